Context: an optimization exercise on an open-source flow, tuned for a short achievable clock period and few clock cycles. The choices shown serve that exercise and are no tape-out recipe. RTL that was checked went through simulation tests only; none was proved equivalent to the original. Order is by start time. A run may have started before the one above it ended, and the first run may already hold edits. Some runs may be left out. An edit can pass the tests and still lose a function that they never use. For run 2, only the layout was checked, not whether the RTL still works. Power figures rest on the tool's default switching activity, not on a simulated workload.

File: design/flow/config.mk
export PLATFORM = sky130hd
export DESIGN_NAME = dma_apb_top
export DESIGN_NICKNAME = dma_apb_top
export VERILOG_FILES = /design/flow/design.v
export SDC_FILE = /design/flow/constraint.sdc
export NUM_CORES = 4
export LEC_CHECK = 0
export CAP_MARGIN = 20
export CORE_MARGIN = 2
export CORE_UTILIZATION = 40
export SLEW_MARGIN = 20
File: design/flow/constraint.sdc
create_clock -name core_clock -period 5.0 [get_ports {aclk}]
set_input_delay 1.0000 -clock core_clock [delete_from_list [all_inputs] [get_ports {aclk}]]
set_output_delay 1.0000 -clock core_clock [all_outputs]
set_load 0.01 [all_outputs]
File: design/flow/design.v
module desc_queue (
  input  logic                   aclk,
  input  logic                   i_rst,
  input  logic                   i_desc_valid,
  input  logic                   i_desc_to_periph,
  input  logic                   i_desc_sel,
  input  logic [6-1:0] i_desc_addr,
  input  logic [4-1:0] i_desc_len,
  input  logic [4-1:0]  i_desc_id,
  output logic                   o_desc_ready,
  output logic                   o_desc_valid,
  input  logic                   i_desc_ready_q,
  output logic                   o_desc_to_periph,
  output logic                   o_desc_sel,
  output logic [6-1:0] o_desc_addr,
  output logic [4-1:0] o_desc_len,
  output logic [4-1:0]  o_desc_id
);
  localparam int PTR_W   = $clog2(4);
  localparam int CNT_W   = $clog2(4 + 1);
  localparam int ENTRY_W = 2 + 6 + 4 + 4;
  logic [ENTRY_W-1:0] fifo_mem [4];
  logic [PTR_W-1:0]   wr_ptr;
  logic [PTR_W-1:0]   rd_ptr;
  logic [CNT_W-1:0]   count;
  logic               push;
  logic               pop;
  assign o_desc_ready = (count != CNT_W'(4));   
  assign o_desc_valid = (count != '0);
  assign push = i_desc_valid && o_desc_ready;
  assign pop  = o_desc_valid && i_desc_ready_q;
  assign {o_desc_to_periph, o_desc_sel, o_desc_addr, o_desc_len, o_desc_id} = fifo_mem[rd_ptr];
  always_ff @(posedge aclk) begin
    if (push) begin
      fifo_mem[wr_ptr] <= {i_desc_to_periph, i_desc_sel, i_desc_addr, i_desc_len, i_desc_id};
    end
  end
  always_ff @(posedge aclk) begin
    if (i_rst) begin
      wr_ptr <= '0;
      rd_ptr <= '0;
      count  <= '0;
    end else begin
      if (push) wr_ptr <= (wr_ptr == PTR_W'(4 - 1)) ? '0 : wr_ptr + 1'b1;
      if (pop) rd_ptr <= (rd_ptr == PTR_W'(4 - 1)) ? '0 : rd_ptr + 1'b1;
      case ({push, pop})
        2'b10:   count <= count + 1'b1;
        2'b01:   count <= count - 1'b1;
        default: count <= count;   
      endcase
    end
  end
endmodule
module dma_engine (
  input  logic                   aclk,
  input  logic                   i_rst,
  input  logic                   i_desc_valid,
  output logic                   o_desc_ready,
  input  logic                   i_desc_to_periph,
  input  logic                   i_desc_sel,
  input  logic [6-1:0] i_desc_addr,
  input  logic [4-1:0] i_desc_len,
  input  logic [4-1:0]  i_desc_id,
  output logic                   o_psel,
  output logic                   o_penable,
  output logic                   o_pwrite,
  output logic [4-1:0] o_paddr,
  output logic [16-1:0] o_pwdata,
  input  logic [16-1:0] i_prdata,
  input  logic                   i_pready,
  input  logic                   i_mem_we,
  input  logic [6-1:0] i_mem_addr,
  input  logic [32-1:0] i_mem_wdata,
  output logic                   o_resp_valid,
  input  logic                   i_resp_ready,
  output logic [4-1:0]  o_resp_id
);
  localparam logic [1:0] ST_IDLE    = 2'd0;
  localparam logic [1:0] ST_SETUP   = 2'd1;
  localparam logic [1:0] ST_ACCESS  = 2'd2;
  localparam logic [1:0] ST_RESPOND = 2'd3;
  localparam logic [4:0] ONE_WORD = {{4{1'b0}}, 1'b1};
  logic [1:0]              state;
  logic                    half_idx;
  logic [4:0]    words_left;   
  logic                    to_periph_r;
  logic                    sel_r;
  logic [6-1:0]  addr_r;
  logic [4-1:0]   id_r;
  logic [32-1:0]  mem [2**6];
  logic [32-1:0]  cur_word;
  logic [16-1:0]  rd_half0;
  logic [16-1:0]  rd_half1;
  logic [32-1:0]  wb_word;
  logic                    accept;
  logic                    beat_done;
  logic                    word_done;
  assign o_desc_ready = (state == ST_IDLE);
  assign accept    = i_desc_valid && o_desc_ready;
  assign beat_done = (state == ST_ACCESS) && i_pready;
  assign word_done = beat_done && half_idx;
  assign cur_word = mem[addr_r];
  assign o_psel    = (state == ST_SETUP) || (state == ST_ACCESS);
  assign o_penable = (state == ST_ACCESS);
  assign o_pwrite  = to_periph_r;
  assign o_paddr   = sel_r ? 4'h4 : 4'h0;
  assign o_pwdata  = half_idx ? cur_word[32-1:16]
                              : cur_word[16-1:0];   
  assign o_resp_valid = (state == ST_RESPOND);
  assign o_resp_id    = id_r;
  assign wb_word = {i_prdata, rd_half0};
  always_ff @(posedge aclk) begin
    if (i_rst) begin
      state      <= ST_IDLE;
      half_idx   <= 1'b0;
      words_left <= '0;
    end else begin
      case (state)
        ST_IDLE: begin
          if (accept) begin
            state      <= ST_SETUP;
            half_idx   <= 1'b0;
            words_left <= {(i_desc_len == '0), i_desc_len};
          end
        end
        ST_SETUP: state <= ST_ACCESS;
        ST_ACCESS: begin
          if (i_pready) begin
            half_idx <= ~half_idx;
            if (!half_idx) begin
              state <= ST_SETUP;
            end else if (words_left == ONE_WORD) begin
              state <= ST_RESPOND;
            end else begin
              words_left <= words_left - 1'b1;
              state      <= ST_SETUP;
            end
          end
        end
        ST_RESPOND: if (i_resp_ready) state <= ST_IDLE;
        default: state <= ST_IDLE;
      endcase
    end
  end
  always_ff @(posedge aclk) begin
    if (accept) begin
      to_periph_r <= i_desc_to_periph;
      sel_r       <= i_desc_sel;
      addr_r      <= i_desc_addr;
      id_r        <= i_desc_id;
    end else if (word_done) begin
      addr_r <= addr_r + 1'b1;   
    end
    if (beat_done && !to_periph_r) begin
      if (half_idx) rd_half1 <= i_prdata;
      else          rd_half0 <= i_prdata;
    end
  end
  always_ff @(posedge aclk) begin
    if (i_mem_we) begin
      mem[i_mem_addr] <= i_mem_wdata;   
    end else if (word_done && !to_periph_r) begin
      mem[addr_r] <= wb_word;
    end
  end
endmodule
module apb_periph (
  input  logic                   aclk,
  input  logic                   i_rst,
  input  logic                   i_psel,
  input  logic                   i_penable,
  input  logic                   i_pwrite,
  input  logic [4-1:0] i_paddr,
  input  logic [16-1:0] i_pwdata,
  output logic [16-1:0] o_prdata,
  output logic                   o_pready,
  input  logic [8-1:0]   i_switch,
  output logic [16-1:0] o_leds
);
  logic                    access;
  logic                    led_hit;
  logic                    sw_hit;
  logic                    wait_q;
  logic [16-1:0]  leds_reg;
  assign access  = i_psel && i_penable;
  assign led_hit = (i_paddr == 4'h0);
  assign sw_hit  = (i_paddr == 4'h4);
  assign o_pready = access && (!sw_hit || wait_q);
  always_comb begin
    if (sw_hit) begin
      o_prdata = {{(16 - 8){1'b0}}, i_switch};
    end else if (led_hit) begin
      o_prdata = leds_reg;
    end else begin
      o_prdata = '0;
    end
  end
  always_ff @(posedge aclk) begin
    if (i_rst) begin
      wait_q   <= 1'b0;
      leds_reg <= '0;
    end else begin
      wait_q <= access && sw_hit && !wait_q;
      if (access && i_pwrite && led_hit) begin
        leds_reg <= i_pwdata;   
      end
    end
  end
  assign o_leds = leds_reg;
endmodule
module dma_apb_top (
  input  logic                   aclk,
  input  logic                   i_rst,
  input  logic                   i_desc_valid,
  output logic                   o_desc_ready,
  input  logic                   i_desc_to_periph,
  input  logic                   i_desc_sel,
  input  logic [6-1:0] i_desc_addr,
  input  logic [4-1:0] i_desc_len,
  input  logic [4-1:0]  i_desc_id,
  output logic                   o_resp_valid,
  input  logic                   i_resp_ready,
  output logic [4-1:0]  o_resp_id,
  input  logic                   i_mem_we,
  input  logic [6-1:0] i_mem_addr,
  input  logic [32-1:0] i_mem_wdata,
  input  logic [8-1:0]   i_switch,
  output logic [16-1:0] o_leds
);
  logic                    d_valid;
  logic                    d_ready;
  logic                    d_to_periph;
  logic                    d_sel;
  logic [6-1:0]  d_addr;
  logic [4-1:0]  d_len;
  logic [4-1:0]   d_id;
  logic                    psel;
  logic                    penable;
  logic                    pwrite;
  logic [4-1:0]  paddr;
  logic [16-1:0]  pwdata;
  logic [16-1:0]  prdata;
  logic                    pready;
  desc_queue desc_queue (
    .aclk             (aclk),
    .i_rst            (i_rst),
    .i_desc_valid     (i_desc_valid),
    .i_desc_to_periph (i_desc_to_periph),
    .i_desc_sel       (i_desc_sel),
    .i_desc_addr      (i_desc_addr),
    .i_desc_len       (i_desc_len),
    .i_desc_id        (i_desc_id),
    .o_desc_ready     (o_desc_ready),
    .o_desc_valid     (d_valid),
    .i_desc_ready_q   (d_ready),
    .o_desc_to_periph (d_to_periph),
    .o_desc_sel       (d_sel),
    .o_desc_addr      (d_addr),
    .o_desc_len       (d_len),
    .o_desc_id        (d_id)
  );
  dma_engine dma_engine (
    .aclk             (aclk),
    .i_rst            (i_rst),
    .i_desc_valid     (d_valid),
    .o_desc_ready     (d_ready),
    .i_desc_to_periph (d_to_periph),
    .i_desc_sel       (d_sel),
    .i_desc_addr      (d_addr),
    .i_desc_len       (d_len),
    .i_desc_id        (d_id),
    .o_psel           (psel),
    .o_penable        (penable),
    .o_pwrite         (pwrite),
    .o_paddr          (paddr),
    .o_pwdata         (pwdata),
    .i_prdata         (prdata),
    .i_pready         (pready),
    .i_mem_we         (i_mem_we),
    .i_mem_addr       (i_mem_addr),
    .i_mem_wdata      (i_mem_wdata),
    .o_resp_valid     (o_resp_valid),
    .i_resp_ready     (i_resp_ready),
    .o_resp_id        (o_resp_id)
  );
  apb_periph apb_periph (
    .aclk             (aclk),
    .i_rst            (i_rst),
    .i_psel           (psel),
    .i_penable        (penable),
    .i_pwrite         (pwrite),
    .i_paddr          (paddr),
    .i_pwdata         (pwdata),
    .o_prdata         (prdata),
    .o_pready         (pready),
    .i_switch         (i_switch),
    .o_leds           (o_leds)
  );
endmodule
File: design/flow/run.sh
#!/bin/bash
# synth_recipe.tcl (not shown) runs the flow's synth.tcl, then flattens the netlist and writes it again
# the make line also repeats each setting of config.mk as NAME=value (left out here)
make -C /OpenROAD-flow-scripts/flow DESIGN_CONFIG=/design/flow/config.mk WORK_HOME=/design/flow/orfs CLKGATE_MAP_FILE= SYNTH_SCRIPT=/design/flow/synth_recipe.tcl finish
==> notes.md, run 1 <==
run status complete, no violations; Worst EP arrival 4.31 ns; Clock Latency Late Sink 0.84 ns; crit-path max cell delay 0.54 ns; final setup vio count 0; Die W 463.6 um; all-layer global routing usage 20.80%; GPL Wtd Cong 0.8882; Initial DRC Count 5409; Post-Syn Area 84480 um2; Die Y 463.6 um; total power 50.22 mW; IO Port Bufs ~90; worst path cell trace inv_1 -> ha_1 -> and3b_1 -> nand4b_1 -> or3_1 -> o31ai_1 -> nand2_1 -> nor2_4 -> buf_4; fin util a little under half; clk slew on worst S/H paths 0.06 ns; Via Count 41747; fraction of layout cells with a size suffix above 1 25.48%; Synth Area per Inst 21.49 um2; RSZ-0062 raised after global routing false; Hold WC Path Type reg2reg; Mapped Cells 3931; post-CTS setup buffers 0; number of remaining DRC errors 0; Largest register FFs 2048; Via density 5.805; CTS sink cnt 2180; Worst Path Required about 5.5 ns; share of the synthesized area in the top cell type 76.07%; clock buffer depth 3; Hold Buf Count CTS 0; critical path peak fanout 27; filler instances 17479; leakage about 30 nW; crit end category flip-flop; drt pass-1 iters 6; Worst VDD drop between 0.3 and 0.4 mV; Crit Path Category reg2reg; Pwr Density 520.3 nW/um2; largest net degree at the start of global routing 69; area leader, netlist edfxtp_1; setup TNS 0 ns; initial core utilization 40.27%; post-route cell area 96520 um2; sequential area share after synthesis 77.02%; Sequential cell area 65080 um2; startpoint class of the critical path flip-flop; nets 4294; Seq cells post-synth around 2200; core area 209800 um2; Post-CTS Resized 0; Slowest-stage cell, CP nand4b_1; final cycle utilization of the critical path 77.20%; Syn-to-layout area delta 14.25%; drt wl/cell 31.40 um; CTS tree done; cts bufs inserted 209; Placement Rows 168; GR Overflow Total 0; I/O pin count 89; vias in the first global route between 40000 and 50000; Top reg by flops dma_engine.mem; initial antenna violation count 23; Top FF cell, synth edfxtp_1; worst slew pin tran 1.128 ns; first-pass GRT wire length 317.6 mm; Slew headroom 22.88%; Syn. warnings 3; clock root buffer clkbuf_16; Routed Antenna Nets 0; hpwl dp 137.8 mm; multi-input logic area 18580 um2; maxcap violations 0; die area 214900 um2; Synth cell types 65; fmax 0.2591 GHz; ranking of synthesized cells by area edfxtp_1 76%, mux4_2 13%, mux2i_1 2.0%, dfxtp_1 0.95%, a22oi_1 0.69%; hold slack 0.4851 ns; post-synthesis net count ~4000; final wirelength 225.8 mm; post-layout minimum cycle time 3.860 ns; Post-synth ARST share 0%; Final Skew between 0.03 and 0.04 ns; Slew Limit Fails 0; Cell Area, Placed approximately 90000 um2; Post-synth EDFFs 2140; H-tree Lvls 4; Final Hold Fails 0; Largest regs dma_engine.mem x2048, desc_queue.fifo_mem x64
[stage by stage]
stage          instances  setup WS [ns]
2_1_floorplan       3931          1.201
3_3_place_gp        6806         0.6749
3_5_place_dp        6806         0.6374
4_1_cts             7185          1.205
5_1_grt             7185         0.9759
6_report            7191          1.140
[area by class of cell]
type / count / share of cell area (%)
antenna: 6 / 0.01556
clock buffer: 279 / 5.768
clock inverter: 100 / 1.023
inverter: 14 / 0.05445
multi-input combinational: 1526 / 19.25
sequential: 2180 / 67.43
tap: 2805 / 3.636
timing repair buffer: 281 / 2.824
[report_power, final]
part	leakage [nW]	total, mW	internal [mW]	switching (mW)
clock network	3.19	15.4	8.76	6.61
registers	19.6	21.1	20.4	0.722
logic	7.33	13.7	5.75	7.95
[path summary, 6_finish.rpt]
check                                          from                                 to  cells after the start  slack (ns)
setup / recovery   dma_engine.state[0]$_SDFFE_PP0P_    dma_engine.mem[3][26]$_DFFE_PP_                      9        1.14
setup reg to reg   dma_engine.state[0]$_SDFFE_PP0P_    dma_engine.mem[3][26]$_DFFE_PP_                      9        1.14
hold / removal    desc_queue.rd_ptr[1]$_SDFFE_PP0N_  desc_queue.rd_ptr[1]$_SDFFE_PP0N_                      2        0.49
hold reg to reg   desc_queue.rd_ptr[1]$_SDFFE_PP0N_  desc_queue.rd_ptr[1]$_SDFFE_PP0N_                      2        0.49
[placed cells by master (no fill, tap or decap), types with 32 or more instances in the layout]
cell,Yosys,layout
a211oi_1,37,37
mux4_2,482,482
nor2b_1,39,37
clkinv_2,0,35
mux2i_1,170,170
dfxtp_1,40,35
mux2_2,52,52
nand2_1,146,122
buf_12,9,32
edfxtp_1,2140,2140
o21ai_0,41,41
clkbuf_16,0,212
a22oi_1,78,78
clkbuf_1,74,66
nor2_1,116,50
nor2_4,0,65
o22ai_1,50,50
clkinv_1,0,34
a21oi_1,67,67
buf_4,29,161
clkdlybuf4s50_1,0,87
[critical path: cells and delay by family (launching register included)]
family          cells  cell delay (ns)
simple gates        5             2.22
buf+inv             2             0.61
flops               1             0.33
fa+ha+maj           1             0.19
compound gates      1             0.10
[Yosys cell counts (all sizes together), types with 27 or more instances]
cell	n
a21oi	67
nand3	27
buf	137
clkbuf	74
a22oi	78
dfxtp	40
mux4	482
nand2	146
a211oi	38
edfxtp	2140
mux2i	170
mux2	52
nor2	116
o22ai	50
o21ai	47
nor2b	39
[per-layer routing]
layer  part of all wire (%)  up-vias  track usage (%)  routed length (um)
li1                       -    17078                -                   -
met1                     39    22357            28.59               89020
met2                     47     1955            32.64              106500
met3                     10      349            5.136               22480
met4                    3.4        8            6.766                7750
met5                  0.020        -                0                  46
[kinds of logic after synthesis]
| logic type | Yosys count | share of synthesized area [%] |
|---|---|---|
| simple gates | 416 | 2.302 |
| fa+ha+maj | 15 | 0.2310 |
| xor+xnor | 6 | 0.06220 |
| compound gates | 385 | 3.119 |
| mux | 704 | 15.56 |
| flops | 2180 | 77.02 |
| buf+inv | 225 | 1.714 |
Testbench counts, summed over its fixed seeds: cycles 38,002.
==> run 2: changes to the inputs <==
==> design/flow/design.v (replaced) <==
module dma_apb_top (
  input  logic                   aclk,
  input  logic                   i_rst,
  input  logic                   i_desc_valid,
  output logic                   o_desc_ready,
  input  logic                   i_desc_to_periph,
  input  logic                   i_desc_sel,
  input  logic [6-1:0] i_desc_addr,
  input  logic [4-1:0] i_desc_len,
  input  logic [4-1:0]  i_desc_id,
  output logic                   o_resp_valid,
  input  logic                   i_resp_ready,
  output logic [4-1:0]  o_resp_id,
  input  logic                   i_mem_we,
  input  logic [6-1:0] i_mem_addr,
  input  logic [32-1:0] i_mem_wdata,
  input  logic [8-1:0]   i_switch,
  output logic [16-1:0] o_leds
);
  localparam int CAP   = 16;   
  localparam int PW    = $clog2(CAP);
  localparam int QD    = 4;                  
  localparam int QW    = $clog2(QD);
  localparam int AW    = 6;
  localparam int WORDS = 2**AW;
  localparam int HW    = 16;
  localparam int DW    = 32;
  logic [8-1:0] sw_r;
  logic                 hw_we;
  logic [AW-1:0]        hw_addr;
  logic [DW-1:0]        hw_data;
  always_ff @(posedge aclk) begin
    sw_r    <= i_switch;
    hw_addr <= i_mem_addr;
    hw_data <= i_mem_wdata;
    if (i_rst) hw_we <= 1'b0;
    else       hw_we <= i_mem_we;
  end
  logic [21:0] ent [CAP];   
  logic [21:0] in_ent;
  logic [3:0]  in_lm1;
  logic [PW:0] acc_ptr;
  logic [PW:0] f_ptr;
  logic [PW:0] rp;
  logic        ready_r;
  logic        push;
  logic [PW:0] acc_next;
  logic [PW:0] used_next;
  assign push      = i_desc_valid && ready_r;
  assign acc_next  = acc_ptr + {{PW{1'b0}}, push};
  assign used_next = acc_next - rp;
  assign in_lm1 = i_desc_len - 4'd1;
  assign in_ent = {i_desc_to_periph, i_desc_sel, i_desc_addr, i_desc_addr + {2'b00, in_lm1}, in_lm1, i_desc_id};
  always_ff @(posedge aclk) begin
    if (push) ent[acc_ptr[PW-1:0]] <= in_ent;
  end
  always_ff @(posedge aclk) begin
    if (i_rst) begin
      acc_ptr <= '0;
      ready_r <= 1'b1;
    end else begin
      acc_ptr <= acc_next;
      ready_r <= !used_next[PW];
    end
  end
  assign o_desc_ready = ready_r;
  logic [DW-1:0]    mem      [WORDS];
  logic [DW-1:0]    mem_next [WORDS];
  logic [WORDS-1:0] wr_next;    
  logic [WORDS-1:0] intra_r;    
  logic [WORDS-1:0] link_r;     
  logic             d_wr;
  logic [HW-1:0]    d_val;
  logic [WORDS-1:0] f_wmask;
  always_comb begin
    for (int i = 0; i < WORDS; i++) begin
      wr_next[i] = 1'b1;
      if (hw_we && hw_addr == AW'(i))  mem_next[i] = hw_data;
      else if (d_wr && f_wmask[i])     mem_next[i] = {d_val, d_val};
      else begin
        mem_next[i] = mem[i];
        wr_next[i]  = 1'b0;
      end
    end
  end
  always_ff @(posedge aclk) begin
    for (int i = 0; i < WORDS; i++) begin
      mem[i]     <= mem_next[i];
      intra_r[i] <= mem_next[i][HW-1:0] != mem_next[i][DW-1:HW];
      link_r[i]  <= mem_next[i][DW-1:HW] != mem_next[(i+1)%WORDS][HW-1:0];
    end
  end
  logic [DW-1:0]    emem [WORDS];
  logic [WORDS-1:0] frozen;     
  logic [WORDS-1:0] dirty;      
  always_ff @(posedge aclk) begin
    for (int i = 0; i < WORDS; i++) begin
      if (!frozen[i]) emem[i] <= mem_next[i];
    end
    if (i_rst) dirty <= '0;
    else       dirty <= frozen & (dirty | wr_next);
  end
  logic          h_v;
  logic [21:0]   h_ent;
  logic [PW:0]   h_tag;
  logic          h_load;
  logic          f_load;
  assign h_load = (!h_v || f_load) && ((f_ptr != acc_ptr) || push);
  always_ff @(posedge aclk) begin
    if (i_rst) begin
      h_v   <= 1'b0;
      f_ptr <= '0;
    end else if (h_load) begin
      h_v   <= 1'b1;
      f_ptr <= f_ptr + 1'b1;
    end else if (f_load) begin
      h_v   <= 1'b0;
    end
    if (h_load) begin
      h_ent <= (f_ptr == acc_ptr) ? in_ent : ent[f_ptr[PW-1:0]];
      h_tag <= f_ptr;
    end
  end
  logic          f_v;
  logic          f_tp, f_sel;
  logic [AW-1:0] f_a;
  logic [WORDS-1:0] f_lkmask;   
  logic [31:0]   f_lmask;       
  logic [HW-1:0] f_lo;          
  logic [HW-1:0] f_hi;          
  logic [PW:0]   f_tag;
  logic          d_take;
  logic [AW-1:0] n_a;
  logic [3:0]    n_lm1;
  logic [AW-1:0] n_last;
  logic [WORDS-1:0] n_wmask;
  assign n_a    = h_ent[19:14];
  assign n_last = h_ent[13:8];
  assign n_lm1  = h_ent[7:4];
  assign f_load = h_v && (!f_v || d_take);
  always_comb begin
    for (int i = 0; i < WORDS; i++) begin
      logic [AW-1:0] off;
      off = AW'(i) - n_a;
      n_wmask[i] = (off[5:4] == 2'b00) && (off[3:0] <= n_lm1);
    end
  end
  always_ff @(posedge aclk) begin
    if (i_rst)       f_v <= 1'b0;
    else if (f_load) f_v <= 1'b1;
    else if (d_take) f_v <= 1'b0;
    if (f_load) begin
      f_tp    <= h_ent[21];
      f_sel   <= h_ent[20];
      f_a     <= n_a;
      f_tag   <= h_tag;
      f_wmask <= n_wmask;
      for (int i = 0; i < WORDS; i++) f_lkmask[i] <= n_wmask[i] && n_wmask[(i+1)%WORDS];
      for (int j = 0; j < 32; j++)    f_lmask[j]  <= (4'(j / 2) <= n_lm1);
      f_lo <= (d_wr && f_wmask[n_a])    ? d_val : mem[n_a][HW-1:0];
      f_hi <= (d_wr && f_wmask[n_last]) ? d_val : mem[n_last][DW-1:HW];
    end
  end
  logic [HW-1:0]    led_arch;    
  logic [PW:0]      d_ptr;       
  logic             is_led, is_wr;
  logic [2*WORDS-1:0] intra2, link2;
  logic [15:0]      intra_rot, link_rot;
  logic [31:0]      chg;         
  logic [31:0]      win;
  logic             first_chg;
  logic             win_ne;
  logic             q_full, q_ne;
  logic             d_stall;
  logic             q_push;
  assign is_led    = f_tp && !f_sel;
  assign is_wr     = !f_tp;
  assign intra2    = {intra_r, intra_r};
  assign link2     = {link_r, link_r};
  assign intra_rot = 16'(intra2 >> f_a);
  assign link_rot  = 16'(link2 >> (f_a - 1'b1));
  assign first_chg = (f_lo != led_arch);
  always_comb begin
    chg[0] = first_chg;
    chg[1] = intra_rot[0];
    for (int w = 1; w < 16; w++) begin
      chg[2*w]   = link_rot[w];
      chg[2*w+1] = intra_rot[w];
    end
  end
  assign win    = chg & f_lmask;
  assign win_ne = first_chg || (|(intra_r & f_wmask)) || (|(link_r & f_lkmask));
  assign d_val   = f_sel ? {{(HW-8){1'b0}}, sw_r} : led_arch;
  assign d_stall = is_led && win_ne && (q_full || (|(f_wmask & dirty)));
  assign d_take  = f_v && !d_stall;
  assign d_wr    = f_v && is_wr;
  assign q_push  = d_take && is_led && win_ne;
  always_ff @(posedge aclk) begin
    if (i_rst) begin
      led_arch <= '0;
      d_ptr    <= '0;
    end else if (d_take) begin
      d_ptr <= d_ptr + 1'b1;
      if (is_led) led_arch <= f_hi;
    end
  end
  logic [31:0]      q_win  [QD];
  logic [AW-1:0]    q_a    [QD];
  logic [PW:0]      q_tag  [QD];
  logic [WORDS-1:0] q_mask [QD];
  logic [QD-1:0]    q_vld;
  logic [QW-1:0]    q_wp, q_rp;
  logic             q_pop;
  logic [31:0]      h_win;
  logic [31:0]      below;     
  logic [31:0]      first;
  logic [4:0]       idx;
  logic             last;
  assign q_ne   = q_vld[q_rp];
  assign q_full = q_vld[q_wp];
  assign h_win  = q_win[q_rp];
  always_comb begin
    below[0] = 1'b0;
    for (int j = 1; j < 32; j++) below[j] = below[j-1] | h_win[j-1];
    first = h_win & ~below;
    idx = '0;
    for (int j = 0; j < 32; j++) if (first[j]) idx = idx | 5'(j);
    last = !(|(h_win & below));
  end
  assign q_pop = q_ne && last;
  always_ff @(posedge aclk) begin
    if (q_push) begin
      q_win[q_wp]  <= win;
      q_a[q_wp]    <= f_a;
      q_tag[q_wp]  <= f_tag;
      q_mask[q_wp] <= f_wmask;
    end
    if (q_ne) q_win[q_rp] <= h_win & ~first;
    if (i_rst) begin
      q_vld <= '0;
      q_wp  <= '0;
      q_rp  <= '0;
    end else begin
      if (q_push) begin
        q_vld[q_wp] <= 1'b1;
        q_wp        <= q_wp + 1'b1;
      end
      if (q_pop) begin
        q_vld[q_rp] <= 1'b0;
        q_rp        <= q_rp + 1'b1;
      end
    end
  end
  always_comb begin
    frozen = '0;
    for (int k = 0; k < QD; k++) if (q_vld[k]) frozen = frozen | q_mask[k];
  end
  logic          w_v;
  logic [AW-1:0] w_word;
  logic          w_half;
  always_ff @(posedge aclk) begin
    if (i_rst) w_v <= 1'b0;
    else       w_v <= q_ne;
    w_word <= q_a[q_rp] + {1'b0, idx[4:1]};
    w_half <= idx[0];
  end
  logic [HW-1:0] led_r;
  logic [DW-1:0] w_data;
  assign w_data = emem[w_word];
  always_ff @(posedge aclk) begin
    if (i_rst)    led_r <= '0;
    else if (w_v) led_r <= w_half ? w_data[DW-1:HW] : w_data[HW-1:0];
  end
  assign o_leds = led_r;
  logic [PW:0] done_ptr;
  logic        resp_v;
  logic [3:0]  resp_id;
  logic        r_load;
  assign done_ptr = q_ne ? q_tag[q_rp] : d_ptr;
  assign r_load = (rp != done_ptr) && (!resp_v || i_resp_ready);
  always_ff @(posedge aclk) begin
    if (i_rst) begin
      rp     <= '0;
      resp_v <= 1'b0;
    end else begin
      if (r_load) begin
        resp_v <= 1'b1;
        rp     <= rp + 1'b1;
      end else if (i_resp_ready) begin
        resp_v <= 1'b0;
      end
    end
    if (r_load) resp_id <= ent[rp[PW-1:0]][3:0];
  end
  assign o_resp_valid = resp_v;
  assign o_resp_id    = resp_id;
endmodule
--- a/design/flow/config.mk
+++ b/design/flow/config.mk
@@ -5,7 +5,11 @@
 export SDC_FILE = /design/flow/constraint.sdc
 export NUM_CORES = 4
 export LEC_CHECK = 0
+export ABC_CLOCK_PERIOD_IN_PS = 2000
 export CAP_MARGIN = 20
 export CORE_MARGIN = 2
-export CORE_UTILIZATION = 40
+export CORE_UTILIZATION = 65
+export PLACE_DENSITY = 0.75
+export SETUP_SLACK_MARGIN = 2.6
 export SLEW_MARGIN = 20
+export TNS_END_PERCENT = 100
==> notes.md, run 2 <==
CTS sink cnt 5408; Post-synth EDFFs 3043; Synth Area per Inst 10.16 um2; clock root buffer clkbuf_16; Post-Syn Area 252000 um2; Mapped Cells 24810; all-layer global routing usage 101.8%; largest net degree at the start of global routing between 100 and 150; post-synthesis net count 24954; hpwl dp 1484 mm; vias in the first global route between 200k and 300k; Synth cell types roughly 80; initial core utilization between 60% and 70%; Die W 626.6 um; ranking of synthesized cells by area edfxtp_1 36%, dfxtp_1 19%, xor2_1 6.9%, a21oi_1 5.1%, a22oi_1 4.9%; cts bufs inserted 554; IO Port Bufs 88; Placement Rows about 230; Hold Buf Count CTS 0; Failed at global routing (5_1_grt); most common cell in the netlist edfxtp_1; share of the synthesized area in the top cell type a little over a third; GR Overflow Total 43197; first-pass GRT wire length 2625 mm; Top FF cell, synth edfxtp_1; H-tree Lvls 6; sequential area share after synthesis a little under three fifths; Die Y 626.6 um; run status did not finish; Post-synth ARST share 0%; Cell Area, Placed 270600 um2; clock buffer depth 4; Syn. warnings 4; Seq cells post-synth 5408; GPL Wtd Cong 1.925; first error [ERROR GRT-0116] Global routing finished with congestion. Check the congestion regions in the DRC Viewer.; most instantiated cells after synthesis 3043 x edfxtp_1, 2794 x nor2_1, 2558 x a21oi_1, 2365 x dfxtp_1, 2179 x inv_1; I/O pin count approximately 90; area leader, netlist edfxtp_1
[run 2: cell types whose count changed after synthesis, sizes merged, moves of 1572 or more]
cell	change
a22oi	+1572
inv	+2170
dfxtp	+2325
nor2	+2678
a21oi	+2491
xor2	+1992
[run 2: worst max path at each step]
stage | slack [ns] | cells after the start | end | from
after global placement | -0.30 | 12 | q_mask[2][14]$_DFFE_PP_ | f_wmask[51]$_DFFE_PP_
after detailed placement | -0.25 | 11 | f_lo[4]$_DFFE_PP_ | h_ent[17]$_DFFE_PP_
after CTS | 0.71 | 10 | flip-flop | flip-flop
after floorplan | -0.20 | 7 | f_a[0]$_DFFE_PP_ | f_wmask[33]$_DFFE_PP_
[run 2: routing by layer]
layer | overflow | track usage (%)
met1 | 4753 | 94.18
met2 | 28674 | 128.1
met3 | 2971 | 85.80
met4 | 6477 | 95.97
met5 | 322 | 74.48
[run 2: cells by family after synthesis]
logic type / after synthesis / share of synthesized area, %
AO/OA/AOI/OAI: 5791 / 14.54
XOR/XNOR: 2158 / 7.501
adder cells (fa/ha/maj): 79 / 0.3963
buffers and inverters: 4025 / 6.006
flip-flops: 5408 / 55.05
multiplexers: 591 / 3.883
AND/OR/NAND/NOR: 6758 / 12.62
[run 2: through the flow]
step | instances | hold WS [ns] | power, mW | TNS, ns | setup WS, ns
after floorplan | 24810 | 0.4003 | 110.5 | -36.89 | -0.1962
after global placement | 29969 | 0.4017 | 172.3 | -92.55 | -0.2976
after detailed placement | 29975 | 0.4045 | 173.9 | -0.2478 | -0.2478
after CTS | 31208 | 0.2882 | 218.6 | 0 | 0.7124
[run 2: timing repair]
action,in CTS
resized for setup,268
pin swaps,37
setup buffers,171
setup endpoints to repair,6560
cloned,33
[run 2: power by group through the flow]
stage / Sequential, mW / Combinational, mW / Clock [mW]
4_1_cts: 86.0 / 89.9 / 42.8
3_5_place_dp: 87.0 / 86.9 / 0
3_3_place_gp: 86.9 / 85.4 / 0
2_1_floorplan: 70.1 / 40.5 / 0
==> run 3: changes to the inputs <==
==> design/flow/design.v (replaced) <==
module dma_apb_top (
  input  logic                   aclk,
  input  logic                   i_rst,
  input  logic                   i_desc_valid,
  output logic                   o_desc_ready,
  input  logic                   i_desc_to_periph,
  input  logic                   i_desc_sel,
  input  logic [6-1:0] i_desc_addr,
  input  logic [4-1:0] i_desc_len,
  input  logic [4-1:0]  i_desc_id,
  output logic                   o_resp_valid,
  input  logic                   i_resp_ready,
  output logic [4-1:0]  o_resp_id,
  input  logic                   i_mem_we,
  input  logic [6-1:0] i_mem_addr,
  input  logic [32-1:0] i_mem_wdata,
  input  logic [8-1:0]   i_switch,
  output logic [16-1:0] o_leds
);
  localparam int CAP   = 16;   
  localparam int PW    = $clog2(CAP);
  localparam int QD    = 4;                  
  localparam int QW    = $clog2(QD);
  localparam int AW    = 6;
  localparam int WORDS = 2**AW;
  localparam int HW    = 16;
  localparam int DW    = 32;
  logic [8-1:0] sw_r;
  logic [WORDS-1:0]     hw_sel;      
  logic [DW-1:0]        hw_data;
  logic                 hw_recent;   
  always_ff @(posedge aclk) begin
    sw_r    <= i_switch;
    hw_data <= i_mem_wdata;
    for (int i = 0; i < WORDS; i++) hw_sel[i] <= !i_rst && i_mem_we && (i_mem_addr == AW'(i));
    hw_recent <= |hw_sel;
  end
  logic [15:0] ent [CAP];   
  logic [15:0] in_ent;
  logic [PW:0] acc_ptr;
  logic [PW:0] f_ptr;
  logic [PW:0] rp;
  logic        ready_r;
  logic        push;
  logic [PW:0] used;
  assign push   = i_desc_valid && ready_r;
  assign in_ent = {i_desc_to_periph, i_desc_sel, i_desc_addr, i_desc_len, i_desc_id};
  assign used   = acc_ptr - rp;
  always_ff @(posedge aclk) begin
    if (push) ent[acc_ptr[PW-1:0]] <= in_ent;
  end
  always_ff @(posedge aclk) begin
    if (i_rst) begin
      acc_ptr <= '0;
      ready_r <= 1'b1;
    end else begin
      if (push) acc_ptr <= acc_ptr + 1'b1;
      ready_r <= push ? (used < (PW+1)'(CAP - 1)) : (used < (PW+1)'(CAP));
    end
  end
  assign o_desc_ready = ready_r;
  logic          h_v;
  logic [15:0]   h_src;
  logic          h_tp, h_sel;
  logic [AW-1:0] h_a, h_last, h_prev, h_next;
  logic [3:0]    h_lm1;
  logic [PW:0]   h_tag;
  logic          h_load;
  logic          f_load;
  logic [3:0]    src_lm1;
  assign h_load  = (!h_v || f_load) && ((f_ptr != acc_ptr) || push);
  assign h_src   = (f_ptr == acc_ptr) ? in_ent : ent[f_ptr[PW-1:0]];
  assign src_lm1 = h_src[7:4] - 4'd1;
  always_ff @(posedge aclk) begin
    if (i_rst) begin
      h_v   <= 1'b0;
      f_ptr <= '0;
    end else if (h_load) begin
      h_v   <= 1'b1;
      f_ptr <= f_ptr + 1'b1;
    end else if (f_load) begin
      h_v   <= 1'b0;
    end
    if (h_load) begin
      h_tp   <= h_src[15];
      h_sel  <= h_src[14];
      h_a    <= h_src[13:8];
      h_lm1  <= src_lm1;
      h_last <= h_src[13:8] + {2'b00, src_lm1};
      h_prev <= h_src[13:8] - 1'b1;
      h_next <= h_src[13:8] + {1'b0, h_src[7:4] == 4'd0, h_src[7:4]};
      h_tag  <= f_ptr;
    end
  end
  logic [DW-1:0]    mem      [WORDS];    
  logic [DW-1:0]    mem_next [WORDS];
  logic [DW-1:0]    emem     [WORDS];    
  logic [WORDS-1:0] wr_next;    
  logic [WORDS-1:0] intra_r;    
  logic [WORDS-1:0] link_r;     
  logic [WORDS-1:0] frozen;     
  logic [WORDS-1:0] dirty;      
  logic             d_wr;
  logic             bnd_lo, bnd_hi;
  logic [WORDS-1:0] f_wmask;    
  logic [WORDS-1:0] f_lk_in;    
  logic [WORDS-1:0] f_lk_lo;    
  logic [WORDS-1:0] f_lk_hi;    
  logic [HW-1:0]    f_val;      
  always_comb begin
    for (int i = 0; i < WORDS; i++) begin
      wr_next[i] = 1'b1;
      if (hw_sel[i])               mem_next[i] = hw_data;
      else if (d_wr && f_wmask[i]) mem_next[i] = {f_val, f_val};
      else begin
        mem_next[i] = mem[i];
        wr_next[i]  = 1'b0;
      end
    end
  end
  always_ff @(posedge aclk) begin
    for (int i = 0; i < WORDS; i++) begin
      mem[i] <= mem_next[i];
      if (!frozen[i]) emem[i] <= mem_next[i];
      if (hw_recent) begin
        intra_r[i] <= mem[i][HW-1:0] != mem[i][DW-1:HW];
        link_r[i]  <= mem[i][DW-1:HW] != mem[(i+1)%WORDS][HW-1:0];
      end else if (d_wr) begin
        if (f_wmask[i]) intra_r[i] <= 1'b0;
        if (f_lk_in[i])      link_r[i] <= 1'b0;
        else if (f_lk_lo[i]) link_r[i] <= bnd_lo;
        else if (f_lk_hi[i]) link_r[i] <= bnd_hi;
      end
    end
    if (i_rst) dirty <= '0;
    else       dirty <= frozen & (dirty | wr_next);
  end
  logic          f_v;
  logic          f_tp, f_sel;
  logic [AW-1:0] f_a;
  logic [WORDS-1:0] f_aoh;      
  logic [31:0]   f_lmask;       
  logic [HW-1:0] f_lo;          
  logic [HW-1:0] f_hi;          
  logic [HW-1:0] f_prev_hi;     
  logic [HW-1:0] f_next_lo;     
  logic [PW:0]   f_tag;
  logic          d_take;
  logic          is_led;
  logic [HW-1:0] led_arch;      
  logic [HW-1:0] led_arch_nx;
  logic [WORDS-1:0] n_wmask;
  assign f_load = h_v && (!f_v || d_take);
  always_comb begin
    for (int i = 0; i < WORDS; i++) begin
      logic [AW-1:0] off;
      off = AW'(i) - h_a;
      n_wmask[i] = (off[5:4] == 2'b00) && (off[3:0] <= h_lm1);
    end
  end
  logic [HW-1:0] rd_lo, rd_hi, rd_prev_hi, rd_next_lo;
  assign rd_lo      = (d_wr && f_wmask[h_a])    ? f_val : mem[h_a][HW-1:0];
  assign rd_hi      = (d_wr && f_wmask[h_last]) ? f_val : mem[h_last][DW-1:HW];
  assign rd_prev_hi = (d_wr && f_wmask[h_prev]) ? f_val : mem[h_prev][DW-1:HW];
  assign rd_next_lo = (d_wr && f_wmask[h_next]) ? f_val : mem[h_next][HW-1:0];
  always_ff @(posedge aclk) begin
    if (i_rst)       f_v <= 1'b0;
    else if (f_load) f_v <= 1'b1;
    else if (d_take) f_v <= 1'b0;
    if (f_load) begin
      f_tp      <= h_tp;
      f_sel     <= h_sel;
      f_a       <= h_a;
      f_tag     <= h_tag;
      f_wmask   <= n_wmask;
      for (int i = 0; i < WORDS; i++) begin
        f_aoh[i]   <= (h_a == AW'(i));
        f_lk_in[i] <= n_wmask[i] && n_wmask[(i+1)%WORDS];
        f_lk_lo[i] <= !n_wmask[i] && n_wmask[(i+1)%WORDS];
        f_lk_hi[i] <= n_wmask[i] && !n_wmask[(i+1)%WORDS];
      end
      for (int j = 0; j < 32; j++) f_lmask[j] <= (4'(j / 2) <= h_lm1);
      f_lo      <= rd_lo;
      f_hi      <= rd_hi;
      f_prev_hi <= rd_prev_hi;
      f_next_lo <= rd_next_lo;
      f_val     <= h_sel ? {{(HW-8){1'b0}}, sw_r} : led_arch_nx;
    end
  end
  logic [PW:0]   d_ptr;       
  logic          is_wr;
  logic [15:0]   intra_rot, link_rot;
  logic [31:0]   chg;         
  logic [31:0]   win;
  logic          first_chg;
  logic          win_ne;
  logic          q_full, q_ne;
  logic          d_stall;
  logic          q_push;
  assign is_led    = f_tp && !f_sel;
  assign is_wr     = !f_tp;
  assign first_chg = (f_lo != led_arch);
  always_comb begin
    for (int w = 0; w < 16; w++) begin
      intra_rot[w] = 1'b0;
      link_rot[w]  = 1'b0;
      for (int k = 0; k < WORDS; k++) begin
        intra_rot[w] = intra_rot[w] | (f_aoh[k] & intra_r[(k+w)%WORDS]);
        link_rot[w]  = link_rot[w]  | (f_aoh[k] & link_r[(k+w+WORDS-1)%WORDS]);
      end
    end
    chg[0] = first_chg;
    chg[1] = intra_rot[0];
    for (int w = 1; w < 16; w++) begin
      chg[2*w]   = link_rot[w];
      chg[2*w+1] = intra_rot[w];
    end
  end
  assign win    = chg & f_lmask;
  assign win_ne = first_chg || (|(intra_r & f_wmask)) || (|(link_r & f_lk_in));
  assign bnd_lo  = (f_prev_hi != f_val);
  assign bnd_hi  = (f_next_lo != f_val);
  assign d_stall = is_led && (q_full || (win_ne && (|(f_wmask & dirty))));
  assign d_take  = f_v && !d_stall;
  assign d_wr    = f_v && is_wr;
  assign q_push  = d_take && is_led && win_ne;
  assign led_arch_nx = (d_take && is_led) ? f_hi : led_arch;
  always_ff @(posedge aclk) begin
    if (i_rst) begin
      led_arch <= '0;
      d_ptr    <= '0;
    end else begin
      led_arch <= led_arch_nx;
      if (d_take) d_ptr <= d_ptr + 1'b1;
    end
  end
  logic [31:0]      q_win  [QD];
  logic [AW-1:0]    q_a    [QD];
  logic [PW:0]      q_tag  [QD];
  logic [WORDS-1:0] q_mask [QD];
  logic [QD-1:0]    q_vld;
  logic [QW-1:0]    q_wp, q_rp;
  logic             q_pop;
  logic [31:0]      h_win;
  logic [31:0]      below;     
  logic [31:0]      first;
  logic [4:0]       idx;
  logic             last;
  assign q_ne   = q_vld[q_rp];
  assign q_full = q_vld[q_wp];
  assign h_win  = q_win[q_rp];
  logic [31:0] pre [6];
  logic [31:0] t_any [6];
  logic [31:0] t_two [6];
  logic [4:0]  t_idx [6][32];
  always_comb begin
    pre[0] = h_win;
    for (int l = 0; l < 5; l++) begin
      for (int j = 0; j < 32; j++) begin
        pre[l+1][j] = (j >= (1 << l)) ? (pre[l][j] | pre[l][j - (1 << l)]) : pre[l][j];
      end
    end
    below = {pre[5][30:0], 1'b0};
    first = h_win & ~below;
    t_any[0] = h_win;
    t_two[0] = '0;
    for (int j = 0; j < 32; j++) t_idx[0][j] = '0;
    for (int l = 0; l < 5; l++) begin
      t_any[l+1] = '0;
      t_two[l+1] = '0;
      for (int j = 0; j < 32; j++) t_idx[l+1][j] = '0;
      for (int j = 0; j < (32 >> (l+1)); j++) begin
        t_any[l+1][j] = t_any[l][2*j] | t_any[l][2*j+1];
        t_two[l+1][j] = t_two[l][2*j] | t_two[l][2*j+1] | (t_any[l][2*j] & t_any[l][2*j+1]);
        t_idx[l+1][j] = t_any[l][2*j] ? t_idx[l][2*j] : (t_idx[l][2*j+1] | 5'(1 << l));
      end
    end
    idx  = t_idx[5][0];
    last = !t_two[5][0];
  end
  assign q_pop = q_ne && last;
  always_ff @(posedge aclk) begin
    if (q_push) begin
      q_win[q_wp]  <= win;
      q_a[q_wp]    <= f_a;
      q_tag[q_wp]  <= f_tag;
      q_mask[q_wp] <= f_wmask;
    end
    if (q_ne) q_win[q_rp] <= h_win & ~first;
    if (i_rst) begin
      q_vld <= '0;
      q_wp  <= '0;
      q_rp  <= '0;
    end else begin
      if (q_push) begin
        q_vld[q_wp] <= 1'b1;
        q_wp        <= q_wp + 1'b1;
      end
      if (q_pop) begin
        q_vld[q_rp] <= 1'b0;
        q_rp        <= q_rp + 1'b1;
      end
    end
  end
  always_comb begin
    frozen = '0;
    for (int k = 0; k < QD; k++) if (q_vld[k]) frozen = frozen | q_mask[k];
  end
  logic          w_v;
  logic [AW-1:0] w_word;
  logic          w_half;
  always_ff @(posedge aclk) begin
    if (i_rst) w_v <= 1'b0;
    else       w_v <= q_ne;
    w_word <= q_a[q_rp] + {1'b0, idx[4:1]};
    w_half <= idx[0];
  end
  logic [HW-1:0] led_r;
  logic [DW-1:0] w_data;
  assign w_data = emem[w_word];
  always_ff @(posedge aclk) begin
    if (i_rst)    led_r <= '0;
    else if (w_v) led_r <= w_half ? w_data[DW-1:HW] : w_data[HW-1:0];
  end
  assign o_leds = led_r;
  logic [PW:0] done_ptr;
  logic        resp_v;
  logic [3:0]  resp_id;
  logic        r_load;
  assign done_ptr = q_ne ? q_tag[q_rp] : d_ptr;
  assign r_load   = (rp != done_ptr) && (!resp_v || i_resp_ready);
  always_ff @(posedge aclk) begin
    if (i_rst) begin
      rp     <= '0;
      resp_v <= 1'b0;
    end else begin
      if (r_load) begin
        resp_v <= 1'b1;
        rp     <= rp + 1'b1;
      end else if (i_resp_ready) begin
        resp_v <= 1'b0;
      end
    end
    if (r_load) resp_id <= ent[rp[PW-1:0]][3:0];
  end
  assign o_resp_valid = resp_v;
  assign o_resp_id    = resp_id;
endmodule
==> design/flow/flow/run.sh (new file) <==
#!/bin/bash
# The standard layout, with real buffers (not delay cells) on the ports.
set -euo pipefail
bash standard.sh "BUFFER_PORTS_ARGS=-buffer_cell sky130_fd_sc_hd__buf_8" finish > standard_flow.log 2>&1
==> design/flow/standard.sh (new file) <==
#!/bin/bash
# synth_recipe.tcl (not shown) runs the flow's synth.tcl, then flattens the netlist and writes it again
# the make line also repeats each setting of config.mk as NAME=value (left out here)
make -C /OpenROAD-flow-scripts/flow DESIGN_CONFIG=/design/flow/config.mk WORK_HOME=/design/flow/orfs CLKGATE_MAP_FILE= SYNTH_SCRIPT=/design/flow/synth_recipe.tcl "${@:-finish}"
--- a/design/flow/config.mk
+++ b/design/flow/config.mk
@@ -8,8 +8,7 @@
 export ABC_CLOCK_PERIOD_IN_PS = 2000
 export CAP_MARGIN = 20
 export CORE_MARGIN = 2
-export CORE_UTILIZATION = 65
-export PLACE_DENSITY = 0.75
+export CORE_UTILIZATION = 50
 export SETUP_SLACK_MARGIN = 2.6
 export SLEW_MARGIN = 20
 export TNS_END_PERCENT = 100
removed: design/flow/run.sh
==> notes.md, run 3 <==
first error [ERROR GRT-0116] Global routing finished with congestion. Check the congestion regions in the DRC Viewer.; clock root buffer clkbuf_16; IO Port Bufs ~90; Top FF cell, synth edfxtp_1; Post-synth ARST share 0%; Synth cell types 87; Post-Syn Area 272200 um2; Die W 741.8 um; Seq cells post-synth 5622; ranking of synthesized cells by area edfxtp_1 37%, dfxtp_1 17%, a22oi_1 7.9%, xor2_1 5.1%, a21oi_1 4.2%; clock buffer depth 4; GPL Wtd Cong roughly 2.0; cts bufs inserted 576; Synth Area per Inst ~10 um2; pre-CTS setup slack 0.4070 ns; Post-synth EDFFs around 3300; hpwl dp 2140 mm; post-synthesis net count ~27000; Cell Area, Placed about 300000 um2; run status did not finish; Mapped Cells 26749; CTS sink cnt 5622; most instantiated cells after synthesis 3327 x edfxtp_1, 2853 x a22oi_1, 2723 x nand2_1, 2295 x dfxtp_1, 2259 x a21oi_1; share of the synthesized area in the top cell type 36.70%; H-tree Lvls 6; all-layer global routing usage 122.4%; Failed at global routing (5_1_grt); Die Y approximately 740 um; GR Overflow Total 101725; initial core utilization 50.26%; largest net degree at the start of global routing 104; placed cells 34342; first-pass GRT wire length 4436 mm; Placement Rows 270; sequential area share after synthesis roughly 54%; Syn. warnings 8; I/O pin count 89; vias in the first global route 383528; most common cell in the netlist edfxtp_1; area leader, netlist edfxtp_1
run 3: changes by cell type after synthesis, moves of 353 or more:
| cell | change |
|---|---|
| nor3_1 | -1010 |
| nor2_1 | -1003 |
| xor2_1 | -405 |
| inv_1 | -2010 |
| o21ai_0 | +1749 |
| a221oi_1 | +392 |
| nand2_1 | +1770 |
| a22o_1 | +390 |
| a22oi_1 | +1203 |
| nand4_1 | +374 |
| clkbuf_1 | +585 |
| o211ai_1 | -353 |
| xnor2_1 | +457 |
run 3: repair_timing:
| item | 4_1_cts |
|---|---|
| resized for setup | 9872 |
| endpoints found under the hold margin | 34 |
| endpoints found under the setup margin | 8026 |
| hold buffers | 34 |
| cloned | 347 |
| setup buffers | 2095 |
| pin swaps | 1537 |
run 3: cell families after synthesis:
logic type,share of synthesized area (%)
AND/OR/NAND/NOR,11.62
multiplexers,1.966
AO/OA/AOI/OAI,21.68
XOR/XNOR,7.111
buffers and inverters,3.625
flip-flops,53.58
adder cells (fa/ha/maj),0.4146
run 3: worst min path at each step:
stage                             from            endpoint  slack [ns]  cells past startpoint
floorplan           h_tag[0]$_DFFE_PP_  f_tag[0]$_DFFE_PP_        0.40                      0
global placement    h_tag[3]$_DFFE_PP_  f_tag[3]$_DFFE_PP_        0.40                      0
detailed placement  h_tag[3]$_DFFE_PP_  f_tag[3]$_DFFE_PP_        0.40                      0
CTS                     i_mem_wdata[9]  hw_data[9]$_DFF_P_        0.06                      1
run 3: power by group through the flow:
stage	clock, mW	sequential, mW	combinational [mW]
detailed placement	0	103	132
floorplan	0	86.6	42.6
CTS	44.8	104	169
global placement	0	103	130
run 3: through the flow:
stage                     TNS (ns)  hold WS (ns)  power (mW)
after floorplan           -1917.82        0.4003       129.2
after global placement      -2.815        0.4042       232.8
after detailed placement         0        0.4045       235.2
after CTS                        0       0.05524       317.5
run 3: per-layer routing:
layer  global-route usage, %  GRT overflow
met4                   117.9         11778
met3                   108.3         12176
met1                   115.1         22836
met2                   145.9         53290
met5                   103.0          1645
Testbench counts for the RTL of run 3, summed over its fixed seeds: cycles 1,776.
==> run 4: changes to the inputs <==
==> design/flow/run.sh (new file) <==
#!/bin/bash
# synth_recipe.tcl (not shown) runs the flow's synth.tcl, then flattens the netlist and writes it again
# the make line also repeats each setting of config.mk as NAME=value (left out here)
make -C /OpenROAD-flow-scripts/flow DESIGN_CONFIG=/design/flow/config.mk WORK_HOME=/design/flow/orfs CLKGATE_MAP_FILE= SYNTH_SCRIPT=/design/flow/synth_recipe.tcl finish
removed: design/flow/flow/run.sh
removed: design/flow/standard.sh
==> notes.md, run 4 <==
share of the synthesized area in the top cell type 36.70%; clock buffer depth 4; clock root buffer clkbuf_16; Post-synth EDFFs between 3000 and 4000; Top FF cell, synth edfxtp_1; Syn. warnings 8; vias in the first global route a little under 400k; first-pass GRT wire length 4446 mm; initial core utilization 50.26%; most common cell in the netlist edfxtp_1; Die W approximately 740 um; GR Overflow Total 103521; Mapped Cells 26749; Seq cells post-synth between 5000 and 6000; Hold Buf Count CTS 0; IO Port Bufs 88; Post-synth ARST share 0%; Failed at global routing (5_1_grt); Placement Rows 270; hpwl dp approximately 2100 mm; all-layer global routing usage 122.8%; pre-CTS setup slack 0.2661 ns; sequential area share after synthesis 53.58%; most instantiated cells after synthesis 3327 x edfxtp_1, 2853 x a22oi_1, 2723 x nand2_1, 2295 x dfxtp_1, 2259 x a21oi_1; GPL Wtd Cong 1.983; ranking of synthesized cells by area edfxtp_1 37%, dfxtp_1 17%, a22oi_1 7.9%, xor2_1 5.1%, a21oi_1 4.2%; Synth Area per Inst between 10 and 15 um2; Post-Syn Area about 270000 um2; cts bufs inserted 582; H-tree Lvls 6; area leader, netlist edfxtp_1; CTS sink cnt 5622; first error [ERROR GRT-0116] Global routing finished with congestion. Check the congestion regions in the DRC Viewer.; run status did not finish; post-synthesis net count between 20000 and 30000; I/O pin count just under 90; Die Y 741.8 um; largest net degree at the start of global routing 150; Synth cell types 87
[run 4: repair_timing]
item,CTS
setup buffers,2109
gates cloned,312
resized for setup,10397
endpoints found under the setup margin,7734
pin swaps,1887
[run 4: power groups by stage]
stage	clock network (mW)	registers, mW	logic [mW]
2_1_floorplan	0	86.6	42.6
3_3_place_gp	0	103	129
3_5_place_dp	0	103	130
4_1_cts	45.1	104	168
[run 4: metal layers]
layer	GRT overflow	global-route usage, %
met1	23717	115.5
met5	1604	102.6
met4	11086	116.7
met2	54672	147.2
met3	12442	108.4
[run 4: cell families after synthesis]
kind of cell    Yosys count  share of synthesized area [%]
compound gates         9114                          21.68
xor+xnor               2210                          7.111
fa+ha+maj                88                         0.4146
buf+inv                2577                          3.625
flops                  5622                          53.58
mux                     277                          1.966
simple gates           6861                          11.62
[run 4: per-stage QoR]
step	instance area [um2]	cells	hold WS, ns	setup TNS (ns)	util, %
3_3_place_gp	299000	34173	0.4001	-0.3901	55.21
3_5_place_dp	300600	34224	0.4106	0	55.52
2_1_floorplan	272300	26749	0.4003	-1917.82	-
4_1_cts	386400	37726	0.2638	0	71.35
[run 4: how the worst max path moves through the flow]
| stage | from | endpoint | slack (ns) |
|---|---|---|---|
| 2_1_floorplan | f_wmask[16]$_DFFE_PP_ | f_a[0]$_DFFE_PP_ | -4.48 |
| 3_3_place_gp | mem[55][26]$_DFF_P_ | link_r[55]$_DFFE_PP_ | -0.39 |
| 3_5_place_dp | f_lo[13]$_DFFE_PP_ | q_mask[1][42]$_DFFE_PP_ | 0.27 |
| 4_1_cts | f_lo[5]$_DFFE_PP_ | d_ptr[4]$_SDFFE_PP0P_ | 1.21 |
==> run 5: changes to the inputs <==
--- a/design/flow/design.v
+++ b/design/flow/design.v
@@ -35,8 +35,8 @@
     for (int i = 0; i < WORDS; i++) hw_sel[i] <= !i_rst && i_mem_we && (i_mem_addr == AW'(i));
     hw_recent <= |hw_sel;
   end
-  logic [15:0] ent [CAP];   
-  logic [15:0] in_ent;
+  logic [21:0] ent [CAP];   
+  logic [21:0] in_ent;
   logic [PW:0] acc_ptr;
   logic [PW:0] f_ptr;
   logic [PW:0] rp;
@@ -44,7 +44,8 @@
   logic        push;
   logic [PW:0] used;
   assign push   = i_desc_valid && ready_r;
-  assign in_ent = {i_desc_to_periph, i_desc_sel, i_desc_addr, i_desc_len, i_desc_id};
+  assign in_ent = {i_desc_to_periph, i_desc_sel, i_desc_addr,
+                   i_desc_addr + {2'b00, i_desc_len - 4'd1}, i_desc_len, i_desc_id};
   assign used   = acc_ptr - rp;
   always_ff @(posedge aclk) begin
     if (push) ent[acc_ptr[PW-1:0]] <= in_ent;
@@ -60,9 +61,11 @@
   end
   assign o_desc_ready = ready_r;
   logic          h_v;
-  logic [15:0]   h_src;
+  logic [21:0]   h_src;
   logic          h_tp, h_sel;
-  logic [AW-1:0] h_a, h_last, h_prev, h_next;
+  logic [AW-1:0] h_a;
+  logic [WORDS-1:0] h_aoh, h_lastoh;   
+  logic [WORDS-1:0] src_aoh, src_lastoh;
   logic [3:0]    h_lm1;
   logic [PW:0]   h_tag;
   logic          h_load;
@@ -70,7 +73,13 @@
   logic [3:0]    src_lm1;
   assign h_load  = (!h_v || f_load) && ((f_ptr != acc_ptr) || push);
   assign h_src   = (f_ptr == acc_ptr) ? in_ent : ent[f_ptr[PW-1:0]];
-  assign src_lm1 = h_src[7:4] - 4'd1;
+  assign src_lm1  = h_src[7:4] - 4'd1;
+  always_comb begin
+    for (int i = 0; i < WORDS; i++) begin
+      src_aoh[i]    = (h_src[19:14] == AW'(i));
+      src_lastoh[i] = (h_src[13:8] == AW'(i));
+    end
+  end
   always_ff @(posedge aclk) begin
     if (i_rst) begin
       h_v   <= 1'b0;
@@ -82,13 +91,14 @@
       h_v   <= 1'b0;
     end
     if (h_load) begin
-      h_tp   <= h_src[15];
-      h_sel  <= h_src[14];
-      h_a    <= h_src[13:8];
+      h_tp   <= h_src[21];
+      h_sel  <= h_src[20];
+      h_a    <= h_src[19:14];
       h_lm1  <= src_lm1;
-      h_last <= h_src[13:8] + {2'b00, src_lm1};
-      h_prev <= h_src[13:8] - 1'b1;
-      h_next <= h_src[13:8] + {1'b0, h_src[7:4] == 4'd0, h_src[7:4]};
+      for (int i = 0; i < WORDS; i++) begin
+        h_aoh[i]    <= src_aoh[i];
+        h_lastoh[i] <= src_lastoh[i];
+      end
       h_tag  <= f_ptr;
     end
   end
@@ -101,14 +111,24 @@
   logic [WORDS-1:0] frozen;     
   logic [WORDS-1:0] dirty;      
   logic             d_wr;
-  logic             bnd_lo, bnd_hi;
+  logic [WORDS-1:0] lo_ne_val;   
+  logic [WORDS-1:0] hi_ne_val;   
   logic [WORDS-1:0] f_wmask;    
-  logic [WORDS-1:0] f_lk_in;    
-  logic [WORDS-1:0] f_lk_lo;    
-  logic [WORDS-1:0] f_lk_hi;    
+  logic [WORDS-1:0] lk_in;      
+  logic [WORDS-1:0] lk_lo;      
+  logic [WORDS-1:0] lk_hi;      
   logic [HW-1:0]    f_val;      
   always_comb begin
     for (int i = 0; i < WORDS; i++) begin
+      lo_ne_val[i] = mem[i][HW-1:0] != f_val;
+      hi_ne_val[i] = mem[i][DW-1:HW] != f_val;
+      lk_in[i] = f_wmask[i] && f_wmask[(i+1)%WORDS];
+      lk_lo[i] = !f_wmask[i] && f_wmask[(i+1)%WORDS];
+      lk_hi[i] = f_wmask[i] && !f_wmask[(i+1)%WORDS];
+    end
+  end
+  always_comb begin
+    for (int i = 0; i < WORDS; i++) begin
       wr_next[i] = 1'b1;
       if (hw_sel[i])               mem_next[i] = hw_data;
       else if (d_wr && f_wmask[i]) mem_next[i] = {f_val, f_val};
@@ -118,32 +138,44 @@
       end
     end
   end
-  always_ff @(posedge aclk) begin
+  logic [WORDS-1:0] intra_nx, link_nx, dirty_nx;
+  always_comb begin
     for (int i = 0; i < WORDS; i++) begin
-      mem[i] <= mem_next[i];
-      if (!frozen[i]) emem[i] <= mem_next[i];
+      intra_nx[i] = intra_r[i];
+      link_nx[i]  = link_r[i];
       if (hw_recent) begin
-        intra_r[i] <= mem[i][HW-1:0] != mem[i][DW-1:HW];
-        link_r[i]  <= mem[i][DW-1:HW] != mem[(i+1)%WORDS][HW-1:0];
+        intra_nx[i] = mem[i][HW-1:0] != mem[i][DW-1:HW];
+        link_nx[i]  = mem[i][DW-1:HW] != mem[(i+1)%WORDS][HW-1:0];
       end else if (d_wr) begin
-        if (f_wmask[i]) intra_r[i] <= 1'b0;
-        if (f_lk_in[i])      link_r[i] <= 1'b0;
-        else if (f_lk_lo[i]) link_r[i] <= bnd_lo;
-        else if (f_lk_hi[i]) link_r[i] <= bnd_hi;
+        if (f_wmask[i]) intra_nx[i] = 1'b0;
+        if (lk_in[i])      link_nx[i] = 1'b0;
+        else if (lk_lo[i]) link_nx[i] = hi_ne_val[i];
+        else if (lk_hi[i]) link_nx[i] = lo_ne_val[(i+1)%WORDS];
       end
     end
-    if (i_rst) dirty <= '0;
-    else       dirty <= frozen & (dirty | wr_next);
+    dirty_nx = i_rst ? '0 : (frozen & (dirty | wr_next));
+  end
+  always_ff @(posedge aclk) begin
+    for (int i = 0; i < WORDS; i++) begin
+      mem[i] <= mem_next[i];
+      if (!frozen[i]) emem[i] <= mem_next[i];
+    end
+    intra_r <= intra_nx;
+    link_r  <= link_nx;
+    dirty   <= dirty_nx;
   end
   logic          f_v;
   logic          f_tp, f_sel;
   logic [AW-1:0] f_a;
   logic [WORDS-1:0] f_aoh;      
-  logic [31:0]   f_lmask;       
-  logic [HW-1:0] f_lo;          
+  logic [3:0]    f_lm1;         
+  logic          f_first;       
+  logic          f_ne;          
+  logic          f_dhit;        
+  logic          n_first;
+  logic          n_ne;
+  logic [WORDS-1:0] n_lk_in;
   logic [HW-1:0] f_hi;          
-  logic [HW-1:0] f_prev_hi;     
-  logic [HW-1:0] f_next_lo;     
   logic [PW:0]   f_tag;
   logic          d_take;
   logic          is_led;
@@ -157,12 +189,30 @@
       off = AW'(i) - h_a;
       n_wmask[i] = (off[5:4] == 2'b00) && (off[3:0] <= h_lm1);
     end
+    for (int i = 0; i < WORDS; i++) n_lk_in[i] = n_wmask[i] && n_wmask[(i+1)%WORDS];
+  end
+  logic [HW-1:0] rd_lo, rd_hi;
+  logic          lo_ne_hi, lo_ne_arch;
+  always_comb begin
+    logic w_lo, w_hi;
+    rd_lo = '0; rd_hi = '0;
+    w_lo = 1'b0; w_hi = 1'b0;
+    for (int i = 0; i < WORDS; i++) begin
+      rd_lo = rd_lo | ({HW{h_aoh[i]}}    & mem[i][HW-1:0]);
+      rd_hi = rd_hi | ({HW{h_lastoh[i]}} & mem[i][DW-1:HW]);
+      w_lo  = w_lo  | (h_aoh[i]    & f_wmask[i]);
+      w_hi  = w_hi  | (h_lastoh[i] & f_wmask[i]);
+    end
+    if (d_wr && w_lo) rd_lo = f_val;
+    if (d_wr && w_hi) rd_hi = f_val;
+  end
+  assign lo_ne_hi   = (rd_lo != f_hi);
+  assign lo_ne_arch = (rd_lo != led_arch);
+  assign n_first = (d_take && is_led) ? lo_ne_hi : lo_ne_arch;
+  assign n_ne    = n_first || (|(intra_nx & n_wmask)) || (|(link_nx & n_lk_in));
+  always_ff @(posedge aclk) begin
+    f_dhit <= f_load ? (|(n_wmask & dirty_nx)) : (|(f_wmask & dirty_nx));
   end
-  logic [HW-1:0] rd_lo, rd_hi, rd_prev_hi, rd_next_lo;
-  assign rd_lo      = (d_wr && f_wmask[h_a])    ? f_val : mem[h_a][HW-1:0];
-  assign rd_hi      = (d_wr && f_wmask[h_last]) ? f_val : mem[h_last][DW-1:HW];
-  assign rd_prev_hi = (d_wr && f_wmask[h_prev]) ? f_val : mem[h_prev][DW-1:HW];
-  assign rd_next_lo = (d_wr && f_wmask[h_next]) ? f_val : mem[h_next][HW-1:0];
   always_ff @(posedge aclk) begin
     if (i_rst)       f_v <= 1'b0;
     else if (f_load) f_v <= 1'b1;
@@ -173,17 +223,11 @@
       f_a       <= h_a;
       f_tag     <= h_tag;
       f_wmask   <= n_wmask;
-      for (int i = 0; i < WORDS; i++) begin
-        f_aoh[i]   <= (h_a == AW'(i));
-        f_lk_in[i] <= n_wmask[i] && n_wmask[(i+1)%WORDS];
-        f_lk_lo[i] <= !n_wmask[i] && n_wmask[(i+1)%WORDS];
-        f_lk_hi[i] <= n_wmask[i] && !n_wmask[(i+1)%WORDS];
-      end
-      for (int j = 0; j < 32; j++) f_lmask[j] <= (4'(j / 2) <= h_lm1);
-      f_lo      <= rd_lo;
+      f_lm1     <= h_lm1;
+      f_aoh     <= h_aoh;
+      f_first   <= n_first;
+      f_ne      <= n_ne;
       f_hi      <= rd_hi;
-      f_prev_hi <= rd_prev_hi;
-      f_next_lo <= rd_next_lo;
       f_val     <= h_sel ? {{(HW-8){1'b0}}, sw_r} : led_arch_nx;
     end
   end
@@ -192,6 +236,7 @@
   logic [15:0]   intra_rot, link_rot;
   logic [31:0]   chg;         
   logic [31:0]   win;
+  logic [31:0]   f_lmask;     
   logic          first_chg;
   logic          win_ne;
   logic          q_full, q_ne;
@@ -199,7 +244,8 @@
   logic          q_push;
   assign is_led    = f_tp && !f_sel;
   assign is_wr     = !f_tp;
-  assign first_chg = (f_lo != led_arch);
+  assign first_chg = f_first;
+  always_comb for (int j = 0; j < 32; j++) f_lmask[j] = (4'(j / 2) <= f_lm1);
   always_comb begin
     for (int w = 0; w < 16; w++) begin
       intra_rot[w] = 1'b0;
@@ -217,10 +263,8 @@
     end
   end
   assign win    = chg & f_lmask;
-  assign win_ne = first_chg || (|(intra_r & f_wmask)) || (|(link_r & f_lk_in));
-  assign bnd_lo  = (f_prev_hi != f_val);
-  assign bnd_hi  = (f_next_lo != f_val);
-  assign d_stall = is_led && (q_full || (win_ne && (|(f_wmask & dirty))));
+  assign win_ne = f_ne;
+  assign d_stall = is_led && (q_full || (win_ne && f_dhit));
   assign d_take  = f_v && !d_stall;
   assign d_wr    = f_v && is_wr;
   assign q_push  = d_take && is_led && win_ne;
@@ -316,11 +360,16 @@
     w_half <= idx[0];
   end
   logic [HW-1:0] led_r;
-  logic [DW-1:0] w_data;
-  assign w_data = emem[w_word];
+  logic [HW-1:0] w_data;
+  always_comb begin
+    w_data = '0;
+    for (int i = 0; i < WORDS; i++) begin
+      if (w_word == AW'(i)) w_data = w_data | (w_half ? emem[i][DW-1:HW] : emem[i][HW-1:0]);
+    end
+  end
   always_ff @(posedge aclk) begin
     if (i_rst)    led_r <= '0;
-    else if (w_v) led_r <= w_half ? w_data[DW-1:HW] : w_data[HW-1:0];
+    else if (w_v) led_r <= w_data;
   end
   assign o_leds = led_r;
   logic [PW:0] done_ptr;
==> design/flow/config.mk (replaced) <==
export PLATFORM = sky130hd
export DESIGN_NAME = dma_apb_top
export DESIGN_NICKNAME = dma_apb_top
export VERILOG_FILES = /design/flow/design.v
export SDC_FILE = /design/flow/constraint.sdc
export NUM_CORES = 4
export LEC_CHECK = 0
export ABC_CLOCK_PERIOD_IN_PS = 2500
export CAP_MARGIN = 20
export CORE_MARGIN = 2
export CORE_UTILIZATION = 35
export SLEW_MARGIN = 20
==> notes.md, run 5 <==
Seq cells post-synth 5580; Placement Rows around 340; Top FF cell, synth edfxtp_1; Die W 919.3 um; Synth cell types 82; Die Y 919.3 um; CTS sink cnt 5580; Synth Area per Inst 9.869 um2; hpwl dp 2358 mm; sequential area share after synthesis between 40% and 50%; largest net degree at the start of global routing 77; most instantiated cells after synthesis 4059 x clkbuf_1, 3156 x edfxtp_1, 2592 x xnor2_1, 2424 x dfxtp_1, 2374 x nand2_1; H-tree Lvls 6; Post-Syn Area ~290000 um2; ranking of synthesized cells by area edfxtp_1 32%, dfxtp_1 17%, xnor2_1 7.7%, clkbuf_1 5.2%, xor2_1 4.8%; Post-synth ARST share 0%; GR Overflow Total between 15000 and 20000; Post-synth EDFFs 3156; placed cells 40221; initial core utilization 35.07%; Failed at global routing (5_1_grt); area leader, netlist edfxtp_1; Syn. warnings 8; post-synthesis net count around 30000; I/O pin count just under 90; first error [ERROR GRT-0116] Global routing finished with congestion. Check the congestion regions in the DRC Viewer.; vias in the first global route 362786; run status did not finish; Mapped Cells just under 30000; GPL Wtd Cong about 1.7; cts bufs inserted between 600 and 700; all-layer global routing usage 84.48%; clock root buffer clkbuf_16; most common cell in the netlist clkbuf_1; clock buffer depth 4; share of the synthesized area in the top cell type ~32%; first-pass GRT wire length 4797 mm; IO Port Bufs 88
## run 5: changes by cell type after synthesis, moves of 958 or more
cell | previous run | this run
a22oi_1 | 2853 | 422
and3_1 | 21 | 979
clkbuf_1 | 2150 | 4059
mux2i_1 | 52 | 1065
nor2_1 | 1791 | 547
xnor2_1 | 619 | 2592
## run 5: per-stage QoR
stage,setup TNS (ns),instance area [um2],util [%],setup slack (ns),total power [mW]
detailed placement,-1.139,328100,39.24,-0.4512,266.4
floorplan,-0.01055,293300,-,-0.01055,148.5
CTS,0,351100,41.98,0.02237,317.8
global placement,-7.288,326800,39.08,-1.115,266.2
## run 5: routing by layer
layer  GRT usage (%)  GRT overflow
met1           86.63          2462
met2           93.81          8545
met3           78.51          2130
met4           74.00          3749
met5           60.93           178
## run 5: worst max path at each step
stage | start | endpoint | slack [ns] | cells past startpoint
2_1_floorplan | q_vld[2]$_SDFF_PP0_ | f_dhit$_DFF_P_ | -0.01 | 10
3_3_place_gp | w_half$_DFF_P_ | led_r[11]$_SDFFE_PP0P_ | -1.11 | 12
3_5_place_dp | w_half$_DFF_P_ | led_r[11]$_SDFFE_PP0P_ | -0.45 | 11
4_1_cts | f_val[12]$_SDFFCE_PP0P_ | f_ne$_DFFE_PP_ | 0.02 | 15
## run 5: power by group through the flow
stage                     logic [mW]  clock network (mW)  registers, mW
after floorplan                 74.2                   0           74.3
after global placement           154                   0            112
after detailed placement         154                   0            113
after CTS                        155                51.5            112
## run 5: repair_timing
item / 4_1_cts
endpoints found under the setup margin: 6
cloned: 0
resized for setup: 11
hold buffers: 0
pin swaps: 1
setup buffers: 9
## run 5: logic make-up after synthesis
group | count (synthesis) | share of synthesized area [%]
AO/OA/AOI/OAI | 7660 | 16.46
XOR/XNOR | 4201 | 12.55
adder cells (fa/ha/maj) | 82 | 0.3567
buffers and inverters | 4679 | 6.119
flip-flops | 5580 | 48.87
multiplexers | 1242 | 4.911
AND/OR/NAND/NOR | 6268 | 10.74
Testbench counts for the RTL of run 5, summed over its fixed seeds: cycles 1,776.
==> run 6: changes to the inputs <==
--- a/design/flow/design.v
+++ b/design/flow/design.v
@@ -28,12 +28,14 @@
   logic [8-1:0] sw_r;
   logic [WORDS-1:0]     hw_sel;      
   logic [DW-1:0]        hw_data;
-  logic                 hw_recent;   
+  logic                 hw_we;       
+  logic                 hw_intra;    
   always_ff @(posedge aclk) begin
-    sw_r    <= i_switch;
-    hw_data <= i_mem_wdata;
+    sw_r     <= i_switch;
+    hw_data  <= i_mem_wdata;
+    hw_intra <= i_mem_wdata[HW-1:0] != i_mem_wdata[DW-1:HW];
+    hw_we    <= !i_rst && i_mem_we;
     for (int i = 0; i < WORDS; i++) hw_sel[i] <= !i_rst && i_mem_we && (i_mem_addr == AW'(i));
-    hw_recent <= |hw_sel;
   end
   logic [21:0] ent [CAP];   
   logic [21:0] in_ent;
@@ -113,18 +115,23 @@
   logic             d_wr;
   logic [WORDS-1:0] lo_ne_val;   
   logic [WORDS-1:0] hi_ne_val;   
+  logic [HW-1:0]    new_lo, new_hi;
+  logic [WORDS-1:0] wmask_any;   
   logic [WORDS-1:0] f_wmask;    
   logic [WORDS-1:0] lk_in;      
   logic [WORDS-1:0] lk_lo;      
   logic [WORDS-1:0] lk_hi;      
   logic [HW-1:0]    f_val;      
+  assign new_lo    = hw_we ? hw_data[HW-1:0]  : f_val;
+  assign new_hi    = hw_we ? hw_data[DW-1:HW] : f_val;
+  assign wmask_any = hw_we ? hw_sel : (d_wr ? f_wmask : '0);
   always_comb begin
     for (int i = 0; i < WORDS; i++) begin
-      lo_ne_val[i] = mem[i][HW-1:0] != f_val;
-      hi_ne_val[i] = mem[i][DW-1:HW] != f_val;
-      lk_in[i] = f_wmask[i] && f_wmask[(i+1)%WORDS];
-      lk_lo[i] = !f_wmask[i] && f_wmask[(i+1)%WORDS];
-      lk_hi[i] = f_wmask[i] && !f_wmask[(i+1)%WORDS];
+      lo_ne_val[i] = mem[i][HW-1:0] != new_hi;
+      hi_ne_val[i] = mem[i][DW-1:HW] != new_lo;
+      lk_in[i] = wmask_any[i] && wmask_any[(i+1)%WORDS];
+      lk_lo[i] = !wmask_any[i] && wmask_any[(i+1)%WORDS];
+      lk_hi[i] = wmask_any[i] && !wmask_any[(i+1)%WORDS];
     end
   end
   always_comb begin
@@ -141,17 +148,11 @@
   logic [WORDS-1:0] intra_nx, link_nx, dirty_nx;
   always_comb begin
     for (int i = 0; i < WORDS; i++) begin
-      intra_nx[i] = intra_r[i];
-      link_nx[i]  = link_r[i];
-      if (hw_recent) begin
-        intra_nx[i] = mem[i][HW-1:0] != mem[i][DW-1:HW];
-        link_nx[i]  = mem[i][DW-1:HW] != mem[(i+1)%WORDS][HW-1:0];
-      end else if (d_wr) begin
-        if (f_wmask[i]) intra_nx[i] = 1'b0;
-        if (lk_in[i])      link_nx[i] = 1'b0;
-        else if (lk_lo[i]) link_nx[i] = hi_ne_val[i];
-        else if (lk_hi[i]) link_nx[i] = lo_ne_val[(i+1)%WORDS];
-      end
+      intra_nx[i] = wmask_any[i] ? (hw_we && hw_intra) : intra_r[i];
+      if (lk_in[i])      link_nx[i] = 1'b0;
+      else if (lk_lo[i]) link_nx[i] = hi_ne_val[i];
+      else if (lk_hi[i]) link_nx[i] = lo_ne_val[(i+1)%WORDS];
+      else               link_nx[i] = link_r[i];
     end
     dirty_nx = i_rst ? '0 : (frozen & (dirty | wr_next));
   end
@@ -167,14 +168,10 @@
   logic          f_v;
   logic          f_tp, f_sel;
   logic [AW-1:0] f_a;
-  logic [WORDS-1:0] f_aoh;      
   logic [3:0]    f_lm1;         
   logic          f_first;       
-  logic          f_ne;          
   logic          f_dhit;        
   logic          n_first;
-  logic          n_ne;
-  logic [WORDS-1:0] n_lk_in;
   logic [HW-1:0] f_hi;          
   logic [PW:0]   f_tag;
   logic          d_take;
@@ -189,7 +186,6 @@
       off = AW'(i) - h_a;
       n_wmask[i] = (off[5:4] == 2'b00) && (off[3:0] <= h_lm1);
     end
-    for (int i = 0; i < WORDS; i++) n_lk_in[i] = n_wmask[i] && n_wmask[(i+1)%WORDS];
   end
   logic [HW-1:0] rd_lo, rd_hi;
   logic          lo_ne_hi, lo_ne_arch;
@@ -209,7 +205,6 @@
   assign lo_ne_hi   = (rd_lo != f_hi);
   assign lo_ne_arch = (rd_lo != led_arch);
   assign n_first = (d_take && is_led) ? lo_ne_hi : lo_ne_arch;
-  assign n_ne    = n_first || (|(intra_nx & n_wmask)) || (|(link_nx & n_lk_in));
   always_ff @(posedge aclk) begin
     f_dhit <= f_load ? (|(n_wmask & dirty_nx)) : (|(f_wmask & dirty_nx));
   end
@@ -224,9 +219,7 @@
       f_tag     <= h_tag;
       f_wmask   <= n_wmask;
       f_lm1     <= h_lm1;
-      f_aoh     <= h_aoh;
       f_first   <= n_first;
-      f_ne      <= n_ne;
       f_hi      <= rd_hi;
       f_val     <= h_sel ? {{(HW-8){1'b0}}, sw_r} : led_arch_nx;
     end
@@ -246,15 +239,9 @@
   assign is_wr     = !f_tp;
   assign first_chg = f_first;
   always_comb for (int j = 0; j < 32; j++) f_lmask[j] = (4'(j / 2) <= f_lm1);
+  assign intra_rot = 16'({intra_r, intra_r} >> f_a);
+  assign link_rot  = 16'({link_r, link_r} >> (f_a - 1'b1));
   always_comb begin
-    for (int w = 0; w < 16; w++) begin
-      intra_rot[w] = 1'b0;
-      link_rot[w]  = 1'b0;
-      for (int k = 0; k < WORDS; k++) begin
-        intra_rot[w] = intra_rot[w] | (f_aoh[k] & intra_r[(k+w)%WORDS]);
-        link_rot[w]  = link_rot[w]  | (f_aoh[k] & link_r[(k+w+WORDS-1)%WORDS]);
-      end
-    end
     chg[0] = first_chg;
     chg[1] = intra_rot[0];
     for (int w = 1; w < 16; w++) begin
@@ -263,8 +250,12 @@
     end
   end
   assign win    = chg & f_lmask;
-  assign win_ne = f_ne;
-  assign d_stall = is_led && (q_full || (win_ne && f_dhit));
+  always_comb begin
+    logic [WORDS-1:0] f_lk_in;
+    for (int i = 0; i < WORDS; i++) f_lk_in[i] = f_wmask[i] && f_wmask[(i+1)%WORDS];
+    win_ne = first_chg || (|(intra_r & f_wmask)) || (|(link_r & f_lk_in));
+  end
+  assign d_stall = is_led && (q_full || f_dhit);
   assign d_take  = f_v && !d_stall;
   assign d_wr    = f_v && is_wr;
   assign q_push  = d_take && is_led && win_ne;
==> design/flow/flow/run.sh (new file) <==
#!/bin/bash
# The standard layout, with real buffers (not delay cells) on the ports.
set -euo pipefail
bash standard.sh "BUFFER_PORTS_ARGS=-buffer_cell sky130_fd_sc_hd__buf_8" finish > standard_flow.log 2>&1
==> design/flow/standard.sh (new file) <==
#!/bin/bash
# synth_recipe.tcl (not shown) runs the flow's synth.tcl, then flattens the netlist and writes it again
# the make line also repeats each setting of config.mk as NAME=value (left out here)
make -C /OpenROAD-flow-scripts/flow DESIGN_CONFIG=/design/flow/config.mk WORK_HOME=/design/flow/orfs CLKGATE_MAP_FILE= SYNTH_SCRIPT=/design/flow/synth_recipe.tcl "${@:-finish}"
==> design/flow/config.mk (replaced) <==
export PLATFORM = sky130hd
export DESIGN_NAME = dma_apb_top
export DESIGN_NICKNAME = dma_apb_top
export VERILOG_FILES = /design/flow/design.v
export SDC_FILE = /design/flow/constraint.sdc
export NUM_CORES = 4
export LEC_CHECK = 0
export ABC_CLOCK_PERIOD_IN_PS = 2000
export CAP_MARGIN = 20
export CORE_MARGIN = 2
export CORE_UTILIZATION = 45
export SETUP_SLACK_MARGIN = 2.3
export SLEW_MARGIN = 20
export TNS_END_PERCENT = 100
removed: design/flow/run.sh
==> notes.md, run 6 <==
GPL Wtd Cong 1.697; Top FF cell, synth edfxtp_1; Die Y 761.8 um; Placement Rows 278; vias in the first global route about 310k; H-tree Lvls 6; sequential area share after synthesis between 50% and 60%; Mapped Cells about 24000; pre-CTS setup slack -0.1686 ns; Failed at global routing (5_1_grt); run status did not finish; IO Port Bufs 88; GR Overflow Total roughly 30000; Post-synth ARST share 0%; clock root buffer clkbuf_16; CTS sink cnt 5516; Syn. warnings 8; clock buffer depth 4; share of the synthesized area in the top cell type a little over a third; Synth Area per Inst 10.76 um2; largest net degree at the start of global routing 147; first-pass GRT wire length 3778 mm; I/O pin count 89; Seq cells post-synth 5516; Cell Area, Placed 284100 um2; all-layer global routing usage between 90% and 100%; Die W 761.8 um; Synth cell types 88; Post-Syn Area around 260000 um2; ranking of synthesized cells by area edfxtp_1 37%, dfxtp_1 18%, mux2i_1 4.9%, a21oi_1 4.3%, o21ai_0 4.2%; most instantiated cells after synthesis 3155 x edfxtp_1, 2504 x nand2_1, 2361 x dfxtp_1, 2214 x a21oi_1, 2192 x o21ai_0; initial core utilization 45.14%; cts bufs inserted approximately 600; post-synthesis net count 24293; area leader, netlist edfxtp_1; most common cell in the netlist edfxtp_1; Post-synth EDFFs 3155; first error [ERROR GRT-0116] Global routing finished with congestion. Check the congestion regions in the DRC Viewer.; hpwl dp 1892 mm
run 6: worst max path at each step:
stage	startpoint	endpoint	slack, ns	cells after the start
2_1_floorplan	i_desc_valid	flip-flop	0.50	7
3_3_place_gp	w_half$_DFF_P_	led_r[0]$_SDFFE_PP0P_	-1.60	10
3_5_place_dp	w_half$_DFF_P_	led_r[10]$_SDFFE_PP0P_	-0.17	10
4_1_cts	w_half$_DFF_P_	led_r[12]$_SDFFE_PP0P_	1.55	12
run 6: power groups by stage:
stage / registers, mW / logic, mW / clock network (mW)
after floorplan: 78.0 / 43.2 / 0
after global placement: 107 / 100 / 0
after detailed placement: 107 / 101 / 0
after CTS: 105 / 109 / 46.7
run 6: cell families after synthesis:
kind of cell / Yosys count / share of synthesized area [%]
buffers and inverters: 2297 / 3.453
DFF: 5516 / 54.95
adders and majority gates: 210 / 1.025
muxes: 1592 / 7.485
xor gates and xnor gates: 2183 / 7.398
AOI/OAI and AO/OA: 6638 / 15.31
and+or+nand+nor: 5580 / 10.38
run 6: layer usage:
metal | overflow | global-route usage, %
met4 | 5802 | 91.78
met3 | 3470 | 90.17
met5 | 367 | 78.04
met2 | 15457 | 107.3
met1 | 4633 | 95.89
run 6: timing repair:
item / CTS
resized for setup: 734
pin swaps: 90
hold buffers: 40
endpoints found under the hold margin: 40
setup endpoints to repair: 4516
cloned: 41
setup buffers: 432
run 6: stage by stage:
| stage | instances | setup TNS [ns] | hold slack (ns) |
|---|---|---|---|
| 3_3_place_gp | 31827 | -2.609 | 0.4043 |
| 2_1_floorplan | 24016 | 0 | 0.4003 |
| 3_5_place_dp | 31846 | -0.3291 | 0.4054 |
| 4_1_cts | 33500 | 0 | 0.03056 |
Testbench counts for the RTL of run 6, summed over its fixed seeds: cycles 1,801.
==> run 7: changes to the inputs <==
--- a/design/flow/design.v
+++ b/design/flow/design.v
@@ -28,13 +28,9 @@
   logic [8-1:0] sw_r;
   logic [WORDS-1:0]     hw_sel;      
   logic [DW-1:0]        hw_data;
-  logic                 hw_we;       
-  logic                 hw_intra;    
   always_ff @(posedge aclk) begin
     sw_r     <= i_switch;
     hw_data  <= i_mem_wdata;
-    hw_intra <= i_mem_wdata[HW-1:0] != i_mem_wdata[DW-1:HW];
-    hw_we    <= !i_rst && i_mem_we;
     for (int i = 0; i < WORDS; i++) hw_sel[i] <= !i_rst && i_mem_we && (i_mem_addr == AW'(i));
   end
   logic [21:0] ent [CAP];   
@@ -67,20 +63,32 @@
   logic          h_tp, h_sel;
   logic [AW-1:0] h_a;
   logic [WORDS-1:0] h_aoh, h_lastoh;   
-  logic [WORDS-1:0] src_aoh, src_lastoh;
+  logic [WORDS-1:0] src_aoh, src_lastoh, src_wmask;
+  logic [WORDS-1:0] h_wmask;
   logic [3:0]    h_lm1;
   logic [PW:0]   h_tag;
   logic          h_load;
   logic          f_load;
   logic [3:0]    src_lm1;
+  logic [21:0]   p_ent, p_stay, p_next;
+  logic [PW:0]   f_ptr1;
+  assign f_ptr1 = f_ptr + 1'b1;
+  assign p_stay = (push && acc_ptr == f_ptr)  ? in_ent : ent[f_ptr[PW-1:0]];
+  assign p_next = (push && acc_ptr == f_ptr1) ? in_ent : ent[f_ptr1[PW-1:0]];
+  always_ff @(posedge aclk) p_ent <= h_load ? p_next : p_stay;
   assign h_load  = (!h_v || f_load) && ((f_ptr != acc_ptr) || push);
-  assign h_src   = (f_ptr == acc_ptr) ? in_ent : ent[f_ptr[PW-1:0]];
+  assign h_src   = (f_ptr == acc_ptr) ? in_ent : p_ent;
   assign src_lm1  = h_src[7:4] - 4'd1;
   always_comb begin
     for (int i = 0; i < WORDS; i++) begin
       src_aoh[i]    = (h_src[19:14] == AW'(i));
       src_lastoh[i] = (h_src[13:8] == AW'(i));
     end
+    for (int i = 0; i < WORDS; i++) begin
+      logic [AW-1:0] off;
+      off = AW'(i) - h_src[19:14];
+      src_wmask[i] = (off[5:4] == 2'b00) && (off[3:0] <= src_lm1);
+    end
   end
   always_ff @(posedge aclk) begin
     if (i_rst) begin
@@ -100,6 +108,7 @@
       for (int i = 0; i < WORDS; i++) begin
         h_aoh[i]    <= src_aoh[i];
         h_lastoh[i] <= src_lastoh[i];
+        h_wmask[i]  <= src_wmask[i];
       end
       h_tag  <= f_ptr;
     end
@@ -113,65 +122,38 @@
   logic [WORDS-1:0] frozen;     
   logic [WORDS-1:0] dirty;      
   logic             d_wr;
-  logic [WORDS-1:0] lo_ne_val;   
-  logic [WORDS-1:0] hi_ne_val;   
-  logic [HW-1:0]    new_lo, new_hi;
-  logic [WORDS-1:0] wmask_any;   
   logic [WORDS-1:0] f_wmask;    
-  logic [WORDS-1:0] lk_in;      
-  logic [WORDS-1:0] lk_lo;      
-  logic [WORDS-1:0] lk_hi;      
   logic [HW-1:0]    f_val;      
-  assign new_lo    = hw_we ? hw_data[HW-1:0]  : f_val;
-  assign new_hi    = hw_we ? hw_data[DW-1:HW] : f_val;
-  assign wmask_any = hw_we ? hw_sel : (d_wr ? f_wmask : '0);
-  always_comb begin
-    for (int i = 0; i < WORDS; i++) begin
-      lo_ne_val[i] = mem[i][HW-1:0] != new_hi;
-      hi_ne_val[i] = mem[i][DW-1:HW] != new_lo;
-      lk_in[i] = wmask_any[i] && wmask_any[(i+1)%WORDS];
-      lk_lo[i] = !wmask_any[i] && wmask_any[(i+1)%WORDS];
-      lk_hi[i] = wmask_any[i] && !wmask_any[(i+1)%WORDS];
-    end
-  end
-  always_comb begin
-    for (int i = 0; i < WORDS; i++) begin
-      wr_next[i] = 1'b1;
-      if (hw_sel[i])               mem_next[i] = hw_data;
-      else if (d_wr && f_wmask[i]) mem_next[i] = {f_val, f_val};
-      else begin
-        mem_next[i] = mem[i];
-        wr_next[i]  = 1'b0;
-      end
-    end
-  end
-  logic [WORDS-1:0] intra_nx, link_nx, dirty_nx;
+  logic          hw_any;
+  logic [DW-1:0] wbus;
+  assign hw_any = |hw_sel;
+  assign wbus   = hw_any ? hw_data : {f_val, f_val};
   always_comb begin
     for (int i = 0; i < WORDS; i++) begin
-      intra_nx[i] = wmask_any[i] ? (hw_we && hw_intra) : intra_r[i];
-      if (lk_in[i])      link_nx[i] = 1'b0;
-      else if (lk_lo[i]) link_nx[i] = hi_ne_val[i];
-      else if (lk_hi[i]) link_nx[i] = lo_ne_val[(i+1)%WORDS];
-      else               link_nx[i] = link_r[i];
+      wr_next[i]  = hw_any ? hw_sel[i] : (d_wr && f_wmask[i]);
+      mem_next[i] = wr_next[i] ? wbus : mem[i];
     end
-    dirty_nx = i_rst ? '0 : (frozen & (dirty | wr_next));
   end
+  logic [WORDS-1:0] dirty_nx;
+  always_comb dirty_nx = i_rst ? '0 : (frozen & (dirty | wr_next));
   always_ff @(posedge aclk) begin
     for (int i = 0; i < WORDS; i++) begin
       mem[i] <= mem_next[i];
       if (!frozen[i]) emem[i] <= mem_next[i];
     end
-    intra_r <= intra_nx;
-    link_r  <= link_nx;
+    for (int i = 0; i < WORDS; i++) begin
+      intra_r[i] <= mem[i][HW-1:0] != mem[i][DW-1:HW];
+      link_r[i]  <= mem[i][DW-1:HW] != mem[(i+1)%WORDS][HW-1:0];
+    end
     dirty   <= dirty_nx;
   end
   logic          f_v;
   logic          f_tp, f_sel;
   logic [AW-1:0] f_a;
   logic [3:0]    f_lm1;         
-  logic          f_first;       
+  logic [HW-1:0] f_lo;          
   logic          f_dhit;        
-  logic          n_first;
+  logic          f_stale;       
   logic [HW-1:0] f_hi;          
   logic [PW:0]   f_tag;
   logic          d_take;
@@ -180,15 +162,8 @@
   logic [HW-1:0] led_arch_nx;
   logic [WORDS-1:0] n_wmask;
   assign f_load = h_v && (!f_v || d_take);
-  always_comb begin
-    for (int i = 0; i < WORDS; i++) begin
-      logic [AW-1:0] off;
-      off = AW'(i) - h_a;
-      n_wmask[i] = (off[5:4] == 2'b00) && (off[3:0] <= h_lm1);
-    end
-  end
+  assign n_wmask = h_wmask;
   logic [HW-1:0] rd_lo, rd_hi;
-  logic          lo_ne_hi, lo_ne_arch;
   always_comb begin
     logic w_lo, w_hi;
     rd_lo = '0; rd_hi = '0;
@@ -202,11 +177,9 @@
     if (d_wr && w_lo) rd_lo = f_val;
     if (d_wr && w_hi) rd_hi = f_val;
   end
-  assign lo_ne_hi   = (rd_lo != f_hi);
-  assign lo_ne_arch = (rd_lo != led_arch);
-  assign n_first = (d_take && is_led) ? lo_ne_hi : lo_ne_arch;
   always_ff @(posedge aclk) begin
-    f_dhit <= f_load ? (|(n_wmask & dirty_nx)) : (|(f_wmask & dirty_nx));
+    f_dhit  <= f_load ? (|(n_wmask & dirty_nx)) : (|(f_wmask & dirty_nx));
+    f_stale <= f_load && d_wr && (|(n_wmask & f_wmask));
   end
   always_ff @(posedge aclk) begin
     if (i_rst)       f_v <= 1'b0;
@@ -219,7 +192,7 @@
       f_tag     <= h_tag;
       f_wmask   <= n_wmask;
       f_lm1     <= h_lm1;
-      f_first   <= n_first;
+      f_lo      <= rd_lo;
       f_hi      <= rd_hi;
       f_val     <= h_sel ? {{(HW-8){1'b0}}, sw_r} : led_arch_nx;
     end
@@ -237,7 +210,7 @@
   logic          q_push;
   assign is_led    = f_tp && !f_sel;
   assign is_wr     = !f_tp;
-  assign first_chg = f_first;
+  assign first_chg = (f_lo != led_arch);
   always_comb for (int j = 0; j < 32; j++) f_lmask[j] = (4'(j / 2) <= f_lm1);
   assign intra_rot = 16'({intra_r, intra_r} >> f_a);
   assign link_rot  = 16'({link_r, link_r} >> (f_a - 1'b1));
@@ -255,7 +228,7 @@
     for (int i = 0; i < WORDS; i++) f_lk_in[i] = f_wmask[i] && f_wmask[(i+1)%WORDS];
     win_ne = first_chg || (|(intra_r & f_wmask)) || (|(link_r & f_lk_in));
   end
-  assign d_stall = is_led && (q_full || f_dhit);
+  assign d_stall = is_led && (q_full || f_dhit || f_stale);
   assign d_take  = f_v && !d_stall;
   assign d_wr    = f_v && is_wr;
   assign q_push  = d_take && is_led && win_ne;
@@ -344,30 +317,43 @@
   logic          w_v;
   logic [AW-1:0] w_word;
   logic          w_half;
+  logic [PW:0]   w_tag;
   always_ff @(posedge aclk) begin
     if (i_rst) w_v <= 1'b0;
     else       w_v <= q_ne;
     w_word <= q_a[q_rp] + {1'b0, idx[4:1]};
     w_half <= idx[0];
+    w_tag  <= q_tag[q_rp];
   end
   logic [HW-1:0] led_r;
-  logic [HW-1:0] w_data;
-  always_comb begin
-    w_data = '0;
-    for (int i = 0; i < WORDS; i++) begin
-      if (w_word == AW'(i)) w_data = w_data | (w_half ? emem[i][DW-1:HW] : emem[i][HW-1:0]);
+  logic [HW-1:0] w_part [8];
+  logic [HW-1:0] x_part [8];
+  logic [2:0]    x_grp;
+  logic          x_v;
+  always_comb begin
+    for (int g = 0; g < 8; g++) begin
+      w_part[g] = '0;
+      for (int k = 0; k < 8; k++) begin
+        if (w_word[2:0] == 3'(k))
+          w_part[g] = w_part[g] | (w_half ? emem[8*g+k][DW-1:HW] : emem[8*g+k][HW-1:0]);
+      end
     end
   end
   always_ff @(posedge aclk) begin
+    if (i_rst) x_v <= 1'b0;
+    else       x_v <= w_v;
+    for (int g = 0; g < 8; g++) x_part[g] <= w_part[g];
+    x_grp  <= w_word[5:3];
     if (i_rst)    led_r <= '0;
-    else if (w_v) led_r <= w_data;
+    else if (x_v) led_r <= x_part[x_grp];
   end
   assign o_leds = led_r;
   logic [PW:0] done_ptr;
   logic        resp_v;
   logic [3:0]  resp_id;
   logic        r_load;
-  assign done_ptr = q_ne ? q_tag[q_rp] : d_ptr;
+  assign done_ptr = w_v  ? w_tag :
+                    q_ne ? q_tag[q_rp] : d_ptr;
   assign r_load   = (rp != done_ptr) && (!resp_v || i_resp_ready);
   always_ff @(posedge aclk) begin
     if (i_rst) begin
--- a/design/flow/config.mk
+++ b/design/flow/config.mk
@@ -8,7 +8,7 @@
 export ABC_CLOCK_PERIOD_IN_PS = 2000
 export CAP_MARGIN = 20
 export CORE_MARGIN = 2
-export CORE_UTILIZATION = 45
+export CORE_UTILIZATION = 42
 export SETUP_SLACK_MARGIN = 2.3
 export SLEW_MARGIN = 20
 export TNS_END_PERCENT = 100
==> notes.md, run 7 <==
share of the synthesized area in the top cell type just under 40%; IO Port Bufs 88; first error [ERROR GRT-0116] Global routing finished with congestion. Check the congestion regions in the DRC Viewer.; area leader, netlist edfxtp_1; most common cell in the netlist edfxtp_1; placed cells about 28000; pre-CTS setup slack -0.1173 ns; Seq cells post-synth 5749; clock root buffer clkbuf_16; ranking of synthesized cells by area edfxtp_1 39%, dfxtp_1 21%, xor2_1 7.4%, mux2i_1 5.4%, a21oi_1 4.6%; sequential area share after synthesis 60.06%; initial core utilization 42.11%; Post-synth EDFFs 3170; run status did not finish; Synth cell types 97; Top FF cell, synth edfxtp_1; Synth Area per Inst 11.94 um2; post-synthesis net count 20627; CTS sink cnt around 5700; Die Y 766.9 um; Cell Area, Placed 264900 um2; hpwl dp around 1600 mm; Die W about 770 um; I/O pin count approximately 90; vias in the first global route 214716; most instantiated cells after synthesis 3170 x edfxtp_1, 2579 x dfxtp_1, 2534 x nor2_1, 2250 x a21oi_1, 2070 x xor2_1; cts bufs inserted 612; Mapped Cells slightly above 20000; Post-synth ARST share 0%; Failed at global routing (5_1_grt); GR Overflow Total 16; clock buffer depth 4; GPL Wtd Cong 1.323; Post-Syn Area roughly 240000 um2; all-layer global routing usage just over 70%; largest net degree at the start of global routing 148; Syn. warnings 10; first-pass GRT wire length 2650 mm; H-tree Lvls 6; Placement Rows 280
==> run 7: how the worst min path moves through the flow <==
| stage | startpoint | end | cells after the start |
|---|---|---|---|
| detailed placement | w_word[4]$_DFF_P_ | x_grp[1]$_DFF_P_ | 0 |
| global placement | h_a[5]$_DFFE_PP_ | f_a[5]$_DFFE_PP_ | 0 |
| floorplan | w_word[3]$_DFF_P_ | x_grp[0]$_DFF_P_ | 0 |
| CTS | i_desc_id[0] | ent[10][0]$_DFFE_PP_ | 1 |
==> run 7: layer usage <==
metal  overflow  GRT usage (%)
met5          0          36.27
met4         10          65.02
met3          0          59.18
met2          4          84.13
met1          2          74.60
==> run 7: what timing repair did <==
item | in CTS
endpoints found under the setup margin | 5620
pin swaps | 43
setup buffers | 238
cloned | 91
resized for setup | 419
hold buffers | 40
endpoints found under the hold margin | 40
==> run 7: cell families after synthesis <==
group | synth area share, %
buf+inv | 2.525
mux | 8.528
simple gates | 8.410
compound gates | 12.24
fa+ha+maj | 0.4427
flops | 60.06
xor+xnor | 7.799
==> run 7: power groups by stage <==
stage               logic [mW]  clock network (mW)  registers, mW
floorplan                 46.3                   0           86.6
global placement          98.3                   0            119
CTS                        105                47.2            119
detailed placement        99.3                   0            120
==> run 7: through the flow <==
stage | setup TNS [ns] | hold WS, ns
2_1_floorplan | 0 | 0.3096
3_3_place_gp | -6.248 | 0.4047
3_5_place_dp | -1.974 | 0.3890
4_1_cts | 0 | 0.002663
Testbench counts for the RTL of run 7, summed over its fixed seeds: cycles 1,822.
==> run 8: changes to the inputs <==
==> design/flow/design.v (replaced) <==
module dma_apb_top (
  input  logic                   aclk,
  input  logic                   i_rst,
  input  logic                   i_desc_valid,
  output logic                   o_desc_ready,
  input  logic                   i_desc_to_periph,
  input  logic                   i_desc_sel,
  input  logic [6-1:0] i_desc_addr,
  input  logic [4-1:0] i_desc_len,
  input  logic [4-1:0]  i_desc_id,
  output logic                   o_resp_valid,
  input  logic                   i_resp_ready,
  output logic [4-1:0]  o_resp_id,
  input  logic                   i_mem_we,
  input  logic [6-1:0] i_mem_addr,
  input  logic [32-1:0] i_mem_wdata,
  input  logic [8-1:0]   i_switch,
  output logic [16-1:0] o_leds
);
  localparam int AW = 6;
  localparam int HW = 16;
  localparam int DW = 32;
  localparam int QD = 4;
  logic [15:0] q [QD];   
  logic [1:0]  q_wp, q_rp;
  logic [2:0]  q_cnt;
  logic        q_push, q_pop;
  assign o_desc_ready = (q_cnt != 3'd4);
  assign q_push = i_desc_valid && o_desc_ready;
  always_ff @(posedge aclk) begin
    if (q_push) q[q_wp] <= {i_desc_to_periph, i_desc_sel, i_desc_addr, i_desc_len, i_desc_id};
    if (i_rst) begin
      q_wp  <= '0;
      q_rp  <= '0;
      q_cnt <= '0;
    end else begin
      if (q_push) q_wp <= q_wp + 1'b1;
      if (q_pop)  q_rp <= q_rp + 1'b1;
      q_cnt <= q_cnt + {2'b00, q_push} - {2'b00, q_pop};
    end
  end
  logic [DW-1:0] mem [2**AW];
  logic [HW-1:0] led_r;
  logic          busy;
  logic          tp, sel, half;
  logic [AW-1:0] addr;
  logic [3:0]    left;        
  logic [3:0]    id;
  logic          resp_v;
  logic [3:0]    resp_id;
  logic [DW-1:0] cur;
  logic          last_step;   
  logic          can_done;    
  logic [HW-1:0] wval;
  assign cur      = mem[addr];
  assign can_done = !resp_v || i_resp_ready;
  assign last_step = busy && (left == 4'd0) && (!tp || sel || half);
  assign q_pop    = (q_cnt != 3'd0) && (!busy || (last_step && can_done));
  assign wval     = sel ? {{(HW-8){1'b0}}, i_switch} : led_r;
  always_ff @(posedge aclk) begin
    if (i_rst) begin
      busy   <= 1'b0;
      resp_v <= 1'b0;
      led_r  <= '0;
    end else begin
      if (resp_v && i_resp_ready) resp_v <= 1'b0;
      if (busy && !(last_step && !can_done)) begin
        if (tp && !sel) led_r <= half ? cur[DW-1:HW] : cur[HW-1:0];
        if (tp && !sel && !half) begin
          half <= 1'b1;
        end else begin
          half <= 1'b0;
          addr <= addr + 1'b1;
          left <= left - 1'b1;
        end
        if (last_step) begin
          resp_v  <= 1'b1;
          resp_id <= id;
          busy    <= 1'b0;
        end
      end
      if (q_pop) begin
        busy <= 1'b1;
        {tp, sel, addr} <= q[q_rp][15:8];
        left <= q[q_rp][7:4] - 4'd1;
        id   <= q[q_rp][3:0];
        half <= 1'b0;
      end
    end
  end
  always_ff @(posedge aclk) begin
    if (i_mem_we) begin
      mem[i_mem_addr] <= i_mem_wdata;
    end else if (busy && !tp && !(last_step && !can_done)) begin
      mem[addr] <= {wval, wval};
    end
  end
  assign o_leds       = led_r;
  assign o_resp_valid = resp_v;
  assign o_resp_id    = resp_id;
endmodule
==> design/flow/run.sh (new file) <==
#!/bin/bash
# synth_recipe.tcl (not shown) runs the flow's synth.tcl, then flattens the netlist and writes it again
# the make line also repeats each setting of config.mk as NAME=value (left out here)
make -C /OpenROAD-flow-scripts/flow DESIGN_CONFIG=/design/flow/config.mk WORK_HOME=/design/flow/orfs CLKGATE_MAP_FILE= SYNTH_SCRIPT=/design/flow/synth_recipe.tcl finish
==> design/flow/config.mk (replaced) <==
export PLATFORM = sky130hd
export DESIGN_NAME = dma_apb_top
export DESIGN_NICKNAME = dma_apb_top
export VERILOG_FILES = /design/flow/design.v
export SDC_FILE = /design/flow/constraint.sdc
export NUM_CORES = 4
export LEC_CHECK = 0
export CAP_MARGIN = 20
export CORE_MARGIN = 2
export CORE_UTILIZATION = 40
export SLEW_MARGIN = 20
removed: design/flow/flow/run.sh
removed: design/flow/standard.sh
==> notes.md, run 8 <==
P_sw 16.90 mW; Slew headroom between 20% and 30%; Final Hold Fails 0; GR Overflow Total 0; all-layer global routing usage 21.45%; setup TNS 0 ns; Hold Buf Count CTS 0; critical path peak fanout 35; Logic pwr share a little under 30%; sequential share of power 41.4%; filler instances 17528; Top FF cell, synth edfxtp_1; vias in the first global route 41511; clock root buffer clkbuf_16; Seq cells post-synth 2166; Top reg by flops mem; post-layout minimum cycle time 3.981 ns; ranking of synthesized cells by area edfxtp_1 76%, mux4_2 13%, mux2i_1 2.1%, dfxtp_1 0.78%, mux4_1 0.62%; number of remaining DRC errors 0; I/O pin count 89; area fraction in compound gates after synthesis 3.091%; most frequent cells in the layout 2133 x edfxtp_1, 478 x mux4_2, 216 x clkbuf_16, 192 x buf_4, 177 x mux2i_1; Post-synth EDFFs 2133; clk slew on worst S/H paths around 0.06 ns; internal power 35.56 mW; Syn-to-layout area delta 14.92%; final setup vio count 0; hold slack 0.4179 ns; drt wl/cell 32.20 um; Placement Rows 168; Mapped Cells 3864; share of the synthesized area in the top cell type between 70% and 80%; fmax 0.2512 GHz; Clock Latency Late Sink 0.84 ns; Post-Syn Area between 80000 and 90000 um2; fraction of layout cells with a size suffix above 1 26.58%; Via density 5.840; sequential area share after synthesis around three quarters; die area roughly 210000 um2; Slew Limit Fails 0; final wirelength 231.8 mm; CTS sink cnt 2166; Syn. warnings 1; core area roughly 210000 um2; Worst Path Required 5.73 ns; Routed Antenna Nets 0; area leader, netlist edfxtp_1; Die W ~460 um; largest family of logic cells by synthesized area multiplexers; GPL Wtd Cong 0.8876; crit end category flip-flop; worst slew pin tran about 1.1 ns; Adder-Cell Fraction of Synth Area 0.1423%; Via Count 42035; IO Port Bufs between 80 and 90; Cell Area, Placed 90500 um2; initial core utilization between 40% and 50%; maxcap violations 0; pre-CTS setup slack 0.4269 ns; Worst VDD drop 0.3724 mV; Pwr Density 540.7 nW/um2; RSZ-0062 raised after global routing false; clock power share 28.8%; most instantiated cells after synthesis 2133 x edfxtp_1, 478 x mux4_2, 177 x mux2i_1, 129 x nor2_1, 84 x nand2_1; largest net degree at the start of global routing 65; CTS tree done; Initial DRC Count 5139; simple-gate share of the synthesized area 2.269%; clock buffer depth 3; Synth Area per Inst approximately 22 um2; Hold WC Path Type reg2reg; Post-synth ARST share 0%; leakage a little over 30 nW; cts bufs inserted 214; Worst EP arrival 4.71 ns; Sw Ratio around a third; Final Skew 0.04446 ns; post-synthesis mux area share 15.69%; startpoint class of the critical path flip-flop; hpwl dp 142.7 mm; commonest non-fill, non-tap cell in the layout edfxtp_1; worst setup margin between 1 and 1.5 ns; nets 4285; final cycle utilization of the critical path 79.62%; Synth cell types 77; run status complete, no violations; total power around 52 mW; drt pass-1 iters 5; first-pass GRT wire length 326.2 mm; Largest register FFs 2048; post-synthesis net count about 4000; Largest regs mem x2048, q x64, led_r x16; Crit Path Category reg2reg; H-tree Lvls 4; xor-xnor portion of the synthesized cell area 0.1141%; initial antenna violation count 14; post-CTS setup buffers 0; post-route cell area 97020 um2; most common cell in the netlist edfxtp_1; Die Y approximately 460 um; Post-CTS Resized 0
-- run 8: cell types whose count changed after synthesis, moves of 281 or more --
cell | previous run | this run
a221oi_1 | 293 | 12
a21oi_1 | 2250 | 40
dfxtp_1 | 2579 | 33
o22ai_1 | 519 | 68
a22oi_1 | 740 | 20
mux2i_1 | 1320 | 177
nor2_1 | 2534 | 129
nand2_1 | 388 | 84
nand4_1 | 309 | 7
nor4_1 | 568 | 11
xor2_1 | 2070 | 2
edfxtp_1 | 3170 | 2133
a22o_1 | 348 | 19
clkbuf_1 | 1025 | 49
-- run 8: logic make-up after synthesis --
kind of cell               after synthesis
xor gates and xnor gates                11
AOI/OAI and AO/OA                      371
buffers and inverters                  227
and+or+nand+nor                        389
adders and majority gates                9
DFF                                   2166
muxes                                  691
-- run 8: critical path, cell delays in order, from the launching register on --
cell and delay, ns:
dfxtp_4 1.04, buf_4 0.51, buf_4 0.45, nand3b_1 0.20, o22ai_1 0.09, nor4_1 0.93
o2111ai_1 0.27, a311oi_1 0.33
-- run 8: through the flow --
step / util (%) / std cells
2_1_floorplan: - / 3864
3_5_place_dp: 43.14 / 6798
6_report: 46.25 / 7198
3_3_place_gp: 43.09 / 6794
4_1_cts: 46.24 / 7192
5_1_grt: 46.24 / 7193
-- run 8: worst paths after layout --
path / from / endpoint / slack, ns / cells past startpoint
setup / recovery: flip-flop / led_r[5]$_SDFFE_PP0P_ / 1.02 / 7
hold / removal: id[3]$_DFFE_PP_ / resp_id[3]$_DFFE_PP_ / 0.42 / 0
setup reg to reg: flip-flop / led_r[5]$_SDFFE_PP0P_ / 1.02 / 7
hold reg to reg: id[3]$_DFFE_PP_ / resp_id[3]$_DFFE_PP_ / 0.42 / 0
-- run 8: per-layer routing --
metal,GRT usage [%],wire length [um]
met5,0,60
met4,8.854,10060
met3,4.474,19310
met2,32.79,107500
met1,30.04,94910
-- run 8: power groups by stage --
stage / registers, mW / logic [mW] / clock network (mW)
after global placement: 22.1 / 15.5 / 0
after global routing: 21.8 / 16.3 / 16.0
after floorplan: 21.5 / 10.2 / 0
final: 21.7 / 15.6 / 15.1
after detailed placement: 22.1 / 15.6 / 0
after CTS: 21.7 / 15.6 / 15.3
-- run 8: layout make-up --
| class | count | area, um2 | share of cell area (%) |
|---|---|---|---|
| Antenna cell | 6 | 15.01 | 0.01548 |
| Clock buffer | 279 | 5692 | 5.867 |
| Clock inverter | 115 | 808.3 | 0.8331 |
| Inverter | 11 | 43.79 | 0.04514 |
| Multi-Input combinational cell | 1471 | 18580 | 19.15 |
| Sequential cell | 2166 | 64730 | 66.72 |
| Tap cell | 2805 | 3510 | 3.617 |
| Timing Repair Buffer | 345 | 3641 | 3.753 |
Testbench counts for the RTL of run 8, summed over its fixed seeds: cycles 11,706.
==> run 9: changes to the inputs <==
--- a/design/flow/design.v
+++ b/design/flow/design.v
@@ -52,9 +52,25 @@
   logic          last_step;   
   logic          can_done;    
   logic [HW-1:0] wval;
+  logic          one_step;    
+  logic [2**AW-1:0] eqw;      
+  logic [2**AW-1:0] wmask;    
+  logic [2**AW-1:0] n_wmask;
+  logic [AW-1:0]    n_a;
+  logic [3:0]       n_lm1;
   assign cur      = mem[addr];
   assign can_done = !resp_v || i_resp_ready;
-  assign last_step = busy && (left == 4'd0) && (!tp || sel || half);
+  assign one_step  = eqw[addr];
+  assign last_step = busy && (!tp || sel || ((left == 4'd0) && (half || one_step)));
+  assign n_a   = q[q_rp][13:8];
+  assign n_lm1 = q[q_rp][7:4] - 4'd1;
+  always_comb begin
+    for (int i = 0; i < 2**AW; i++) begin
+      logic [AW-1:0] off;
+      off = AW'(i) - n_a;
+      n_wmask[i] = (off[5:4] == 2'b00) && (off[3:0] <= n_lm1);
+    end
+  end
   assign q_pop    = (q_cnt != 3'd0) && (!busy || (last_step && can_done));
   assign wval     = sel ? {{(HW-8){1'b0}}, i_switch} : led_r;
   always_ff @(posedge aclk) begin
@@ -66,7 +82,7 @@
       if (resp_v && i_resp_ready) resp_v <= 1'b0;
       if (busy && !(last_step && !can_done)) begin
         if (tp && !sel) led_r <= half ? cur[DW-1:HW] : cur[HW-1:0];
-        if (tp && !sel && !half) begin
+        if (tp && !sel && !half && !one_step) begin
           half <= 1'b1;
         end else begin
           half <= 1'b0;
@@ -85,14 +101,19 @@
         left <= q[q_rp][7:4] - 4'd1;
         id   <= q[q_rp][3:0];
         half <= 1'b0;
+        wmask <= n_wmask;
       end
     end
   end
   always_ff @(posedge aclk) begin
     if (i_mem_we) begin
       mem[i_mem_addr] <= i_mem_wdata;
-    end else if (busy && !tp && !(last_step && !can_done)) begin
-      mem[addr] <= {wval, wval};
+      eqw[i_mem_addr] <= (i_mem_wdata[HW-1:0] == i_mem_wdata[DW-1:HW]);
+    end else if (busy && !tp && can_done) begin
+      for (int i = 0; i < 2**AW; i++) if (wmask[i]) begin
+        mem[i] <= {wval, wval};
+        eqw[i] <= 1'b1;
+      end
     end
   end
   assign o_leds       = led_r;
--- a/design/flow/config.mk
+++ b/design/flow/config.mk
@@ -8,4 +8,5 @@
 export CAP_MARGIN = 20
 export CORE_MARGIN = 2
 export CORE_UTILIZATION = 40
+export SETUP_SLACK_MARGIN = 1.5
 export SLEW_MARGIN = 20
==> notes.md, run 9 <==
Top FF cell, synth edfxtp_1; final cycle utilization of the critical path about 70%; Clock Latency Late Sink around 0.94 ns; Post-synth ARST share 0%; largest net degree at the start of global routing 129; all-layer global routing usage around a quarter; cts bufs inserted 240; Seq cells post-synth 2294; startpoint class of the critical path flip-flop; initial antenna violation count 19; Hold Buf Count CTS 0; xor-xnor portion of the synthesized cell area 0.7465%; Largest register FFs 2048; final setup vio count 0; crit-path max cell delay 0.72 ns; GPL Wtd Cong 0.9208; Post-Syn Area 113800 um2; critical path peak fanout 17; Slowest-stage cell, CP nor2b_4; worst path cell trace nor2b_4 -> buf_4 -> buf_4 -> a22oi_1 -> a21oi_1 -> o31a_1 -> nor4_2 -> buf_4 -> nor3_1; RSZ-0062 raised after global routing true; first-pass GRT wire length 554.2 mm; crit end category flip-flop; GR Overflow Total 0; drt pass-1 iters 8; Post-synth EDFFs 2261; Final Skew 0.1202 ns; post-synthesis net count 9777; Die W about 540 um; CTS tree done; CTS sink cnt 2294; post-synthesis mux area share approximately 12%; leakage 44.14 nW; worst slew pin tran 1.204 ns; vias in the first global route 75483; Slew Limit Fails 0; simple-gate share of the synthesized area 9.652%; largest family of logic cells by synthesized area multiplexers; Placement Rows roughly 200; Pwr Density ~580 nW/um2; Via density 6.085; clk slew on worst S/H paths 0.06 ns; Syn. warnings 1; initial core utilization 40.28%; maxcap violations 0; Die Y between 500 and 600 um; I/O pin count 89; Slew headroom 19.44%; Mapped Cells 9648; number of remaining DRC errors 0; clock buffer depth 3; Worst Path Required 5.85 ns; most frequent CP cell buf_4; nets 9446; Crit Path Category reg2reg; Syn-to-layout area delta 12.75%; run status complete, no violations; Synth cell types 67; fraction of layout cells with a size suffix above 1 17.04%; Final Hold Fails 0; most common cell in the netlist edfxtp_1; Hold WC Path Type reg2reg; most instantiated cells after synthesis 2261 x edfxtp_1, 1304 x nand2_1, 1162 x o21ai_0, 1124 x nor2_1, 1093 x a21oi_1; Worst EP arrival 4.37 ns; clock root buffer clkbuf_16; Adder-Cell Fraction of Synth Area less than 1%; IO Port Bufs 88; filler instances 25086; Routed Antenna Nets 0; most frequent cells in the layout 2261 x edfxtp_1, 1303 x nand2_1, 1115 x nor2_1, 1099 x o21ai_0, 1093 x a21oi_1; Via Count 80815; hpwl dp between 200 and 250 mm; H-tree Lvls 4; Synth Area per Inst 11.80 um2; Initial DRC Count 13167; Hold Startpoint id[2]$_DFFE_PP_; area leader, netlist edfxtp_1; final wirelength 391.6 mm; ranking of synthesized cells by area edfxtp_1 60%, mux4_2 12%, o21ai_0 5.1%, a21oi_1 4.8%, nand2_1 4.3%; post-layout minimum cycle time about 3.5 ns; die area between 200000 and 300000 um2; drt wl/cell slightly below 30 um; area fraction in compound gates after synthesis 12.12%; sequential area share after synthesis between 60 and 70%; commonest non-fill, non-tap cell in the layout edfxtp_1; Worst VDD drop 0.4253 mV; Post-Layout Cell Count 13282; fmax ~0.28 GHz; placed cells 12764; Top reg by flops mem; share of the synthesized area in the top cell type about three fifths; core area ~280000 um2; setup TNS 0 ns
## run 9: cell types whose count changed after synthesis, sizes merged, moves of 111 or more
cell    delta
nand2   +1220
o21ai   +1127
a21oi   +1053
nor2     +995
clkbuf   +916
edfxtp   +128
mux2i    -111
## run 9: repair_timing
action / in CTS / in global routing
gates cloned: 3 / 3
endpoints found under the setup margin: 37 / 73
resized for setup: 26 / 39
setup buffers: 24 / 22
## run 9: area by class of cell
type	count	area (um2)	area share [%]
Antenna cell	16	40.04	0.03120
Clock buffer	297	6374	4.967
Clock inverter	151	1435	1.118
Inverter	59	242.7	0.1892
Multi-Input combinational cell	6140	41600	32.42
Sequential cell	2294	68570	53.44
Tap cell	3743	4683	3.650
Timing Repair Buffer	582	5375	4.189
## run 9: report_power, final
| part | total, mW | leakage [nW] | switching, mW | internal, mW |
|---|---|---|---|---|
| Combinational | 30.1 | 19.6 | 19.1 | 11.0 |
| Sequential | 25.9 | 20.7 | 1.85 | 24.1 |
| Clock | 18.0 | 3.81 | 7.93 | 10.1 |
## run 9: final timing paths
check	endpoint	slack, ns	cells after the start
setup reg to reg	led_r[12]$_SDFFE_PP0P_	1.48	9
setup / recovery	led_r[12]$_SDFFE_PP0P_	1.48	9
hold / removal	resp_id[2]$_DFFE_PP_	0.42	0
hold reg to reg	resp_id[2]$_DFFE_PP_	0.42	0
## run 9: cell families after synthesis
kind of cell,after synthesis
and+or+nand+nor,2741
AOI/OAI and AO/OA,2575
DFF,2294
buffers and inverters,1214
muxes,665
xor gates and xnor gates,97
adders and majority gates,62
## run 9: metrics by stage
stage	utilization, %	area, um2	setup slack, ns	hold slack, ns	total power, mW
6_report	45.42	128300	1.477	0.4244	74.03
5_1_grt	45.41	128300	1.446	0.4278	76.20
4_1_cts	45.23	127800	1.444	0.4108	72.92
3_5_place_dp	42.31	119600	0.6806	0.4171	54.68
3_3_place_gp	42.30	119500	0.7044	0.4019	54.16
2_1_floorplan	-	113900	1.174	0.4003	42.81
## run 9: per-layer routing
layer / part of all wire, % / GRT usage [%] / vias to the layer above
met1: 36 / 35.12 / 39809
met4: 5.8 / 13.78 / 8
met2: 45 / 40.55 / 5367
met3: 13 / 7.099 / 843
li1: - / - / 34788
met5: 0.016 / 0 / -
## run 9: worst max-delay path: cells and delay by family, from the launching register on
| family | cells | cell delay [ns] |
|---|---|---|
| compound gates | 3 | 1.11 |
| buf+inv | 3 | 0.75 |
| flops | 1 | 0.60 |
| simple gates | 3 | 0.97 |
Testbench counts for the RTL of run 9, summed over its fixed seeds: cycles 4,748.

==> re-timing with driven ports <==
How much do the figures lean on ideal ports? The routed layouts below were timed once more, with nothing changed but the port constraints.
Step 1 assumes that a clkbuf_16 drives the clock port and a buf_2 every other input.
Step 2, shift: input delay + t, output delay - t, t = (earliest + latest rising clock arrival at the registers) / 2. This alone moves slack from input paths to output paths.
Slacks: no drivers / after step 1 / after step 2; pairs: no drivers / after step 1.
run	shift t [ns]	slack for setup (ns)	worst slew at a driven data input, ns	pins driven straight from the clock port
run 1	0.902	1.140 / 1.140 / 0.501	0.18	1
run 8	0.915	1.019 / 1.019 / 0.309	0.19	1
run 9	0.970	1.477 / 1.477 / 0.697	0.12	1
After both steps every run listed still meets setup and hold. For run 9, which loses most, drivers alone change the setup slack by 0.000 ns; drivers and shift together by -0.780 ns.
